Source: an optimization exercise on an open RTL-to-GDS flow (aim: small area). Production flows keep margins and buffers that such runs may drop. Function was checked by simulation only, so behaviour that the tests miss may differ from the original. Runs are listed by start time; runs that overlapped did not see each other's results, and the first one shown may already differ from the original design. Not every run is shown, and edits may drop behaviour that the tests do not exercise. Power is estimated from default activity; no workload was simulated.

==> design/flow/design.v <==
package alu_pkg;
  localparam int unsigned DATA_W    = 256;
  localparam int unsigned SCALAR_W  = 32;
  localparam int unsigned LANE_W    = 16;
  localparam int unsigned NUM_LANES = DATA_W / LANE_W;
  localparam int unsigned OP_W      = 3;
  typedef enum logic [OP_W-1:0] {
    OP_ADD = 3'b000,
    OP_SUB = 3'b001,
    OP_AND = 3'b010,
    OP_OR  = 3'b011,
    OP_XOR = 3'b100,
    OP_SHL = 3'b101,
    OP_SHR = 3'b110,
    OP_SLT = 3'b111
  } scalar_op_e;
  typedef enum logic [OP_W-1:0] {
    OP_VADD   = 3'b000,
    OP_VSUB   = 3'b001,
    OP_VAND   = 3'b010,
    OP_VMUL   = 3'b011,
    OP_VXOR   = 3'b100,
    OP_VROT   = 3'b101,
    OP_VSHR   = 3'b110,
    OP_VPASSB = 3'b111
  } vector_op_e;
endpackage
module simd_alu_lane
(
  input  logic [alu_pkg::LANE_W-1:0] a,
  input  logic [alu_pkg::LANE_W-1:0] b,
  input  logic [alu_pkg::OP_W-1:0]   op,
  output logic [alu_pkg::LANE_W-1:0] y_c
);
  logic [3:0] amt;
  assign amt = b[3:0];
  always_comb begin
    y_c = '0;
    unique case (op)
      alu_pkg::OP_VADD:   y_c = a + b;
      alu_pkg::OP_VSUB:   y_c = a - b;
      alu_pkg::OP_VAND:   y_c = a & b;
      alu_pkg::OP_VMUL:   y_c = a * b;
      alu_pkg::OP_VXOR:   y_c = a ^ b;
      alu_pkg::OP_VROT:   y_c = (a << amt) | (a >> (5'd16 - 5'(amt)));
      alu_pkg::OP_VSHR:   y_c = a >> amt;
      alu_pkg::OP_VPASSB: y_c = b;
      default:   y_c = '0;
    endcase
  end
endmodule
module simd_alu
(
  input  logic              clk,
  input  logic              rst_n,
  input  logic [alu_pkg::DATA_W-1:0] A,
  input  logic [alu_pkg::DATA_W-1:0] B,
  output logic [alu_pkg::DATA_W-1:0] Result,
  input  logic [alu_pkg::OP_W-1:0]   ALUControl,
  input  logic              RegFileSelect
);
  logic [alu_pkg::SCALAR_W-1:0] sa;
  logic [alu_pkg::SCALAR_W-1:0] sb;
  logic [alu_pkg::SCALAR_W-1:0] scalar_c;
  logic [alu_pkg::DATA_W-1:0]   vector_c;
  logic [alu_pkg::DATA_W-1:0]   result_d;
  logic [alu_pkg::DATA_W-1:0]   result_q;
  assign sa = A[alu_pkg::SCALAR_W-1:0];
  assign sb = B[alu_pkg::SCALAR_W-1:0];
  always_comb begin
    scalar_c = '0;
    unique case (ALUControl)
      alu_pkg::OP_ADD:  scalar_c = sa + sb;
      alu_pkg::OP_SUB:  scalar_c = sa - sb;
      alu_pkg::OP_AND:  scalar_c = sa & sb;
      alu_pkg::OP_OR:   scalar_c = sa | sb;
      alu_pkg::OP_XOR:  scalar_c = sa ^ sb;
      alu_pkg::OP_SHL:  scalar_c = sa << sb[4:0];
      alu_pkg::OP_SHR:  scalar_c = sa >> sb[4:0];
      alu_pkg::OP_SLT:  scalar_c = alu_pkg::SCALAR_W'(sa < sb);
      default: scalar_c = '0;
    endcase
  end
  for (genvar i = 0; i < alu_pkg::NUM_LANES; i++) begin : g_lane
    simd_alu_lane u_lane (
      .a   (A[i*alu_pkg::LANE_W +: alu_pkg::LANE_W]),
      .b   (B[i*alu_pkg::LANE_W +: alu_pkg::LANE_W]),
      .op  (ALUControl),
      .y_c (vector_c[i*alu_pkg::LANE_W +: alu_pkg::LANE_W])
    );
  end
  always_comb begin
    result_d = '0;
    if (RegFileSelect) begin
      result_d = vector_c;
    end else begin
      result_d[alu_pkg::SCALAR_W-1:0] = scalar_c;
    end
  end
  always_ff @(posedge clk or negedge rst_n) begin
    if (!rst_n) begin
      result_q <= '0;
    end else begin
      result_q <= result_d;
    end
  end
  assign Result = result_q;
endmodule
==> design/flow/run.sh <==
#!/bin/bash
# synth_recipe.tcl (not shown) runs the flow's synth.tcl, then flattens the netlist and writes it again
# the make line also repeats each setting of config.mk as NAME=value (left out here)
make -C /OpenROAD-flow-scripts/flow DESIGN_CONFIG=/design/flow/config.mk WORK_HOME=/design/flow/orfs CLKGATE_MAP_FILE= SYNTH_SCRIPT=/design/flow/synth_recipe.tcl finish
==> design/flow/config.mk <==
export PLATFORM = sky130hd
export DESIGN_NAME = simd_alu
export DESIGN_NICKNAME = simd_alu
export VERILOG_FILES = /design/flow/design.v
export SDC_FILE = /design/flow/constraint.sdc
export NUM_CORES = 4
export LEC_CHECK = 0
export CAP_MARGIN = 20
export CORE_MARGIN = 2
export CORE_UTILIZATION = 40
export SLEW_MARGIN = 20
==> design/flow/constraint.sdc <==
create_clock -name core_clock -period 10.0 [get_ports {clk}]
set_input_delay 2.0000 -clock core_clock [delete_from_list [all_inputs] [get_ports {clk}]]
set_output_delay 2.0000 -clock core_clock [all_outputs]
set_load 0.01 [all_outputs]
==> reports/summary.txt, run 1 <==
status -> complete, no violations
vias in the first global route -> 131000
net count reported at finish -> 20800
Most common cell on crit path -> fa_1
Critical Path AT -> 8.50 ns
Pleak -> 65.0 nW
Primary FF master, synth -> dfrtp_1
post-layout min period -> 7.86 ns
slowest stage delay, CP -> 0.75 ns
Sequential Area -> 6410 µm²
ratio of cells with drive above 1 in the final layout -> 4.62%
Num CTS Buffers -> 46
period utilisation layout -> 78.6%
main combinational cell family by area after synthesis -> adder cells
Cell Chain, Critical Path -> clkdlybuf4s50_1, clkinv_1, nor2_1, fa_1, inv_1, fa_1, fa_1, fa_1, inv_1, fa_1, inv_1, fa_1, inv_1, ha_1, a21oi_1, o21bai_1, a41oi_1, o2bb2ai_1, xnor2_1, a21oi_1, a2111oi_0, a221oi_1, nand3_1
crit end category -> register
Setup Buffers After CTS -> 0
DRT antenna net count -> 0
Largest register FFs -> 256
Die Height -> 574 µm
CP startpoint kind -> primary input
crit path from -> B[22]
Syn Area/Cell -> 7.38 µm²
met3 Use GR -> 6.96%
width of the chip -> 574 µm
Compound-Gate Fraction of Synth Area -> 20.7%
DR WL/cell -> 26.6 µm
CTS Hold Buffers Added -> 0
XOR/XNOR share of the synthesized area -> 7.48%
Post-synth ARST share -> 100%
Max Slew Vio Count -> 0
CP Data Required Time -> 10.64 ns
sequential share of the synthesized area -> 4.94%
CP Class -> in -> reg
Final GP Congestion -> 1.01
post_cts resized -> 0
CP Buf/Inv Count -> 6
most used routing layer in global routing -> met2
simple-gate share of the synthesized area -> 18.4%
EDFF count, synth -> 0
Crit path depth -> 23
final setup vio count -> 0
Multi-input gate area -> 110000 µm²
core area -> 323000 µm²
Reg with most FFs -> result_q
Syn-to-layout area delta -> 10.2%
H-tree depth -> 2
CTS Root Cell -> clkbuf_16
synthesized area -> 130000 µm²
Cells after Synth -> 17600
Slew @ Worst Pin -> 1.15 ns
Layout fillers -> 33500
max_cap viols -> 0
total gr overflow -> 0
crit-path max FO -> 9
vias -> 133000
Detailed Place HPWL -> 440 mm
io pins -> 774
GR Util met2 -> 52.6%
CTS Buffer Depth -> 3
DRC -> 0
most frequent cells in the layout -> 2287 x inv_1, 2126 x nand2_1, 1374 x ha_1
row count -> 209
pwr/cell area -> 189 nW/µm²
Hold Violations, Final -> 0
CP Capture Point -> result_q[31]
Die Footprint -> 329000 µm²
Total Power -> 27.0 mW
slowest CP cell -> clkdlybuf4s50_1
Pre-antenna DRT Iters -> 8
setup tns final -> 0 ns
Hold WC Path Type -> in -> async
number of synthesized register bits -> 256
Initial Util -> 40.1%
commonest non-fill, non-tap cell in the layout -> inv_1
Port Buffers -> 773
post-synthesis mux area share -> 4.79%
Yosys cell types -> 105
Top Registers -> result_q (256)
All-Layer GR Usage -> 34.6%
global-route wire length before repair -> 870 mm
family with the most delay on the worst path -> adder cells
area share of fa/ha/maj cells after synthesis -> 33.3%
slew margin rel. -> 22.5%
Ys Warns -> 2
Clock transition at path regs -> 0.08 ns
Iter 0 DRT Violations -> 15600
CTS Sinks -> 256
max frequency -> 127 MHz
RSZ-0062 raised after global routing -> no
initial antenna violation count -> 54
CTS tree -> done
largest net degree at the start of global routing -> 103
Via density -> 6.06
wirelength, routed -> 586 mm
M1 GR Usage -> 47.4%
worst vdd ir -> 0.233 mV
## synth_stat cells (247+ instances only)
| cell | number | area share (%) |
|---|---|---|
| a211oi_1 | 247 | 1.4 |
| dfrtp_1 | 256 | 4.9 |
| mux2i_1 | 326 | 2.5 |
| ha_1 | 1374 | 13 |
| fa_1 | 1298 | 20 |
| inv_1 | 2289 | 6.6 |
| nor3_1 | 271 | 1.0 |
| xor2_1 | 312 | 2.1 |
| a21oi_1 | 1321 | 5.1 |
| a221oi_1 | 271 | 1.8 |
| o21ai_0 | 944 | 3.6 |
| and2_1 | 775 | 3.7 |
| clkbuf_1 | 944 | 2.7 |
| nor2_1 | 1357 | 3.9 |
| nand2_1 | 2129 | 6.2 |
| xnor2_1 | 795 | 5.4 |
## metrics by stage
step / std cells / hold slack (ns) / setup WS (ns) / area (µm²) / utilization [%]
2_1_floorplan: 17600 / 1.70 / 1.61 / 130000 / -
3_3_place_gp: 21900 / 1.91 / 1.50 / 141000 / 43.7
3_5_place_dp: 21900 / 1.92 / 1.48 / 141000 / 43.7
4_1_cts: 22000 / 1.09 / 2.29 / 143000 / 44.2
5_1_grt: 22000 / 1.15 / 1.81 / 143000 / 44.2
6_report: 22000 / 1.16 / 2.14 / 143000 / 44.2
## power by group
group	internal [mW]	switching (mW)	total (mW)
combinational	9.97	13.8	23.8
sequential	1.23	0.169	1.40
clock	0.986	0.798	1.78
total	12.2	14.8	27.0
## area by class of cell
| cell class | count | share of cell area, % |
|---|---|---|
| diodes | 35 | 0.0613 |
| well taps | 4325 | 3.79 |
| flip-flops and latches | 256 | 4.48 |
| repair buffers | 1185 | 7.54 |
| inverters | 2318 | 6.10 |
| clock buffers | 57 | 0.893 |
| multi-input cells | 13800 | 77.0 |
| clock inverters | 25 | 0.180 |
## worst min-delay path by stage
stage	startpoint	to	slack [ns]	cells after the start
2_1_floorplan	rst_n	result_q[0]	1.70	0
3_3_place_gp	rst_n	result_q[162]	1.91	1
3_5_place_dp	rst_n	result_q[162]	1.92	1
4_1_cts	rst_n	result_q[148]	1.09	1
5_1_grt	rst_n	result_q[148]	1.15	1
6_report	rst_n	result_q[148]	1.16	1
## logic make-up after synthesis
kind of cell / after synthesis
simple gates: 5281
compound gates: 4237
buf+inv: 3542
fa+ha+maj: 2672
xor+xnor: 1108
mux: 486
flops: 256
## per-layer routing
metal,vias up,wire [µm]
met5,-,172
met4,26,28800
met3,1418,60000
met2,7680,251000
met1,65100,246000
li1,59100,-
==> inputs of run 2 (changes only) <==
==> design/flow/design.v (replaced) <==
package alu_pkg;
  localparam int unsigned DATA_W    = 256;
  localparam int unsigned SCALAR_W  = 32;
  localparam int unsigned LANE_W    = 16;
  localparam int unsigned NUM_LANES = DATA_W / LANE_W;
  localparam int unsigned OP_W      = 3;
  typedef enum logic [OP_W-1:0] {
    OP_ADD = 3'b000,
    OP_SUB = 3'b001,
    OP_AND = 3'b010,
    OP_OR  = 3'b011,
    OP_XOR = 3'b100,
    OP_SHL = 3'b101,
    OP_SHR = 3'b110,
    OP_SLT = 3'b111
  } scalar_op_e;
  typedef enum logic [OP_W-1:0] {
    OP_VADD   = 3'b000,
    OP_VSUB   = 3'b001,
    OP_VAND   = 3'b010,
    OP_VMUL   = 3'b011,
    OP_VXOR   = 3'b100,
    OP_VROT   = 3'b101,
    OP_VSHR   = 3'b110,
    OP_VPASSB = 3'b111
  } vector_op_e;
endpackage
module simd_alu_lane
(
  input  logic [15:0] a,
  input  logic [15:0] b,
  input  logic        mul,     
  input  logic        sub,
  input  logic        r0,      
  input  logic        cin,
  input  logic [15:0] ra,      
  input  logic [3:0]  rk,      
  output logic [14:0] wrap_own,  
  input  logic [14:0] wrap_in,   
  output logic [15:0] t,       
  output logic [15:0] s1,      
  output logic [15:0] c1,      
  output logic [15:0] r        
);
  logic [15:0] bx, bm;
  assign bx = b ^ {16{sub}};
  assign bm = b & {16{mul}};
  logic pu, pv;
  assign pu = mul ? a[0] : ~sub;
  assign pv = ~mul & sub;
  logic pp_0_0, pp_0_1, pp_1_0, pp_0_2, pp_1_1, pp_2_0, pp_0_3, pp_1_2, pp_2_1, pp_3_0, pp_0_4, pp_1_3, pp_2_2, pp_3_1, pp_4_0, pp_0_5, pp_1_4, pp_2_3, pp_3_2, pp_4_1, pp_5_0, pp_0_6, pp_1_5, pp_2_4, pp_3_3, pp_4_2, pp_5_1, pp_6_0, pp_0_7, pp_1_6, pp_2_5, pp_3_4, pp_4_3, pp_5_2, pp_6_1, pp_7_0, pp_0_8, pp_1_7, pp_2_6, pp_3_5, pp_4_4, pp_5_3, pp_6_2, pp_7_1, pp_8_0, pp_0_9, pp_1_8, pp_2_7, pp_3_6, pp_4_5, pp_5_4, pp_6_3, pp_7_2, pp_8_1, pp_9_0, pp_0_10, pp_1_9, pp_2_8, pp_3_7, pp_4_6, pp_5_5, pp_6_4, pp_7_3, pp_8_2, pp_9_1, pp_10_0, pp_0_11, pp_1_10, pp_2_9, pp_3_8, pp_4_7, pp_5_6, pp_6_5, pp_7_4, pp_8_3, pp_9_2, pp_10_1, pp_11_0, pp_0_12, pp_1_11, pp_2_10, pp_3_9, pp_4_8, pp_5_7, pp_6_6, pp_7_5, pp_8_4, pp_9_3, pp_10_2, pp_11_1, pp_12_0, pp_0_13, pp_1_12, pp_2_11, pp_3_10, pp_4_9, pp_5_8, pp_6_7, pp_7_6, pp_8_5, pp_9_4, pp_10_3, pp_11_2, pp_12_1, pp_13_0, pp_0_14, pp_1_13, pp_2_12, pp_3_11, pp_4_10, pp_5_9, pp_6_8, pp_7_7, pp_8_6, pp_9_5, pp_10_4, pp_11_3, pp_12_2, pp_13_1, pp_14_0, pp_0_15, pp_1_14, pp_2_13, pp_3_12, pp_4_11, pp_5_10, pp_6_9, pp_7_8, pp_8_7, pp_9_6, pp_10_5, pp_11_4, pp_12_3, pp_13_2, pp_14_1, pp_15_0, y0, ci, fs0, fc0, hs0, hc0, fs1, fc1, fs2, fc2, fs3, fc3, fs4, fc4, fs5, fc5, fs6, fc6, fs7, fc7, fs8, fc8, fs9, fc9, fs10, fc10, fs11, fc11, fs12, fc12, fs13, fc13, fs14, fc14, hs1, hc1, fs15, fc15, fs16, fc16, hs2, hc2, fs17, fc17, fs18, fc18, hs3, hc3, fs19, fc19, fs20, fc20, fs21, fc21, hs4, hc4, fs22, fc22, fs23, fc23, fs24, fc24, fs25, fc25, hs5, hc5, fs26, fc26, fs27, fc27, fs28, fc28, fs29, fc29, fs30, fc30, hs6, hc6, fs31, fc31, fs32, fc32, fs33, fc33, fs34, fc34, fs35, fc35, fs36, fc36, hs7, hc7, fs37, fc37, fs38, fc38, fs39, fc39, fs40, fc40, fs41, fc41, fs42, fc42, fs43, fc43, hs8, hc8, fs44, fc44, fs45, fc45, fs46, fc46, fs47, fc47, fs48, fc48, fs49, fc49, fs50, fc50, fs51, fc51, hs9, hc9, fs52, fc52, fs53, fc53, fs54, fc54, fs55, fc55, fs56, fc56, fs57, fc57, fs58, fc58, fs59, fc59, fs60, fc60, hs10, hc10, fs61, fc61, fs62, fc62, fs63, fc63, fs64, fc64, fs65, fc65, fs66, fc66, fs67, fc67, fs68, fc68, fs69, fc69, fs70, fc70, hs11, hc11, fs71, fc71, fs72, fc72, fs73, fc73, fs74, fc74, fs75, fc75, fs76, fc76, fs77, fc77, fs78, fc78, fs79, fc79, fs80, fc80, fs81, fc81, hs12, hc12, fs82, fc82, fs83, fc83, fs84, fc84, fs85, fc85, fs86, fc86, fs87, fc87, fs88, fc88, fs89, fc89, fs90, fc90, fs91, fc91, fs92, fc92, fs93, fc93, hs13, hc13, xp0, xp1, xp2, xp3, xp4, xp5, xp6, xp7, xp8, xp9, xp10, xp11, xp12, xp13, xp14, xp15, xp16, xp17, xp18, xp19, xp20, xp21, xp22, xp23, xp24, xp25, xp26;
  assign pp_0_0 = a[0] & r0;
  assign pp_0_1 = a[1] & r0;
  assign pp_1_0 = b[1] ? pu : pv;
  assign pp_0_2 = a[2] & r0;
  assign pp_1_1 = a[1] & bm[1];
  assign pp_2_0 = b[2] ? pu : pv;
  assign pp_0_3 = a[3] & r0;
  assign pp_1_2 = a[2] & bm[1];
  assign pp_2_1 = a[1] & bm[2];
  assign pp_3_0 = b[3] ? pu : pv;
  assign pp_0_4 = a[4] & r0;
  assign pp_1_3 = a[3] & bm[1];
  assign pp_2_2 = a[2] & bm[2];
  assign pp_3_1 = a[1] & bm[3];
  assign pp_4_0 = b[4] ? pu : pv;
  assign pp_0_5 = a[5] & r0;
  assign pp_1_4 = a[4] & bm[1];
  assign pp_2_3 = a[3] & bm[2];
  assign pp_3_2 = a[2] & bm[3];
  assign pp_4_1 = a[1] & bm[4];
  assign pp_5_0 = b[5] ? pu : pv;
  assign pp_0_6 = a[6] & r0;
  assign pp_1_5 = a[5] & bm[1];
  assign pp_2_4 = a[4] & bm[2];
  assign pp_3_3 = a[3] & bm[3];
  assign pp_4_2 = a[2] & bm[4];
  assign pp_5_1 = a[1] & bm[5];
  assign pp_6_0 = b[6] ? pu : pv;
  assign pp_0_7 = a[7] & r0;
  assign pp_1_6 = a[6] & bm[1];
  assign pp_2_5 = a[5] & bm[2];
  assign pp_3_4 = a[4] & bm[3];
  assign pp_4_3 = a[3] & bm[4];
  assign pp_5_2 = a[2] & bm[5];
  assign pp_6_1 = a[1] & bm[6];
  assign pp_7_0 = b[7] ? pu : pv;
  assign pp_0_8 = a[8] & r0;
  assign pp_1_7 = a[7] & bm[1];
  assign pp_2_6 = a[6] & bm[2];
  assign pp_3_5 = a[5] & bm[3];
  assign pp_4_4 = a[4] & bm[4];
  assign pp_5_3 = a[3] & bm[5];
  assign pp_6_2 = a[2] & bm[6];
  assign pp_7_1 = a[1] & bm[7];
  assign pp_8_0 = b[8] ? pu : pv;
  assign pp_0_9 = a[9] & r0;
  assign pp_1_8 = a[8] & bm[1];
  assign pp_2_7 = a[7] & bm[2];
  assign pp_3_6 = a[6] & bm[3];
  assign pp_4_5 = a[5] & bm[4];
  assign pp_5_4 = a[4] & bm[5];
  assign pp_6_3 = a[3] & bm[6];
  assign pp_7_2 = a[2] & bm[7];
  assign pp_8_1 = a[1] & bm[8];
  assign pp_9_0 = b[9] ? pu : pv;
  assign pp_0_10 = a[10] & r0;
  assign pp_1_9 = a[9] & bm[1];
  assign pp_2_8 = a[8] & bm[2];
  assign pp_3_7 = a[7] & bm[3];
  assign pp_4_6 = a[6] & bm[4];
  assign pp_5_5 = a[5] & bm[5];
  assign pp_6_4 = a[4] & bm[6];
  assign pp_7_3 = a[3] & bm[7];
  assign pp_8_2 = a[2] & bm[8];
  assign pp_9_1 = a[1] & bm[9];
  assign pp_10_0 = b[10] ? pu : pv;
  assign pp_0_11 = a[11] & r0;
  assign pp_1_10 = a[10] & bm[1];
  assign pp_2_9 = a[9] & bm[2];
  assign pp_3_8 = a[8] & bm[3];
  assign pp_4_7 = a[7] & bm[4];
  assign pp_5_6 = a[6] & bm[5];
  assign pp_6_5 = a[5] & bm[6];
  assign pp_7_4 = a[4] & bm[7];
  assign pp_8_3 = a[3] & bm[8];
  assign pp_9_2 = a[2] & bm[9];
  assign pp_10_1 = a[1] & bm[10];
  assign pp_11_0 = b[11] ? pu : pv;
  assign pp_0_12 = a[12] & r0;
  assign pp_1_11 = a[11] & bm[1];
  assign pp_2_10 = a[10] & bm[2];
  assign pp_3_9 = a[9] & bm[3];
  assign pp_4_8 = a[8] & bm[4];
  assign pp_5_7 = a[7] & bm[5];
  assign pp_6_6 = a[6] & bm[6];
  assign pp_7_5 = a[5] & bm[7];
  assign pp_8_4 = a[4] & bm[8];
  assign pp_9_3 = a[3] & bm[9];
  assign pp_10_2 = a[2] & bm[10];
  assign pp_11_1 = a[1] & bm[11];
  assign pp_12_0 = b[12] ? pu : pv;
  assign pp_0_13 = a[13] & r0;
  assign pp_1_12 = a[12] & bm[1];
  assign pp_2_11 = a[11] & bm[2];
  assign pp_3_10 = a[10] & bm[3];
  assign pp_4_9 = a[9] & bm[4];
  assign pp_5_8 = a[8] & bm[5];
  assign pp_6_7 = a[7] & bm[6];
  assign pp_7_6 = a[6] & bm[7];
  assign pp_8_5 = a[5] & bm[8];
  assign pp_9_4 = a[4] & bm[9];
  assign pp_10_3 = a[3] & bm[10];
  assign pp_11_2 = a[2] & bm[11];
  assign pp_12_1 = a[1] & bm[12];
  assign pp_13_0 = b[13] ? pu : pv;
  assign pp_0_14 = a[14] & r0;
  assign pp_1_13 = a[13] & bm[1];
  assign pp_2_12 = a[12] & bm[2];
  assign pp_3_11 = a[11] & bm[3];
  assign pp_4_10 = a[10] & bm[4];
  assign pp_5_9 = a[9] & bm[5];
  assign pp_6_8 = a[8] & bm[6];
  assign pp_7_7 = a[7] & bm[7];
  assign pp_8_6 = a[6] & bm[8];
  assign pp_9_5 = a[5] & bm[9];
  assign pp_10_4 = a[4] & bm[10];
  assign pp_11_3 = a[3] & bm[11];
  assign pp_12_2 = a[2] & bm[12];
  assign pp_13_1 = a[1] & bm[13];
  assign pp_14_0 = b[14] ? pu : pv;
  assign pp_0_15 = a[15] & r0;
  assign pp_1_14 = a[14] & bm[1];
  assign pp_2_13 = a[13] & bm[2];
  assign pp_3_12 = a[12] & bm[3];
  assign pp_4_11 = a[11] & bm[4];
  assign pp_5_10 = a[10] & bm[5];
  assign pp_6_9 = a[9] & bm[6];
  assign pp_7_8 = a[8] & bm[7];
  assign pp_8_7 = a[7] & bm[8];
  assign pp_9_6 = a[6] & bm[9];
  assign pp_10_5 = a[5] & bm[10];
  assign pp_11_4 = a[4] & bm[11];
  assign pp_12_3 = a[3] & bm[12];
  assign pp_13_2 = a[2] & bm[13];
  assign pp_14_1 = a[1] & bm[14];
  assign pp_15_0 = b[15] ? pu : pv;
  assign y0 = ~mul & bx[0];
  assign ci = cin;
  assign fs0 = pp_0_0 ^ y0 ^ ci;
  assign fc0 = (pp_0_0 & y0) | (ci & (pp_0_0 ^ y0));
  assign hs0 = pp_0_1 ^ pp_1_0;
  assign hc0 = pp_0_1 & pp_1_0;
  assign fs1 = pp_0_2 ^ pp_2_0 ^ pp_1_1;
  assign fc1 = (pp_0_2 & pp_2_0) | (pp_1_1 & (pp_0_2 ^ pp_2_0));
  assign fs2 = pp_0_3 ^ pp_3_0 ^ pp_1_2;
  assign fc2 = (pp_0_3 & pp_3_0) | (pp_1_2 & (pp_0_3 ^ pp_3_0));
  assign fs3 = pp_0_4 ^ pp_4_0 ^ pp_1_3;
  assign fc3 = (pp_0_4 & pp_4_0) | (pp_1_3 & (pp_0_4 ^ pp_4_0));
  assign fs4 = pp_0_5 ^ pp_5_0 ^ pp_1_4;
  assign fc4 = (pp_0_5 & pp_5_0) | (pp_1_4 & (pp_0_5 ^ pp_5_0));
  assign fs5 = pp_0_6 ^ pp_6_0 ^ pp_1_5;
  assign fc5 = (pp_0_6 & pp_6_0) | (pp_1_5 & (pp_0_6 ^ pp_6_0));
  assign fs6 = pp_0_7 ^ pp_7_0 ^ pp_1_6;
  assign fc6 = (pp_0_7 & pp_7_0) | (pp_1_6 & (pp_0_7 ^ pp_7_0));
  assign fs7 = pp_0_8 ^ pp_8_0 ^ pp_1_7;
  assign fc7 = (pp_0_8 & pp_8_0) | (pp_1_7 & (pp_0_8 ^ pp_8_0));
  assign fs8 = pp_0_9 ^ pp_9_0 ^ pp_1_8;
  assign fc8 = (pp_0_9 & pp_9_0) | (pp_1_8 & (pp_0_9 ^ pp_9_0));
  assign fs9 = pp_0_10 ^ pp_10_0 ^ pp_1_9;
  assign fc9 = (pp_0_10 & pp_10_0) | (pp_1_9 & (pp_0_10 ^ pp_10_0));
  assign fs10 = pp_0_11 ^ pp_11_0 ^ pp_1_10;
  assign fc10 = (pp_0_11 & pp_11_0) | (pp_1_10 & (pp_0_11 ^ pp_11_0));
  assign fs11 = pp_0_12 ^ pp_12_0 ^ pp_1_11;
  assign fc11 = (pp_0_12 & pp_12_0) | (pp_1_11 & (pp_0_12 ^ pp_12_0));
  assign fs12 = pp_0_13 ^ pp_13_0 ^ pp_1_12;
  assign fc12 = (pp_0_13 & pp_13_0) | (pp_1_12 & (pp_0_13 ^ pp_13_0));
  assign fs13 = pp_0_14 ^ pp_14_0 ^ pp_1_13;
  assign fc13 = (pp_0_14 & pp_14_0) | (pp_1_13 & (pp_0_14 ^ pp_14_0));
  assign fs14 = pp_0_15 ^ pp_15_0 ^ pp_1_14;
  assign fc14 = (pp_0_15 & pp_15_0) | (pp_1_14 & (pp_0_15 ^ pp_15_0));
  assign hs1 = hs0 ^ fc0;
  assign hc1 = hs0 & fc0;
  assign fs15 = hc0 ^ fs1 ^ hc1;
  assign fc15 = (hc0 & fs1) | (hc1 & (hc0 ^ fs1));
  assign fs16 = pp_2_1 ^ fc1 ^ fs2;
  assign fc16 = (pp_2_1 & fc1) | (fs2 & (pp_2_1 ^ fc1));
  assign hs2 = fs16 ^ fc15;
  assign hc2 = fs16 & fc15;
  assign fs17 = pp_2_2 ^ pp_3_1 ^ fc2;
  assign fc17 = (pp_2_2 & pp_3_1) | (fc2 & (pp_2_2 ^ pp_3_1));
  assign fs18 = fs3 ^ fc16 ^ fs17;
  assign fc18 = (fs3 & fc16) | (fs17 & (fs3 ^ fc16));
  assign hs3 = hc2 ^ fs18;
  assign hc3 = hc2 & fs18;
  assign fs19 = pp_2_3 ^ pp_3_2 ^ pp_4_1;
  assign fc19 = (pp_2_3 & pp_3_2) | (pp_4_1 & (pp_2_3 ^ pp_3_2));
  assign fs20 = fc3 ^ fs4 ^ fs19;
  assign fc20 = (fc3 & fs4) | (fs19 & (fc3 ^ fs4));
  assign fs21 = fc17 ^ fs20 ^ fc18;
  assign fc21 = (fc17 & fs20) | (fc18 & (fc17 ^ fs20));
  assign hs4 = hc3 ^ fs21;
  assign hc4 = hc3 & fs21;
  assign fs22 = pp_2_4 ^ pp_3_3 ^ pp_4_2;
  assign fc22 = (pp_2_4 & pp_3_3) | (pp_4_2 & (pp_2_4 ^ pp_3_3));
  assign fs23 = pp_5_1 ^ fc4 ^ fc19;
  assign fc23 = (pp_5_1 & fc4) | (fc19 & (pp_5_1 ^ fc4));
  assign fs24 = fs5 ^ fs22 ^ fc20;
  assign fc24 = (fs5 & fs22) | (fc20 & (fs5 ^ fs22));
  assign fs25 = fs23 ^ fs24 ^ fc21;
  assign fc25 = (fs23 & fs24) | (fc21 & (fs23 ^ fs24));
  assign hs5 = hc4 ^ fs25;
  assign hc5 = hc4 & fs25;
  assign fs26 = pp_2_5 ^ pp_3_4 ^ pp_4_3;
  assign fc26 = (pp_2_5 & pp_3_4) | (pp_4_3 & (pp_2_5 ^ pp_3_4));
  assign fs27 = pp_5_2 ^ pp_6_1 ^ fc5;
  assign fc27 = (pp_5_2 & pp_6_1) | (fc5 & (pp_5_2 ^ pp_6_1));
  assign fs28 = fc22 ^ fs6 ^ fs26;
  assign fc28 = (fc22 & fs6) | (fs26 & (fc22 ^ fs6));
  assign fs29 = fc23 ^ fs27 ^ fs28;
  assign fc29 = (fc23 & fs27) | (fs28 & (fc23 ^ fs27));
  assign fs30 = fc24 ^ fs29 ^ fc25;
  assign fc30 = (fc24 & fs29) | (fc25 & (fc24 ^ fs29));
  assign hs6 = hc5 ^ fs30;
  assign hc6 = hc5 & fs30;
  assign fs31 = pp_2_6 ^ pp_3_5 ^ pp_4_4;
  assign fc31 = (pp_2_6 & pp_3_5) | (pp_4_4 & (pp_2_6 ^ pp_3_5));
  assign fs32 = pp_5_3 ^ pp_6_2 ^ pp_7_1;
  assign fc32 = (pp_5_3 & pp_6_2) | (pp_7_1 & (pp_5_3 ^ pp_6_2));
  assign fs33 = fc6 ^ fc26 ^ fs7;
  assign fc33 = (fc6 & fc26) | (fs7 & (fc6 ^ fc26));
  assign fs34 = fs31 ^ fs32 ^ fc27;
  assign fc34 = (fs31 & fs32) | (fc27 & (fs31 ^ fs32));
  assign fs35 = fc28 ^ fs33 ^ fs34;
  assign fc35 = (fc28 & fs33) | (fs34 & (fc28 ^ fs33));
  assign fs36 = fc29 ^ fs35 ^ fc30;
  assign fc36 = (fc29 & fs35) | (fc30 & (fc29 ^ fs35));
  assign hs7 = hc6 ^ fs36;
  assign hc7 = hc6 & fs36;
  assign fs37 = pp_2_7 ^ pp_3_6 ^ pp_4_5;
  assign fc37 = (pp_2_7 & pp_3_6) | (pp_4_5 & (pp_2_7 ^ pp_3_6));
  assign fs38 = pp_5_4 ^ pp_6_3 ^ pp_7_2;
  assign fc38 = (pp_5_4 & pp_6_3) | (pp_7_2 & (pp_5_4 ^ pp_6_3));
  assign fs39 = pp_8_1 ^ fc7 ^ fc31;
  assign fc39 = (pp_8_1 & fc7) | (fc31 & (pp_8_1 ^ fc7));
  assign fs40 = fc32 ^ fs8 ^ fs37;
  assign fc40 = (fc32 & fs8) | (fs37 & (fc32 ^ fs8));
  assign fs41 = fs38 ^ fc33 ^ fs39;
  assign fc41 = (fs38 & fc33) | (fs39 & (fs38 ^ fc33));
  assign fs42 = fs40 ^ fc34 ^ fs41;
  assign fc42 = (fs40 & fc34) | (fs41 & (fs40 ^ fc34));
  assign fs43 = fc35 ^ fs42 ^ fc36;
  assign fc43 = (fc35 & fs42) | (fc36 & (fc35 ^ fs42));
  assign hs8 = hc7 ^ fs43;
  assign hc8 = hc7 & fs43;
  assign fs44 = pp_2_8 ^ pp_3_7 ^ pp_4_6;
  assign fc44 = (pp_2_8 & pp_3_7) | (pp_4_6 & (pp_2_8 ^ pp_3_7));
  assign fs45 = pp_5_5 ^ pp_6_4 ^ pp_7_3;
  assign fc45 = (pp_5_5 & pp_6_4) | (pp_7_3 & (pp_5_5 ^ pp_6_4));
  assign fs46 = pp_8_2 ^ pp_9_1 ^ fc8;
  assign fc46 = (pp_8_2 & pp_9_1) | (fc8 & (pp_8_2 ^ pp_9_1));
  assign fs47 = fc37 ^ fc38 ^ fs9;
  assign fc47 = (fc37 & fc38) | (fs9 & (fc37 ^ fc38));
  assign fs48 = fs44 ^ fs45 ^ fc39;
  assign fc48 = (fs44 & fs45) | (fc39 & (fs44 ^ fs45));
  assign fs49 = fc40 ^ fs46 ^ fs47;
  assign fc49 = (fc40 & fs46) | (fs47 & (fc40 ^ fs46));
  assign fs50 = fc41 ^ fs48 ^ fs49;
  assign fc50 = (fc41 & fs48) | (fs49 & (fc41 ^ fs48));
  assign fs51 = fc42 ^ fs50 ^ fc43;
  assign fc51 = (fc42 & fs50) | (fc43 & (fc42 ^ fs50));
  assign hs9 = hc8 ^ fs51;
  assign hc9 = hc8 & fs51;
  assign fs52 = pp_2_9 ^ pp_3_8 ^ pp_4_7;
  assign fc52 = (pp_2_9 & pp_3_8) | (pp_4_7 & (pp_2_9 ^ pp_3_8));
  assign fs53 = pp_5_6 ^ pp_6_5 ^ pp_7_4;
  assign fc53 = (pp_5_6 & pp_6_5) | (pp_7_4 & (pp_5_6 ^ pp_6_5));
  assign fs54 = pp_8_3 ^ pp_9_2 ^ pp_10_1;
  assign fc54 = (pp_8_3 & pp_9_2) | (pp_10_1 & (pp_8_3 ^ pp_9_2));
  assign fs55 = fc9 ^ fc44 ^ fc45;
  assign fc55 = (fc9 & fc44) | (fc45 & (fc9 ^ fc44));
  assign fs56 = fs10 ^ fs52 ^ fs53;
  assign fc56 = (fs10 & fs52) | (fs53 & (fs10 ^ fs52));
  assign fs57 = fs54 ^ fc46 ^ fc47;
  assign fc57 = (fs54 & fc46) | (fc47 & (fs54 ^ fc46));
  assign fs58 = fs55 ^ fs56 ^ fc48;
  assign fc58 = (fs55 & fs56) | (fc48 & (fs55 ^ fs56));
  assign fs59 = fs57 ^ fc49 ^ fs58;
  assign fc59 = (fs57 & fc49) | (fs58 & (fs57 ^ fc49));
  assign fs60 = fc50 ^ fs59 ^ fc51;
  assign fc60 = (fc50 & fs59) | (fc51 & (fc50 ^ fs59));
  assign hs10 = hc9 ^ fs60;
  assign hc10 = hc9 & fs60;
  assign fs61 = pp_2_10 ^ pp_3_9 ^ pp_4_8;
  assign fc61 = (pp_2_10 & pp_3_9) | (pp_4_8 & (pp_2_10 ^ pp_3_9));
  assign fs62 = pp_5_7 ^ pp_6_6 ^ pp_7_5;
  assign fc62 = (pp_5_7 & pp_6_6) | (pp_7_5 & (pp_5_7 ^ pp_6_6));
  assign fs63 = pp_8_4 ^ pp_9_3 ^ pp_10_2;
  assign fc63 = (pp_8_4 & pp_9_3) | (pp_10_2 & (pp_8_4 ^ pp_9_3));
  assign fs64 = pp_11_1 ^ fc10 ^ fc52;
  assign fc64 = (pp_11_1 & fc10) | (fc52 & (pp_11_1 ^ fc10));
  assign fs65 = fc53 ^ fc54 ^ fs11;
  assign fc65 = (fc53 & fc54) | (fs11 & (fc53 ^ fc54));
  assign fs66 = fs61 ^ fs62 ^ fs63;
  assign fc66 = (fs61 & fs62) | (fs63 & (fs61 ^ fs62));
  assign fs67 = fc55 ^ fc56 ^ fs64;
  assign fc67 = (fc55 & fc56) | (fs64 & (fc55 ^ fc56));
  assign fs68 = fs65 ^ fs66 ^ fc57;
  assign fc68 = (fs65 & fs66) | (fc57 & (fs65 ^ fs66));
  assign fs69 = fs67 ^ fc58 ^ fs68;
  assign fc69 = (fs67 & fc58) | (fs68 & (fs67 ^ fc58));
  assign fs70 = fc59 ^ fs69 ^ fc60;
  assign fc70 = (fc59 & fs69) | (fc60 & (fc59 ^ fs69));
  assign hs11 = hc10 ^ fs70;
  assign hc11 = hc10 & fs70;
  assign fs71 = pp_2_11 ^ pp_3_10 ^ pp_4_9;
  assign fc71 = (pp_2_11 & pp_3_10) | (pp_4_9 & (pp_2_11 ^ pp_3_10));
  assign fs72 = pp_5_8 ^ pp_6_7 ^ pp_7_6;
  assign fc72 = (pp_5_8 & pp_6_7) | (pp_7_6 & (pp_5_8 ^ pp_6_7));
  assign fs73 = pp_8_5 ^ pp_9_4 ^ pp_10_3;
  assign fc73 = (pp_8_5 & pp_9_4) | (pp_10_3 & (pp_8_5 ^ pp_9_4));
  assign fs74 = pp_11_2 ^ pp_12_1 ^ fc11;
  assign fc74 = (pp_11_2 & pp_12_1) | (fc11 & (pp_11_2 ^ pp_12_1));
  assign fs75 = fc61 ^ fc62 ^ fc63;
  assign fc75 = (fc61 & fc62) | (fc63 & (fc61 ^ fc62));
  assign fs76 = fs12 ^ fs71 ^ fs72;
  assign fc76 = (fs12 & fs71) | (fs72 & (fs12 ^ fs71));
  assign fs77 = fs73 ^ fc64 ^ fc65;
  assign fc77 = (fs73 & fc64) | (fc65 & (fs73 ^ fc64));
  assign fs78 = fc66 ^ fs74 ^ fs75;
  assign fc78 = (fc66 & fs74) | (fs75 & (fc66 ^ fs74));
  assign fs79 = fs76 ^ fc67 ^ fs77;
  assign fc79 = (fs76 & fc67) | (fs77 & (fs76 ^ fc67));
  assign fs80 = fs78 ^ fc68 ^ fs79;
  assign fc80 = (fs78 & fc68) | (fs79 & (fs78 ^ fc68));
  assign fs81 = fc69 ^ fs80 ^ fc70;
  assign fc81 = (fc69 & fs80) | (fc70 & (fc69 ^ fs80));
  assign hs12 = hc11 ^ fs81;
  assign hc12 = hc11 & fs81;
  assign fs82 = pp_2_12 ^ pp_3_11 ^ pp_4_10;
  assign fc82 = (pp_2_12 & pp_3_11) | (pp_4_10 & (pp_2_12 ^ pp_3_11));
  assign fs83 = pp_5_9 ^ pp_6_8 ^ pp_7_7;
  assign fc83 = (pp_5_9 & pp_6_8) | (pp_7_7 & (pp_5_9 ^ pp_6_8));
  assign fs84 = pp_8_6 ^ pp_9_5 ^ pp_10_4;
  assign fc84 = (pp_8_6 & pp_9_5) | (pp_10_4 & (pp_8_6 ^ pp_9_5));
  assign fs85 = pp_11_3 ^ pp_12_2 ^ pp_13_1;
  assign fc85 = (pp_11_3 & pp_12_2) | (pp_13_1 & (pp_11_3 ^ pp_12_2));
  assign fs86 = fc12 ^ fc71 ^ fc72;
  assign fc86 = (fc12 & fc71) | (fc72 & (fc12 ^ fc71));
  assign fs87 = fc73 ^ fs13 ^ fs82;
  assign fc87 = (fc73 & fs13) | (fs82 & (fc73 ^ fs13));
  assign fs88 = fs83 ^ fs84 ^ fs85;
  assign fc88 = (fs83 & fs84) | (fs85 & (fs83 ^ fs84));
  assign fs89 = fc74 ^ fc75 ^ fc76;
  assign fc89 = (fc74 & fc75) | (fc76 & (fc74 ^ fc75));
  assign fs90 = fs86 ^ fs87 ^ fs88;
  assign fc90 = (fs86 & fs87) | (fs88 & (fs86 ^ fs87));
  assign fs91 = fc77 ^ fc78 ^ fs89;
  assign fc91 = (fc77 & fc78) | (fs89 & (fc77 ^ fc78));
  assign fs92 = fs90 ^ fc79 ^ fs91;
  assign fc92 = (fs90 & fc79) | (fs91 & (fs90 ^ fc79));
  assign fs93 = fc80 ^ fs92 ^ fc81;
  assign fc93 = (fc80 & fs92) | (fc81 & (fc80 ^ fs92));
  assign hs13 = hc12 ^ fs93;
  assign hc13 = hc12 & fs93;
  assign xp0 = pp_2_13 ^ pp_3_12;
  assign xp1 = pp_4_11 ^ pp_5_10;
  assign xp2 = pp_6_9 ^ pp_7_8;
  assign xp3 = pp_8_7 ^ pp_9_6;
  assign xp4 = pp_10_5 ^ pp_11_4;
  assign xp5 = pp_12_3 ^ pp_13_2;
  assign xp6 = pp_14_1 ^ xp0;
  assign xp7 = xp1 ^ xp2;
  assign xp8 = xp3 ^ xp4;
  assign xp9 = xp5 ^ fc13;
  assign xp10 = fc82 ^ fc83;
  assign xp11 = fc84 ^ fc85;
  assign xp12 = fs14 ^ xp6;
  assign xp13 = xp7 ^ xp8;
  assign xp14 = xp9 ^ xp10;
  assign xp15 = xp11 ^ xp12;
  assign xp16 = xp13 ^ fc86;
  assign xp17 = fc87 ^ fc88;
  assign xp18 = xp14 ^ xp15;
  assign xp19 = xp16 ^ xp17;
  assign xp20 = fc89 ^ xp18;
  assign xp21 = fc90 ^ xp19;
  assign xp22 = xp20 ^ xp21;
  assign xp23 = fc91 ^ xp22;
  assign xp24 = xp23 ^ fc92;
  assign xp25 = xp24 ^ fc93;
  assign xp26 = hc13 ^ xp25;
  assign t = {xp26, hs13, hs12, hs11, hs10, hs9, hs8, hs7, hs6, hs5, hs4, hs3, hs2, fs15, hs1, fs0};
  assign s1 = {fs14, fs13, fs12, fs11, fs10, fs9, fs8, fs7, fs6, fs5, fs4, fs3, fs2, fs1, hs0, fs0};
  assign c1 = {fc14, fc13, fc12, fc11, fc10, fc9, fc8, fc7, fc6, fc5, fc4, fc3, fc2, fc1, hc0, fc0};
  logic [15:0] x0, x1, x2, x3;
  assign x0 = ra;
  assign wrap_own[0]     = x0[0];
  assign wrap_own[2:1]   = x1[1:0];
  assign wrap_own[6:3]   = x2[3:0];
  assign wrap_own[14:7]  = x3[7:0];
  assign x1 = rk[0] ? {wrap_in[0],     x0[15:1]} : x0;
  assign x2 = rk[1] ? {wrap_in[2:1],   x1[15:2]} : x1;
  assign x3 = rk[2] ? {wrap_in[6:3],   x2[15:4]} : x2;
  assign r  = rk[3] ? {wrap_in[14:7],  x3[15:8]} : x3;
endmodule
module simd_alu
(
  input  logic              clk,
  input  logic              rst_n,
  input  logic [alu_pkg::DATA_W-1:0] A,
  input  logic [alu_pkg::DATA_W-1:0] B,
  output logic [alu_pkg::DATA_W-1:0] Result,
  input  logic [alu_pkg::OP_W-1:0]   ALUControl,
  input  logic              RegFileSelect
);
  localparam int NL = alu_pkg::NUM_LANES;
  localparam int LW = alu_pkg::LANE_W;
  function automatic logic [15:0] rev16(input logic [15:0] v);
    for (int k = 0; k < 16; k++) rev16[k] = v[15-k];
  endfunction
  logic vec, sc;
  logic op_add, op_sub, op_and, op_3, op_xor, op_5, op_shr, op_7;
  assign vec = RegFileSelect;
  assign sc  = ~RegFileSelect;
  assign op_add = (ALUControl == 3'd0);
  assign op_sub = (ALUControl == 3'd1);
  assign op_and = (ALUControl == 3'd2);
  assign op_3   = (ALUControl == 3'd3);
  assign op_xor = (ALUControl == 3'd4);
  assign op_5   = (ALUControl == 3'd5);
  assign op_shr = (ALUControl == 3'd6);
  assign op_7   = (ALUControl == 3'd7);
  logic mul, sub, passb, vrot;
  assign mul   = vec & op_3;
  assign sub   = op_sub | (sc & op_7);
  assign passb = vec & op_7;
  assign vrot  = vec & op_5;
  logic v_t, v_x, v_a, v_r;
  assign v_t = vec & (op_add | op_sub | op_3 | op_7);
  assign v_x = vec & op_xor;
  assign v_a = vec & op_and;
  assign v_r = vec & (op_5 | op_shr);
  logic [15:0] t    [NL];
  logic [15:0] s1   [NL];
  logic [15:0] c1   [NL];
  logic [15:0] r    [NL];
  logic [15:0] ra   [NL];
  logic [3:0]  rk   [NL];
  logic [14:0] wown [NL];
  logic [14:0] win  [NL];
  logic        cin  [NL];
  logic [15:0] y    [NL];
  logic shl_s, shr_s, h;
  assign shl_s = sc & op_5;
  assign shr_s = sc & op_shr;
  assign h     = B[4];
  for (genvar i = 0; i < NL; i++) begin : g_lane
    logic [15:0] la, lb;
    logic [3:0]  s;
    assign la = A[i*LW +: LW];
    assign lb = B[i*LW +: LW];
    assign s  = lb[3:0];
    if (i == 0) begin : g_l0
      assign ra[i]  = shl_s ? rev16(A[31:16]) : la;
      assign rk[i]  = sc ? B[3:0] : (op_5 ? 4'(-s) : s);
      assign win[i] = sc ? wown[1] : (wown[i] & {15{op_5}});
      assign cin[i] = sub;
    end else if (i == 1) begin : g_l1
      assign ra[i]  = shl_s ? rev16(A[15:0]) : la;
      assign rk[i]  = sc ? B[3:0] : (op_5 ? 4'(-s) : s);
      assign win[i] = wown[i] & {15{vrot}};
      assign cin[i] = vec & sub;
    end else begin : g_ln
      assign ra[i]  = la;
      assign rk[i]  = op_5 ? 4'(-s) : s;
      assign win[i] = wown[i] & {15{op_5}};
      assign cin[i] = sub;
    end
    simd_alu_lane u_lane (
      .a        (la),
      .b        (lb),
      .mul      (mul),
      .sub      (sub),
      .r0       (mul ? lb[0] : ~passb),
      .cin      (cin[i]),
      .ra       (ra[i]),
      .rk       (rk[i]),
      .wrap_own (wown[i]),
      .wrap_in  (win[i]),
      .t        (t[i]),
      .s1       (s1[i]),
      .c1       (c1[i]),
      .r        (r[i])
    );
    if (i >= 2) begin : g_yn
      assign y[i] = (t[i] & {16{v_t}}) | (s1[i] & {16{v_x}}) | (c1[i] & {16{v_a}})
                  | (r[i] & {16{v_r}});
    end
  end
  logic s_t, s_x, s_a;
  assign s_t = sc & (op_add | op_sub);
  assign s_x = sc & (op_xor | op_3);
  assign s_a = sc & (op_and | op_3);
  logic [15:0] gl [2][5];
  logic [15:0] pl [2][5];
  logic        cout0, cout32;
  always_comb begin
    for (int h = 0; h < 2; h++) begin
      gl[h][0] = c1[h];
      pl[h][0] = {s1[h][15:1], (h == 1) ? s1[h][0] : 1'b0};
      for (int d = 0; d < 4; d++) begin
        gl[h][d+1] = '0;
        pl[h][d+1] = '0;
        for (int k = 0; k < (16 >> (d + 1)); k++) begin
          gl[h][d+1][k] = gl[h][d][2*k+1] | (pl[h][d][2*k+1] & gl[h][d][2*k]);
          pl[h][d+1][k] = pl[h][d][2*k+1] & pl[h][d][2*k];
        end
      end
    end
  end
  assign cout0  = gl[0][4][0];
  assign cout32 = gl[1][4][0] | (pl[1][4][0] & cout0);
  logic [15:0] all1, t1inc, r0rev, r1rev;
  always_comb begin
    all1[0] = 1'b1;
    for (int k = 1; k < 16; k++) all1[k] = all1[k-1] & t[1][k-1];
  end
  assign t1inc  = t[1] ^ ({16{cout0}} & all1);
  assign r0rev  = rev16(r[0]);
  assign r1rev  = rev16(r[1]);
  assign y[0] = (t[0] & {16{v_t | s_t}}) | (s1[0] & {16{v_x | s_x}}) | (c1[0] & {16{v_a | s_a}})
              | (r[0] & {16{v_r | (shr_s & ~h)}}) | (r[1] & {16{shr_s & h}})
              | (r1rev & {16{shl_s & ~h}})
              | {15'd0, sc & op_7 & ~cout32};
  assign y[1] = (t[1] & {16{v_t}}) | (t1inc & {16{s_t}}) | (s1[1] & {16{v_x | s_x}})
              | (c1[1] & {16{v_a | s_a}})
              | (r[1] & {16{v_r | (shr_s & ~h)}})
              | (r1rev & {16{shl_s & h}}) | (r0rev & {16{shl_s & ~h}});
  logic [alu_pkg::DATA_W-1:0] result_d;
  logic [alu_pkg::DATA_W-1:0] result_q;
  for (genvar i = 0; i < NL; i++) begin : g_res
    assign result_d[i*LW +: LW] = y[i];
  end
  always_ff @(posedge clk or negedge rst_n) begin
    if (!rst_n) begin
      result_q <= '0;
    end else begin
      result_q <= result_d;
    end
  end
  assign Result = result_q;
endmodule
==> design/flow/flow/run.sh (new file) <==
#!/bin/bash
# The standard layout (standard.sh) with its standard synthesis unchanged, and two
# changes to the layout:
#  - the port buffers are the smallest buffer, buf_1 (the resizer still upsizes
#    them where timing or slew needs it);
#  - the floorplan step removes the buffers ABC put in (REMOVE_ABC_BUFFERS=1) instead
#    of running its pre-placement repair_timing, which sizes gates up against
#    wire-load estimates of still unbuffered high-fanout nets; the placement, CTS and
#    routing steps repair timing on real estimates anyway.
# Each ORFS step writes its own log under orfs/logs/; make's output is in make.log.
set -euo pipefail
bash standard.sh BUFFER_PORTS_ARGS="-buffer_cell sky130_fd_sc_hd__buf_1" REMOVE_ABC_BUFFERS=1 \
  finish > make.log 2>&1
==> design/flow/standard.sh (new file) <==
#!/bin/bash
# synth_recipe.tcl (not shown) runs the flow's synth.tcl, then flattens the netlist and writes it again
# the make line also repeats each setting of config.mk as NAME=value (left out here)
make -C /OpenROAD-flow-scripts/flow DESIGN_CONFIG=/design/flow/config.mk WORK_HOME=/design/flow/orfs CLKGATE_MAP_FILE= SYNTH_SCRIPT=/design/flow/synth_recipe.tcl "${@:-finish}"
--- a/design/flow/config.mk
+++ b/design/flow/config.mk
@@ -7,5 +7,6 @@
 export LEC_CHECK = 0
 export CAP_MARGIN = 20
 export CORE_MARGIN = 2
-export CORE_UTILIZATION = 40
+export CORE_UTILIZATION = 45
+export CTS_BUF_LIST = sky130_fd_sc_hd__clkbuf_4 sky130_fd_sc_hd__clkbuf_8
 export SLEW_MARGIN = 20
removed: design/flow/run.sh
==> run 2 against run 1 <==
Sequential power is essentially flat; combinational power shrank 75%; maximum frequency shrank 20%; final cell count shrank 45%; clock power shrank 16%; critical path type unchanged; highest routed layer unchanged.
==> reports/summary.txt, run 2 <==
Pleak -> 40.9 nW
width of the chip -> 428 µm
Hold WC Path Type -> in -> async
Yosys cell types -> 89
RSZ-0062 raised after global routing -> yes
vias -> 74600
top-count cell post-synth -> fa_1
Final GP Congestion -> 1.00
period utilisation layout -> 98.4%
CP Data Required Time -> 10.74 ns
CP startpoint kind -> primary input
final core occ -> 51.6%
total gr overflow -> 0
sequential share of the synthesized area -> 7.91%
max_cap viols -> 0
worst vdd ir -> 0.111 mV
most frequent cells in the layout -> 1363 x fa_1, 1062 x inv_1, 1037 x and3_1
Largest register FFs -> 256
Top Registers -> result_q (256)
Num CTS Buffers -> 58
DRT antenna net count -> 0
crit-path max FO -> 5
CTS tree -> done
Pre-antenna DRT Iters -> 9
Syn-to-layout area delta -> 13.8%
Hold Violations, Final -> 0
wirelength, routed -> 342 mm
io pins -> 774
ratio of cells with drive above 1 in the final layout -> 12.3%
slew margin rel. -> 26.5%
cell taking the most area after synthesis -> fa_1
Slew @ Worst Pin -> 1.10 ns
Post-synth ARST share -> 100%
All-Layer GR Usage -> 36.8%
synthesized area -> 81000 µm²
H-tree depth -> 2
Port Buffers -> 773
pre-CTS setup slack -> -1.35 ns
final setup vio count -> 0
initial antenna violation count -> 79
DRC -> 0
Detailed Place HPWL -> 265 mm
Most common cell on crit path -> fa_2
slowest stage delay, CP -> 0.54 ns
Yosys top cell area share -> 37.2%
Cells after Synth -> 8859
crit end category -> register
Iter 0 DRT Violations -> 7282
Die Height -> 428 µm
Die Footprint -> 183000 µm²
Critical Path AT -> 10.58 ns
setup tns final -> 0 ns
largest net degree at the start of global routing -> 134
Reg with most FFs -> result_q
CTS Root Cell -> clkbuf_8
top post-synthesis cells by count -> 1506 x fa_1, 1062 x inv_1, 1037 x and3_1, 907 x nand2_1, 701 x mux2i_1
Syn Area/Cell -> 9.14 µm²
hold slack -> 1.26 ns
row count -> 155
EDFF count, synth -> 0
Initial Util -> 45.3%
Via density -> 6.13
Total Power -> 8.94 mW
CTS Sinks -> 256
top post-synthesis cells by area -> fa_1 37%, mux2i_1 8.7%, and3_1 8.0%, dfrtp_1 7.9%, inv_1 4.9%
Max Slew Vio Count -> 0
DR WL/cell -> 28.1 µm
global-route wire length before repair -> 508 mm
net count reported at finish -> 12000
commonest non-fill, non-tap cell in the layout -> fa_1
post-route setup slack -> 0.164 ns
slowest CP cell -> fa_1
max frequency -> 102 MHz
Clock transition at path regs -> 0.06 ns
Primary FF master, synth -> dfrtp_1
Ys Warns -> 20
CTS Buffer Depth -> 3
CP Class -> in -> reg
core area -> 179000 µm²
number of synthesized register bits -> 256
post-layout min period -> 9.84 ns
pwr/cell area -> 97.0 nW/µm²
vias in the first global route -> 77500
status -> complete, no violations
## run 2: cell count changes in the layout (fill, tap and decap cells not counted), moves of 426 or more
cell             previous run  this run
a21oi_1                  1321       271
nor2_1                   1349       342
and2_1                    775        50
o21ai_0                   944        91
xnor2_1                   794       368
and3_1                     57      1037
ha_1                     1374       243
clkdlybuf4s50_1           725         0
nand2_1                  2126       904
inv_1                    2287      1062
buf_1                       0       767
## run 2: how the worst max path moves through the flow
stage | start | end | depth (start not counted)
after floorplan | ALUControl[2] | result_q[15] | 24
after global placement | ALUControl[2] | result_q[95] | 31
after detailed placement | ALUControl[2] | result_q[95] | 31
after CTS | ALUControl[2] | result_q[175] | 29
after global routing | ALUControl[2] | result_q[31] | 33
final | ALUControl[2] | result_q[79] | 31
## run 2: cell families after synthesis
logic type	Yosys count	share of synthesized area, %
AND/OR/NAND/NOR	2587	15.9
adder cells (fa/ha/maj)	1749	41.0
buffers and inverters	1785	8.59
XOR/XNOR	490	5.60
AO/OA/AOI/OAI	1186	10.1
flip-flops	256	7.91
multiplexers	806	10.8
## run 2: what timing repair did
action                     in CTS  in global routing
hold buffers                    0                  0
pin swaps                      11                 36
gates cloned                    4                  1
gates resized for setup       114                128
setup buffers                  13                  9
setup endpoints to repair      17                 17
## run 2: critical path: cells and delay by family
family,cells,cell delay [ns]
adders and majority gates,14,5.96
xor gates and xnor gates,5,0.81
buffers and inverters,6,0.78
AOI/OAI and AO/OA,3,0.66
and+or+nand+nor,3,0.33
## run 2: per-layer routing
metal  up-vias  wire length (µm)  global-route usage, %
met1     38000            130000                   47.0
li1      31400                 -                      -
met3      1049             29300                   6.73
met4        16             27300                   25.2
met5         -                99                      0
met2      4080            155000                   57.0
## run 2: cell type report
cell class              count  area, µm²
diodes                     71        178
clock buffers              76       1020
clock inverters            31        304
fillers                 16900      86500
inverters                1069       4020
multi-input cells        6818      68400
flip-flops and latches    256       6410
well taps                2355       2950
repair buffers           1498       8910
## run 2: power by group
group / internal [mW] / switching [mW] / total [mW]
clock: 0.778 / 0.722 / 1.50
sequential: 1.26 / 0.137 / 1.39
combinational: 2.45 / 3.59 / 6.05
## run 2: per-stage QoR
step | instances | cell area [µm²]
final | 12200 | 92100
after global routing | 12200 | 92100
after CTS | 12100 | 91400
after detailed placement | 12000 | 89500
after global placement | 12000 | 89500
after floorplan | 8143 | 78000
==> inputs of run 3 (changes only) <==
--- a/design/flow/design.v
+++ b/design/flow/design.v
@@ -49,148 +49,148 @@
   assign pu = mul ? a[0] : ~sub;
   assign pv = ~mul & sub;
   logic pp_0_0, pp_0_1, pp_1_0, pp_0_2, pp_1_1, pp_2_0, pp_0_3, pp_1_2, pp_2_1, pp_3_0, pp_0_4, pp_1_3, pp_2_2, pp_3_1, pp_4_0, pp_0_5, pp_1_4, pp_2_3, pp_3_2, pp_4_1, pp_5_0, pp_0_6, pp_1_5, pp_2_4, pp_3_3, pp_4_2, pp_5_1, pp_6_0, pp_0_7, pp_1_6, pp_2_5, pp_3_4, pp_4_3, pp_5_2, pp_6_1, pp_7_0, pp_0_8, pp_1_7, pp_2_6, pp_3_5, pp_4_4, pp_5_3, pp_6_2, pp_7_1, pp_8_0, pp_0_9, pp_1_8, pp_2_7, pp_3_6, pp_4_5, pp_5_4, pp_6_3, pp_7_2, pp_8_1, pp_9_0, pp_0_10, pp_1_9, pp_2_8, pp_3_7, pp_4_6, pp_5_5, pp_6_4, pp_7_3, pp_8_2, pp_9_1, pp_10_0, pp_0_11, pp_1_10, pp_2_9, pp_3_8, pp_4_7, pp_5_6, pp_6_5, pp_7_4, pp_8_3, pp_9_2, pp_10_1, pp_11_0, pp_0_12, pp_1_11, pp_2_10, pp_3_9, pp_4_8, pp_5_7, pp_6_6, pp_7_5, pp_8_4, pp_9_3, pp_10_2, pp_11_1, pp_12_0, pp_0_13, pp_1_12, pp_2_11, pp_3_10, pp_4_9, pp_5_8, pp_6_7, pp_7_6, pp_8_5, pp_9_4, pp_10_3, pp_11_2, pp_12_1, pp_13_0, pp_0_14, pp_1_13, pp_2_12, pp_3_11, pp_4_10, pp_5_9, pp_6_8, pp_7_7, pp_8_6, pp_9_5, pp_10_4, pp_11_3, pp_12_2, pp_13_1, pp_14_0, pp_0_15, pp_1_14, pp_2_13, pp_3_12, pp_4_11, pp_5_10, pp_6_9, pp_7_8, pp_8_7, pp_9_6, pp_10_5, pp_11_4, pp_12_3, pp_13_2, pp_14_1, pp_15_0, y0, ci, fs0, fc0, hs0, hc0, fs1, fc1, fs2, fc2, fs3, fc3, fs4, fc4, fs5, fc5, fs6, fc6, fs7, fc7, fs8, fc8, fs9, fc9, fs10, fc10, fs11, fc11, fs12, fc12, fs13, fc13, fs14, fc14, hs1, hc1, fs15, fc15, fs16, fc16, hs2, hc2, fs17, fc17, fs18, fc18, hs3, hc3, fs19, fc19, fs20, fc20, fs21, fc21, hs4, hc4, fs22, fc22, fs23, fc23, fs24, fc24, fs25, fc25, hs5, hc5, fs26, fc26, fs27, fc27, fs28, fc28, fs29, fc29, fs30, fc30, hs6, hc6, fs31, fc31, fs32, fc32, fs33, fc33, fs34, fc34, fs35, fc35, fs36, fc36, hs7, hc7, fs37, fc37, fs38, fc38, fs39, fc39, fs40, fc40, fs41, fc41, fs42, fc42, fs43, fc43, hs8, hc8, fs44, fc44, fs45, fc45, fs46, fc46, fs47, fc47, fs48, fc48, fs49, fc49, fs50, fc50, fs51, fc51, hs9, hc9, fs52, fc52, fs53, fc53, fs54, fc54, fs55, fc55, fs56, fc56, fs57, fc57, fs58, fc58, fs59, fc59, fs60, fc60, hs10, hc10, fs61, fc61, fs62, fc62, fs63, fc63, fs64, fc64, fs65, fc65, fs66, fc66, fs67, fc67, fs68, fc68, fs69, fc69, fs70, fc70, hs11, hc11, fs71, fc71, fs72, fc72, fs73, fc73, fs74, fc74, fs75, fc75, fs76, fc76, fs77, fc77, fs78, fc78, fs79, fc79, fs80, fc80, fs81, fc81, hs12, hc12, fs82, fc82, fs83, fc83, fs84, fc84, fs85, fc85, fs86, fc86, fs87, fc87, fs88, fc88, fs89, fc89, fs90, fc90, fs91, fc91, fs92, fc92, fs93, fc93, hs13, hc13, xp0, xp1, xp2, xp3, xp4, xp5, xp6, xp7, xp8, xp9, xp10, xp11, xp12, xp13, xp14, xp15, xp16, xp17, xp18, xp19, xp20, xp21, xp22, xp23, xp24, xp25, xp26;
-  assign pp_0_0 = a[0] & r0;
-  assign pp_0_1 = a[1] & r0;
-  assign pp_1_0 = b[1] ? pu : pv;
-  assign pp_0_2 = a[2] & r0;
-  assign pp_1_1 = a[1] & bm[1];
-  assign pp_2_0 = b[2] ? pu : pv;
-  assign pp_0_3 = a[3] & r0;
-  assign pp_1_2 = a[2] & bm[1];
-  assign pp_2_1 = a[1] & bm[2];
-  assign pp_3_0 = b[3] ? pu : pv;
-  assign pp_0_4 = a[4] & r0;
-  assign pp_1_3 = a[3] & bm[1];
-  assign pp_2_2 = a[2] & bm[2];
-  assign pp_3_1 = a[1] & bm[3];
-  assign pp_4_0 = b[4] ? pu : pv;
-  assign pp_0_5 = a[5] & r0;
-  assign pp_1_4 = a[4] & bm[1];
-  assign pp_2_3 = a[3] & bm[2];
-  assign pp_3_2 = a[2] & bm[3];
-  assign pp_4_1 = a[1] & bm[4];
-  assign pp_5_0 = b[5] ? pu : pv;
-  assign pp_0_6 = a[6] & r0;
-  assign pp_1_5 = a[5] & bm[1];
-  assign pp_2_4 = a[4] & bm[2];
-  assign pp_3_3 = a[3] & bm[3];
-  assign pp_4_2 = a[2] & bm[4];
-  assign pp_5_1 = a[1] & bm[5];
-  assign pp_6_0 = b[6] ? pu : pv;
-  assign pp_0_7 = a[7] & r0;
-  assign pp_1_6 = a[6] & bm[1];
-  assign pp_2_5 = a[5] & bm[2];
-  assign pp_3_4 = a[4] & bm[3];
-  assign pp_4_3 = a[3] & bm[4];
-  assign pp_5_2 = a[2] & bm[5];
-  assign pp_6_1 = a[1] & bm[6];
-  assign pp_7_0 = b[7] ? pu : pv;
-  assign pp_0_8 = a[8] & r0;
-  assign pp_1_7 = a[7] & bm[1];
-  assign pp_2_6 = a[6] & bm[2];
-  assign pp_3_5 = a[5] & bm[3];
-  assign pp_4_4 = a[4] & bm[4];
-  assign pp_5_3 = a[3] & bm[5];
-  assign pp_6_2 = a[2] & bm[6];
-  assign pp_7_1 = a[1] & bm[7];
-  assign pp_8_0 = b[8] ? pu : pv;
-  assign pp_0_9 = a[9] & r0;
-  assign pp_1_8 = a[8] & bm[1];
-  assign pp_2_7 = a[7] & bm[2];
-  assign pp_3_6 = a[6] & bm[3];
-  assign pp_4_5 = a[5] & bm[4];
-  assign pp_5_4 = a[4] & bm[5];
-  assign pp_6_3 = a[3] & bm[6];
-  assign pp_7_2 = a[2] & bm[7];
-  assign pp_8_1 = a[1] & bm[8];
-  assign pp_9_0 = b[9] ? pu : pv;
-  assign pp_0_10 = a[10] & r0;
-  assign pp_1_9 = a[9] & bm[1];
-  assign pp_2_8 = a[8] & bm[2];
-  assign pp_3_7 = a[7] & bm[3];
-  assign pp_4_6 = a[6] & bm[4];
-  assign pp_5_5 = a[5] & bm[5];
-  assign pp_6_4 = a[4] & bm[6];
-  assign pp_7_3 = a[3] & bm[7];
-  assign pp_8_2 = a[2] & bm[8];
-  assign pp_9_1 = a[1] & bm[9];
-  assign pp_10_0 = b[10] ? pu : pv;
-  assign pp_0_11 = a[11] & r0;
-  assign pp_1_10 = a[10] & bm[1];
-  assign pp_2_9 = a[9] & bm[2];
-  assign pp_3_8 = a[8] & bm[3];
-  assign pp_4_7 = a[7] & bm[4];
-  assign pp_5_6 = a[6] & bm[5];
-  assign pp_6_5 = a[5] & bm[6];
-  assign pp_7_4 = a[4] & bm[7];
-  assign pp_8_3 = a[3] & bm[8];
-  assign pp_9_2 = a[2] & bm[9];
-  assign pp_10_1 = a[1] & bm[10];
-  assign pp_11_0 = b[11] ? pu : pv;
-  assign pp_0_12 = a[12] & r0;
-  assign pp_1_11 = a[11] & bm[1];
-  assign pp_2_10 = a[10] & bm[2];
-  assign pp_3_9 = a[9] & bm[3];
-  assign pp_4_8 = a[8] & bm[4];
-  assign pp_5_7 = a[7] & bm[5];
-  assign pp_6_6 = a[6] & bm[6];
-  assign pp_7_5 = a[5] & bm[7];
-  assign pp_8_4 = a[4] & bm[8];
-  assign pp_9_3 = a[3] & bm[9];
-  assign pp_10_2 = a[2] & bm[10];
-  assign pp_11_1 = a[1] & bm[11];
-  assign pp_12_0 = b[12] ? pu : pv;
-  assign pp_0_13 = a[13] & r0;
-  assign pp_1_12 = a[12] & bm[1];
-  assign pp_2_11 = a[11] & bm[2];
-  assign pp_3_10 = a[10] & bm[3];
-  assign pp_4_9 = a[9] & bm[4];
-  assign pp_5_8 = a[8] & bm[5];
-  assign pp_6_7 = a[7] & bm[6];
-  assign pp_7_6 = a[6] & bm[7];
-  assign pp_8_5 = a[5] & bm[8];
-  assign pp_9_4 = a[4] & bm[9];
-  assign pp_10_3 = a[3] & bm[10];
-  assign pp_11_2 = a[2] & bm[11];
-  assign pp_12_1 = a[1] & bm[12];
-  assign pp_13_0 = b[13] ? pu : pv;
-  assign pp_0_14 = a[14] & r0;
-  assign pp_1_13 = a[13] & bm[1];
-  assign pp_2_12 = a[12] & bm[2];
-  assign pp_3_11 = a[11] & bm[3];
-  assign pp_4_10 = a[10] & bm[4];
-  assign pp_5_9 = a[9] & bm[5];
-  assign pp_6_8 = a[8] & bm[6];
-  assign pp_7_7 = a[7] & bm[7];
-  assign pp_8_6 = a[6] & bm[8];
-  assign pp_9_5 = a[5] & bm[9];
-  assign pp_10_4 = a[4] & bm[10];
-  assign pp_11_3 = a[3] & bm[11];
-  assign pp_12_2 = a[2] & bm[12];
-  assign pp_13_1 = a[1] & bm[13];
-  assign pp_14_0 = b[14] ? pu : pv;
-  assign pp_0_15 = a[15] & r0;
-  assign pp_1_14 = a[14] & bm[1];
-  assign pp_2_13 = a[13] & bm[2];
-  assign pp_3_12 = a[12] & bm[3];
-  assign pp_4_11 = a[11] & bm[4];
-  assign pp_5_10 = a[10] & bm[5];
-  assign pp_6_9 = a[9] & bm[6];
-  assign pp_7_8 = a[8] & bm[7];
-  assign pp_8_7 = a[7] & bm[8];
-  assign pp_9_6 = a[6] & bm[9];
-  assign pp_10_5 = a[5] & bm[10];
-  assign pp_11_4 = a[4] & bm[11];
-  assign pp_12_3 = a[3] & bm[12];
-  assign pp_13_2 = a[2] & bm[13];
-  assign pp_14_1 = a[1] & bm[14];
-  assign pp_15_0 = b[15] ? pu : pv;
-  assign y0 = ~mul & bx[0];
-  assign ci = cin;
+  assign pp_0_0 = ~(a[0] & r0);
+  assign pp_0_1 = ~(a[1] & r0);
+  assign pp_1_0 = ~(b[1] ? pu : pv);
+  assign pp_0_2 = ~(a[2] & r0);
+  assign pp_1_1 = ~(a[1] & bm[1]);
+  assign pp_2_0 = ~(b[2] ? pu : pv);
+  assign pp_0_3 = ~(a[3] & r0);
+  assign pp_1_2 = ~(a[2] & bm[1]);
+  assign pp_2_1 = ~(a[1] & bm[2]);
+  assign pp_3_0 = ~(b[3] ? pu : pv);
+  assign pp_0_4 = ~(a[4] & r0);
+  assign pp_1_3 = ~(a[3] & bm[1]);
+  assign pp_2_2 = ~(a[2] & bm[2]);
+  assign pp_3_1 = ~(a[1] & bm[3]);
+  assign pp_4_0 = ~(b[4] ? pu : pv);
+  assign pp_0_5 = ~(a[5] & r0);
+  assign pp_1_4 = ~(a[4] & bm[1]);
+  assign pp_2_3 = ~(a[3] & bm[2]);
+  assign pp_3_2 = ~(a[2] & bm[3]);
+  assign pp_4_1 = ~(a[1] & bm[4]);
+  assign pp_5_0 = ~(b[5] ? pu : pv);
+  assign pp_0_6 = ~(a[6] & r0);
+  assign pp_1_5 = ~(a[5] & bm[1]);
+  assign pp_2_4 = ~(a[4] & bm[2]);
+  assign pp_3_3 = ~(a[3] & bm[3]);
+  assign pp_4_2 = ~(a[2] & bm[4]);
+  assign pp_5_1 = ~(a[1] & bm[5]);
+  assign pp_6_0 = ~(b[6] ? pu : pv);
+  assign pp_0_7 = ~(a[7] & r0);
+  assign pp_1_6 = ~(a[6] & bm[1]);
+  assign pp_2_5 = ~(a[5] & bm[2]);
+  assign pp_3_4 = ~(a[4] & bm[3]);
+  assign pp_4_3 = ~(a[3] & bm[4]);
+  assign pp_5_2 = ~(a[2] & bm[5]);
+  assign pp_6_1 = ~(a[1] & bm[6]);
+  assign pp_7_0 = ~(b[7] ? pu : pv);
+  assign pp_0_8 = ~(a[8] & r0);
+  assign pp_1_7 = ~(a[7] & bm[1]);
+  assign pp_2_6 = ~(a[6] & bm[2]);
+  assign pp_3_5 = ~(a[5] & bm[3]);
+  assign pp_4_4 = ~(a[4] & bm[4]);
+  assign pp_5_3 = ~(a[3] & bm[5]);
+  assign pp_6_2 = ~(a[2] & bm[6]);
+  assign pp_7_1 = ~(a[1] & bm[7]);
+  assign pp_8_0 = ~(b[8] ? pu : pv);
+  assign pp_0_9 = ~(a[9] & r0);
+  assign pp_1_8 = ~(a[8] & bm[1]);
+  assign pp_2_7 = ~(a[7] & bm[2]);
+  assign pp_3_6 = ~(a[6] & bm[3]);
+  assign pp_4_5 = ~(a[5] & bm[4]);
+  assign pp_5_4 = ~(a[4] & bm[5]);
+  assign pp_6_3 = ~(a[3] & bm[6]);
+  assign pp_7_2 = ~(a[2] & bm[7]);
+  assign pp_8_1 = ~(a[1] & bm[8]);
+  assign pp_9_0 = ~(b[9] ? pu : pv);
+  assign pp_0_10 = ~(a[10] & r0);
+  assign pp_1_9 = ~(a[9] & bm[1]);
+  assign pp_2_8 = ~(a[8] & bm[2]);
+  assign pp_3_7 = ~(a[7] & bm[3]);
+  assign pp_4_6 = ~(a[6] & bm[4]);
+  assign pp_5_5 = ~(a[5] & bm[5]);
+  assign pp_6_4 = ~(a[4] & bm[6]);
+  assign pp_7_3 = ~(a[3] & bm[7]);
+  assign pp_8_2 = ~(a[2] & bm[8]);
+  assign pp_9_1 = ~(a[1] & bm[9]);
+  assign pp_10_0 = ~(b[10] ? pu : pv);
+  assign pp_0_11 = ~(a[11] & r0);
+  assign pp_1_10 = ~(a[10] & bm[1]);
+  assign pp_2_9 = ~(a[9] & bm[2]);
+  assign pp_3_8 = ~(a[8] & bm[3]);
+  assign pp_4_7 = ~(a[7] & bm[4]);
+  assign pp_5_6 = ~(a[6] & bm[5]);
+  assign pp_6_5 = ~(a[5] & bm[6]);
+  assign pp_7_4 = ~(a[4] & bm[7]);
+  assign pp_8_3 = ~(a[3] & bm[8]);
+  assign pp_9_2 = ~(a[2] & bm[9]);
+  assign pp_10_1 = ~(a[1] & bm[10]);
+  assign pp_11_0 = ~(b[11] ? pu : pv);
+  assign pp_0_12 = ~(a[12] & r0);
+  assign pp_1_11 = ~(a[11] & bm[1]);
+  assign pp_2_10 = ~(a[10] & bm[2]);
+  assign pp_3_9 = ~(a[9] & bm[3]);
+  assign pp_4_8 = ~(a[8] & bm[4]);
+  assign pp_5_7 = ~(a[7] & bm[5]);
+  assign pp_6_6 = ~(a[6] & bm[6]);
+  assign pp_7_5 = ~(a[5] & bm[7]);
+  assign pp_8_4 = ~(a[4] & bm[8]);
+  assign pp_9_3 = ~(a[3] & bm[9]);
+  assign pp_10_2 = ~(a[2] & bm[10]);
+  assign pp_11_1 = ~(a[1] & bm[11]);
+  assign pp_12_0 = ~(b[12] ? pu : pv);
+  assign pp_0_13 = ~(a[13] & r0);
+  assign pp_1_12 = ~(a[12] & bm[1]);
+  assign pp_2_11 = ~(a[11] & bm[2]);
+  assign pp_3_10 = ~(a[10] & bm[3]);
+  assign pp_4_9 = ~(a[9] & bm[4]);
+  assign pp_5_8 = ~(a[8] & bm[5]);
+  assign pp_6_7 = ~(a[7] & bm[6]);
+  assign pp_7_6 = ~(a[6] & bm[7]);
+  assign pp_8_5 = ~(a[5] & bm[8]);
+  assign pp_9_4 = ~(a[4] & bm[9]);
+  assign pp_10_3 = ~(a[3] & bm[10]);
+  assign pp_11_2 = ~(a[2] & bm[11]);
+  assign pp_12_1 = ~(a[1] & bm[12]);
+  assign pp_13_0 = ~(b[13] ? pu : pv);
+  assign pp_0_14 = ~(a[14] & r0);
+  assign pp_1_13 = ~(a[13] & bm[1]);
+  assign pp_2_12 = ~(a[12] & bm[2]);
+  assign pp_3_11 = ~(a[11] & bm[3]);
+  assign pp_4_10 = ~(a[10] & bm[4]);
+  assign pp_5_9 = ~(a[9] & bm[5]);
+  assign pp_6_8 = ~(a[8] & bm[6]);
+  assign pp_7_7 = ~(a[7] & bm[7]);
+  assign pp_8_6 = ~(a[6] & bm[8]);
+  assign pp_9_5 = ~(a[5] & bm[9]);
+  assign pp_10_4 = ~(a[4] & bm[10]);
+  assign pp_11_3 = ~(a[3] & bm[11]);
+  assign pp_12_2 = ~(a[2] & bm[12]);
+  assign pp_13_1 = ~(a[1] & bm[13]);
+  assign pp_14_0 = ~(b[14] ? pu : pv);
+  assign pp_0_15 = ~(a[15] & r0);
+  assign pp_1_14 = ~(a[14] & bm[1]);
+  assign pp_2_13 = ~(a[13] & bm[2]);
+  assign pp_3_12 = ~(a[12] & bm[3]);
+  assign pp_4_11 = ~(a[11] & bm[4]);
+  assign pp_5_10 = ~(a[10] & bm[5]);
+  assign pp_6_9 = ~(a[9] & bm[6]);
+  assign pp_7_8 = ~(a[8] & bm[7]);
+  assign pp_8_7 = ~(a[7] & bm[8]);
+  assign pp_9_6 = ~(a[6] & bm[9]);
+  assign pp_10_5 = ~(a[5] & bm[10]);
+  assign pp_11_4 = ~(a[4] & bm[11]);
+  assign pp_12_3 = ~(a[3] & bm[12]);
+  assign pp_13_2 = ~(a[2] & bm[13]);
+  assign pp_14_1 = ~(a[1] & bm[14]);
+  assign pp_15_0 = ~(b[15] ? pu : pv);
+  assign y0 = ~(~mul & bx[0]);
+  assign ci = ~cin;
   assign fs0 = pp_0_0 ^ y0 ^ ci;
   assign fc0 = (pp_0_0 & y0) | (ci & (pp_0_0 ^ y0));
-  assign hs0 = pp_0_1 ^ pp_1_0;
-  assign hc0 = pp_0_1 & pp_1_0;
+  assign hs0 = ~(pp_0_1 ^ pp_1_0);
+  assign hc0 = pp_0_1 | pp_1_0;
   assign fs1 = pp_0_2 ^ pp_2_0 ^ pp_1_1;
   assign fc1 = (pp_0_2 & pp_2_0) | (pp_1_1 & (pp_0_2 ^ pp_2_0));
   assign fs2 = pp_0_3 ^ pp_3_0 ^ pp_1_2;
@@ -219,28 +219,28 @@
   assign fc13 = (pp_0_14 & pp_14_0) | (pp_1_13 & (pp_0_14 ^ pp_14_0));
   assign fs14 = pp_0_15 ^ pp_15_0 ^ pp_1_14;
   assign fc14 = (pp_0_15 & pp_15_0) | (pp_1_14 & (pp_0_15 ^ pp_15_0));
-  assign hs1 = hs0 ^ fc0;
-  assign hc1 = hs0 & fc0;
+  assign hs1 = ~(hs0 ^ fc0);
+  assign hc1 = hs0 | fc0;
   assign fs15 = hc0 ^ fs1 ^ hc1;
   assign fc15 = (hc0 & fs1) | (hc1 & (hc0 ^ fs1));
   assign fs16 = pp_2_1 ^ fc1 ^ fs2;
   assign fc16 = (pp_2_1 & fc1) | (fs2 & (pp_2_1 ^ fc1));
-  assign hs2 = fs16 ^ fc15;
-  assign hc2 = fs16 & fc15;
+  assign hs2 = ~(fs16 ^ fc15);
+  assign hc2 = fs16 | fc15;
   assign fs17 = pp_2_2 ^ pp_3_1 ^ fc2;
   assign fc17 = (pp_2_2 & pp_3_1) | (fc2 & (pp_2_2 ^ pp_3_1));
   assign fs18 = fs3 ^ fc16 ^ fs17;
   assign fc18 = (fs3 & fc16) | (fs17 & (fs3 ^ fc16));
-  assign hs3 = hc2 ^ fs18;
-  assign hc3 = hc2 & fs18;
+  assign hs3 = ~(hc2 ^ fs18);
+  assign hc3 = hc2 | fs18;
   assign fs19 = pp_2_3 ^ pp_3_2 ^ pp_4_1;
   assign fc19 = (pp_2_3 & pp_3_2) | (pp_4_1 & (pp_2_3 ^ pp_3_2));
   assign fs20 = fc3 ^ fs4 ^ fs19;
   assign fc20 = (fc3 & fs4) | (fs19 & (fc3 ^ fs4));
   assign fs21 = fc17 ^ fs20 ^ fc18;
   assign fc21 = (fc17 & fs20) | (fc18 & (fc17 ^ fs20));
-  assign hs4 = hc3 ^ fs21;
-  assign hc4 = hc3 & fs21;
+  assign hs4 = ~(hc3 ^ fs21);
+  assign hc4 = hc3 | fs21;
   assign fs22 = pp_2_4 ^ pp_3_3 ^ pp_4_2;
   assign fc22 = (pp_2_4 & pp_3_3) | (pp_4_2 & (pp_2_4 ^ pp_3_3));
   assign fs23 = pp_5_1 ^ fc4 ^ fc19;
@@ -249,8 +249,8 @@
   assign fc24 = (fs5 & fs22) | (fc20 & (fs5 ^ fs22));
   assign fs25 = fs23 ^ fs24 ^ fc21;
   assign fc25 = (fs23 & fs24) | (fc21 & (fs23 ^ fs24));
-  assign hs5 = hc4 ^ fs25;
-  assign hc5 = hc4 & fs25;
+  assign hs5 = ~(hc4 ^ fs25);
+  assign hc5 = hc4 | fs25;
   assign fs26 = pp_2_5 ^ pp_3_4 ^ pp_4_3;
   assign fc26 = (pp_2_5 & pp_3_4) | (pp_4_3 & (pp_2_5 ^ pp_3_4));
   assign fs27 = pp_5_2 ^ pp_6_1 ^ fc5;
@@ -261,8 +261,8 @@
   assign fc29 = (fc23 & fs27) | (fs28 & (fc23 ^ fs27));
   assign fs30 = fc24 ^ fs29 ^ fc25;
   assign fc30 = (fc24 & fs29) | (fc25 & (fc24 ^ fs29));
-  assign hs6 = hc5 ^ fs30;
-  assign hc6 = hc5 & fs30;
+  assign hs6 = ~(hc5 ^ fs30);
+  assign hc6 = hc5 | fs30;
   assign fs31 = pp_2_6 ^ pp_3_5 ^ pp_4_4;
   assign fc31 = (pp_2_6 & pp_3_5) | (pp_4_4 & (pp_2_6 ^ pp_3_5));
   assign fs32 = pp_5_3 ^ pp_6_2 ^ pp_7_1;
@@ -275,8 +275,8 @@
   assign fc35 = (fc28 & fs33) | (fs34 & (fc28 ^ fs33));
   assign fs36 = fc29 ^ fs35 ^ fc30;
   assign fc36 = (fc29 & fs35) | (fc30 & (fc29 ^ fs35));
-  assign hs7 = hc6 ^ fs36;
-  assign hc7 = hc6 & fs36;
+  assign hs7 = ~(hc6 ^ fs36);
+  assign hc7 = hc6 | fs36;
   assign fs37 = pp_2_7 ^ pp_3_6 ^ pp_4_5;
   assign fc37 = (pp_2_7 & pp_3_6) | (pp_4_5 & (pp_2_7 ^ pp_3_6));
   assign fs38 = pp_5_4 ^ pp_6_3 ^ pp_7_2;
@@ -291,8 +291,8 @@
   assign fc42 = (fs40 & fc34) | (fs41 & (fs40 ^ fc34));
   assign fs43 = fc35 ^ fs42 ^ fc36;
   assign fc43 = (fc35 & fs42) | (fc36 & (fc35 ^ fs42));
-  assign hs8 = hc7 ^ fs43;
-  assign hc8 = hc7 & fs43;
+  assign hs8 = ~(hc7 ^ fs43);
+  assign hc8 = hc7 | fs43;
   assign fs44 = pp_2_8 ^ pp_3_7 ^ pp_4_6;
   assign fc44 = (pp_2_8 & pp_3_7) | (pp_4_6 & (pp_2_8 ^ pp_3_7));
   assign fs45 = pp_5_5 ^ pp_6_4 ^ pp_7_3;
@@ -309,8 +309,8 @@
   assign fc50 = (fc41 & fs48) | (fs49 & (fc41 ^ fs48));
   assign fs51 = fc42 ^ fs50 ^ fc43;
   assign fc51 = (fc42 & fs50) | (fc43 & (fc42 ^ fs50));
-  assign hs9 = hc8 ^ fs51;
-  assign hc9 = hc8 & fs51;
+  assign hs9 = ~(hc8 ^ fs51);
+  assign hc9 = hc8 | fs51;
   assign fs52 = pp_2_9 ^ pp_3_8 ^ pp_4_7;
   assign fc52 = (pp_2_9 & pp_3_8) | (pp_4_7 & (pp_2_9 ^ pp_3_8));
   assign fs53 = pp_5_6 ^ pp_6_5 ^ pp_7_4;
@@ -329,8 +329,8 @@
   assign fc59 = (fs57 & fc49) | (fs58 & (fs57 ^ fc49));
   assign fs60 = fc50 ^ fs59 ^ fc51;
   assign fc60 = (fc50 & fs59) | (fc51 & (fc50 ^ fs59));
-  assign hs10 = hc9 ^ fs60;
-  assign hc10 = hc9 & fs60;
+  assign hs10 = ~(hc9 ^ fs60);
+  assign hc10 = hc9 | fs60;
   assign fs61 = pp_2_10 ^ pp_3_9 ^ pp_4_8;
   assign fc61 = (pp_2_10 & pp_3_9) | (pp_4_8 & (pp_2_10 ^ pp_3_9));
   assign fs62 = pp_5_7 ^ pp_6_6 ^ pp_7_5;
@@ -351,8 +351,8 @@
   assign fc69 = (fs67 & fc58) | (fs68 & (fs67 ^ fc58));
   assign fs70 = fc59 ^ fs69 ^ fc60;
   assign fc70 = (fc59 & fs69) | (fc60 & (fc59 ^ fs69));
-  assign hs11 = hc10 ^ fs70;
-  assign hc11 = hc10 & fs70;
+  assign hs11 = ~(hc10 ^ fs70);
+  assign hc11 = hc10 | fs70;
   assign fs71 = pp_2_11 ^ pp_3_10 ^ pp_4_9;
   assign fc71 = (pp_2_11 & pp_3_10) | (pp_4_9 & (pp_2_11 ^ pp_3_10));
   assign fs72 = pp_5_8 ^ pp_6_7 ^ pp_7_6;
@@ -375,8 +375,8 @@
   assign fc80 = (fs78 & fc68) | (fs79 & (fs78 ^ fc68));
   assign fs81 = fc69 ^ fs80 ^ fc70;
   assign fc81 = (fc69 & fs80) | (fc70 & (fc69 ^ fs80));
-  assign hs12 = hc11 ^ fs81;
-  assign hc12 = hc11 & fs81;
+  assign hs12 = ~(hc11 ^ fs81);
+  assign hc12 = hc11 | fs81;
   assign fs82 = pp_2_12 ^ pp_3_11 ^ pp_4_10;
   assign fc82 = (pp_2_12 & pp_3_11) | (pp_4_10 & (pp_2_12 ^ pp_3_11));
   assign fs83 = pp_5_9 ^ pp_6_8 ^ pp_7_7;
@@ -401,8 +401,8 @@
   assign fc92 = (fs90 & fc79) | (fs91 & (fs90 ^ fc79));
   assign fs93 = fc80 ^ fs92 ^ fc81;
   assign fc93 = (fc80 & fs92) | (fc81 & (fc80 ^ fs92));
-  assign hs13 = hc12 ^ fs93;
-  assign hc13 = hc12 & fs93;
+  assign hs13 = ~(hc12 ^ fs93);
+  assign hc13 = hc12 | fs93;
   assign xp0 = pp_2_13 ^ pp_3_12;
   assign xp1 = pp_4_11 ^ pp_5_10;
   assign xp2 = pp_6_9 ^ pp_7_8;
@@ -430,9 +430,10 @@
   assign xp24 = xp23 ^ fc92;
   assign xp25 = xp24 ^ fc93;
   assign xp26 = hc13 ^ xp25;
-  assign t = {xp26, hs13, hs12, hs11, hs10, hs9, hs8, hs7, hs6, hs5, hs4, hs3, hs2, fs15, hs1, fs0};
-  assign s1 = {fs14, fs13, fs12, fs11, fs10, fs9, fs8, fs7, fs6, fs5, fs4, fs3, fs2, fs1, hs0, fs0};
-  assign c1 = {fc14, fc13, fc12, fc11, fc10, fc9, fc8, fc7, fc6, fc5, fc4, fc3, fc2, fc1, hc0, fc0};
+  assign t = ~{~xp26, hs13, hs12, hs11, hs10, hs9, hs8, hs7, hs6, hs5, hs4, hs3, hs2, fs15, hs1, fs0};
+  assign s1 = ~{fs14, fs13, fs12, fs11, fs10, fs9, fs8, fs7, fs6, fs5, fs4, fs3, fs2, fs1, hs0, fs0};
+  assign c1 = ~{fc14, fc13, fc12, fc11, fc10, fc9, fc8, fc7, fc6, fc5, fc4, fc3, fc2, fc1, hc0, fc0};
+  assign cout = (~pp_0_15 & ~pp_15_0) | ((~pp_0_15 | ~pp_15_0) & ~(fc13 & fc82 & fc83 & fc84 & fc85 & fc86 & fc87 & fc88 & fc89 & fc90 & fc91 & fc92 & fc93 & hc13));
   logic [15:0] x0, x1, x2, x3;
   assign x0 = ra;
   assign wrap_own[0]     = x0[0];
--- a/design/flow/config.mk
+++ b/design/flow/config.mk
@@ -7,6 +7,6 @@
 export LEC_CHECK = 0
 export CAP_MARGIN = 20
 export CORE_MARGIN = 2
-export CORE_UTILIZATION = 45
+export CORE_UTILIZATION = 55
 export CTS_BUF_LIST = sky130_fd_sc_hd__clkbuf_4 sky130_fd_sc_hd__clkbuf_8
 export SLEW_MARGIN = 20
==> run 3 against run 2 <==
Via count fell by 1.3%; die area down 19%; cell area fell by 3.3%; worst setup slack better by 0.11 ns; sequential share of layout area grew 0.24 points; area after synthesis decreased by 1.3%; largest cell class unchanged.
==> reports/summary.txt, run 3 <==
Total Power -> 8.86 mW
max frequency -> 103 MHz
CP Data Required Time -> 10.72 ns
DR WL/cell -> 28.9 µm
Clock transition at path regs -> 0.07 ns
crit path from -> ALUControl[2]
Slew @ Worst Pin -> 1.20 ns
largest net degree at the start of global routing -> 138
Post-synth ARST share -> 100%
top post-synthesis cells by area -> fa_1 37%, and3_1 9.7%, mux2i_1 8.3%, dfrtp_1 8.0%, xnor2_1 4.3%
Syn-to-layout area delta -> 11.5%
cell taking the most area after synthesis -> fa_1
Port Buffers -> 773
CTS Sinks -> 256
period utilisation layout -> 97.3%
Primary FF master, synth -> dfrtp_1
Syn Area/Cell -> 9.48 µm²
Die Height -> 385 µm
slowest CP cell -> fa_1
width of the chip -> 385 µm
DRC -> 0
top post-synthesis cells by count -> 1491 x fa_1, 1235 x and3_1, 754 x nand2_1, 663 x mux2i_1, 627 x clkbuf_1
most frequent cells in the layout -> 1425 x fa_1, 1234 x and3_1, 768 x buf_1
Yosys top cell area share -> 37.3%
initial antenna violation count -> 105
status -> complete, no violations
io pins -> 774
post-layout min period -> 9.73 ns
Iter 0 DRT Violations -> 8684
CTS tree -> done
Top Registers -> result_q (256)
Critical Path AT -> 10.45 ns
sequential share of the synthesized area -> 8.02%
Largest register FFs -> 256
Pleak -> 46.2 nW
Hold Violations, Final -> 0
pwr/cell area -> 99.4 nW/µm²
Initial Util -> 55.5%
Via density -> 6.61
Final GP Congestion -> 1.03
max_cap viols -> 0
core area -> 144000 µm²
worst vdd ir -> 0.124 mV
Detailed Place HPWL -> 247 mm
slowest stage delay, CP -> 0.49 ns
vias in the first global route -> 75300
Pre-antenna DRT Iters -> 9
CTS Buffer Depth -> 3
CTS Root Cell -> clkbuf_8
top-count cell post-synth -> fa_1
hold slack -> 1.21 ns
Ys Warns -> 21
DRT antenna net count -> 0
slew margin rel. -> 20.1%
wirelength, routed -> 322 mm
Hold WC Path Type -> in -> async
Num CTS Buffers -> 60
vias -> 73700
EDFF count, synth -> 0
Yosys cell types -> 85
synthesized area -> 79900 µm²
net count reported at finish -> 11400
CP startpoint kind -> primary input
total gr overflow -> 0
All-Layer GR Usage -> 43.1%
row count -> 139
final core occ -> 61.9%
final setup vio count -> 0
H-tree depth -> 2
crit-path max FO -> 9
commonest non-fill, non-tap cell in the layout -> fa_1
CP Capture Point -> result_q[191]
CP Class -> in -> reg
Reg with most FFs -> result_q
Die Footprint -> 148000 µm²
ratio of cells with drive above 1 in the final layout -> 10.6%
Max Slew Vio Count -> 0
Cells after Synth -> 8427
number of synthesized register bits -> 256
Most common cell on crit path -> fa_1
crit end category -> register
global-route wire length before repair -> 480 mm
==> run 3: logic make-up after synthesis <==
logic type / after synthesis / share of synthesized area [%]
and+or+nand+nor: 2560 / 16.6
muxes: 782 / 10.9
AOI/OAI and AO/OA: 1225 / 10.7
buffers and inverters: 1348 / 6.65
xor gates and xnor gates: 507 / 5.80
DFF: 256 / 8.02
adders and majority gates: 1749 / 41.4
==> run 3: critical path, delay by kind of cell <==
family	cells	cell delay, ns
AOI/OAI and AO/OA	3	0.50
xor gates and xnor gates	5	0.79
and+or+nand+nor	3	0.39
adders and majority gates	14	5.95
buffers and inverters	5	0.80
==> run 3: power breakdown <==
part	switching [mW]	leakage (nW)	total, mW	internal [mW]
Combinational	3.43	42.1	5.79	2.36
Clock	0.730	0.760	1.69	0.961
Sequential	0.117	3.36	1.38	1.26
==> run 3: layout make-up <==
class,instances,area (µm²)
fillers,12600,54900
diodes,66,165
clock buffers,75,976
flip-flops and latches,256,6410
clock inverters,37,522
well taps,1903,2380
inverters,622,2330
repair buffers,1363,7710
multi-input cells,6823,68600
==> run 3: per-layer routing <==
layer,up-vias,wire (µm),share of wire (%),global-route usage (%)
met2,4848,141000,44,64.8
li1,30500,-,-,-
met3,1126,40000,12,12.3
met1,37100,119000,37,56.4
met4,88,20400,6.3,23.1
met5,-,503,0.16,0
==> run 3: worst min path at each step <==
stage	startpoint	endpoint	slack (ns)	depth (start not counted)
global route	rst_n	result_q[182]	1.25	1
CTS	rst_n	result_q[182]	1.20	1
floorplan	rst_n	result_q[0]	1.70	0
finish	rst_n	result_q[182]	1.21	1
global placement	rst_n	result_q[182]	2.09	1
detailed placement	rst_n	result_q[182]	2.10	1
==> run 3: timing repair <==
item                                    in CTS  in global routing
endpoints found under the setup margin       2                 15
setup buffers                                0                  7
hold buffers                                 0                  0
gates cloned                                 0                  3
pin swaps                                    0                 13
gates resized for setup                      1                 83
==> run 3: per-stage QoR <==
stage                     instances  TNS (ns)  setup slack, ns  area (µm²)
after floorplan                7701  -5861.47           -29.33       76900
after global placement        11000    -14.00           -0.804       86900
after detailed placement      11000    -16.57           -0.923       86900
after CTS                     11100         0          0.00188       88400
after global routing          11100   -0.0229         -0.00914       89000
final                         11100         0            0.273       89100

## separate check: timing with driven ports
No port has a modelled driver above. Below, the same layouts with a new extraction and two added sets of constraints.
Step 1 (the two cells are an assumption about what drives the block):
set clk [get_ports {clk}]
set_driving_cell -lib_cell sky130_fd_sc_hd__clkbuf_16 $clk
set_driving_cell -lib_cell sky130_fd_sc_hd__buf_2 [delete_from_list [all_inputs] $clk]
Step 2 also shifts input and output timing later by t, the mid clock arrival at the registers, as if the neighbouring blocks saw the same clock.
Slacks: ideal / step 1 / step 2; pairs: ideal / step 1.
| run | t, ns | setup WS [ns] | worst setup path at the end | worst slew at a driven data input, ns |
|---|---|---|---|---|
| run 1 | 0.820 | 2.136 / 2.166 / 1.346 | input to register | 0.24 |
| run 2 | 0.962 | 0.164 / 0.011 / -0.951 | input to register | 0.24 |
| run 3 | 0.926 | 0.273 / 0.207 / -0.720 | input to register | 0.21 |
With both steps, setup timing fails in run 2 and run 3, where it was met with ideal ports. For run 2, which loses most, drivers alone change the setup slack by -0.153 ns; drivers and shift together by -1.115 ns.
